Source: an optimization exercise on an open RTL-to-GDS flow (aim: small area). Production flows keep margins and buffers that such runs may drop. In this exercise RTL edits were held to simulation tests only and were not proved equivalent to the original. Order is by start time. A run may have started before the one above it ended, and the first run may already hold edits. The series may have gaps, and a smaller design here may also do less where the tests do not look. Power and IR drop assume default switching activity.

<file path="design.v">
`default_nettype none
package exec_pkg;
  localparam int DATA_W = 32;
  localparam int ADDR_W = 5;
  localparam int NUM_REGS = 32;
  localparam logic [5:0] RTYPE = 6'b000000;
  localparam logic [5:0] J     = 6'b000010;
  localparam logic [5:0] BEQ   = 6'b000100;
  localparam logic [5:0] BNE   = 6'b000101;
  localparam logic [5:0] ADDI  = 6'b001000;
  localparam logic [5:0] ANDI  = 6'b001100;
  localparam logic [5:0] ORI   = 6'b001101;
  localparam logic [5:0] LW    = 6'b100011;
  localparam logic [5:0] SW    = 6'b101011;
  localparam logic [5:0] FN_ADD  = 6'b100000;
  localparam logic [5:0] FN_ADDU = 6'b100001;
  localparam logic [5:0] FN_SUB  = 6'b100010;
  localparam logic [5:0] FN_SUBU = 6'b100011;
  localparam logic [5:0] FN_AND  = 6'b100100;
  localparam logic [5:0] FN_OR   = 6'b100101;
  localparam logic [5:0] FN_XOR  = 6'b100110;
  localparam logic [5:0] FN_NOR  = 6'b100111;
  localparam logic [5:0] FN_SLT  = 6'b101010;
  localparam logic [5:0] FN_SLTU = 6'b101011;
  typedef enum logic [2:0] {
    ALU_AND  = 3'b000,
    ALU_OR   = 3'b001,
    ALU_ADD  = 3'b010,
    ALU_NOR  = 3'b011,
    ALU_XOR  = 3'b100,
    ALU_SLTU = 3'b101,
    ALU_SUB  = 3'b110,
    ALU_SLT  = 3'b111
  } alu_op_e;
endpackage
`default_nettype wire
`default_nettype none
import exec_pkg::*;
module reg_file
(
  input  logic              clock,
  input  logic              reset,
  input  logic              reg_write,
  input  logic [ADDR_W-1:0] write_reg,
  input  logic [DATA_W-1:0] write_data,
  input  logic [ADDR_W-1:0] read_reg1,
  input  logic [ADDR_W-1:0] read_reg2,
  output logic [DATA_W-1:0] read_data1,
  output logic [DATA_W-1:0] read_data2
);
  logic [DATA_W-1:0] r_regs [NUM_REGS];
  logic              w_wr_en;
  logic              w_byp1;
  logic              w_byp2;
  assign w_wr_en = reg_write && (write_reg != '0);
  always_ff @(posedge clock or posedge reset) begin
    if (reset) begin
      for (int i = 0; i < NUM_REGS; i++) begin
        r_regs[i] <= '0;
      end
    end else if (w_wr_en) begin
      r_regs[write_reg] <= write_data;
    end
  end
  assign w_byp1 = w_wr_en && (write_reg == read_reg1);
  assign w_byp2 = w_wr_en && (write_reg == read_reg2);
  always_comb begin
    read_data1 = r_regs[read_reg1];
    if (read_reg1 == '0) begin
      read_data1 = '0;
    end else if (w_byp1) begin
      read_data1 = write_data;
    end
  end
  always_comb begin
    read_data2 = r_regs[read_reg2];
    if (read_reg2 == '0) begin
      read_data2 = '0;
    end else if (w_byp2) begin
      read_data2 = write_data;
    end
  end
endmodule
`default_nettype wire
`default_nettype none
import exec_pkg::*;
module exec_datapath
(
  input  logic              clock,
  input  logic              reset,
  input  logic              reg_write,
  input  logic [ADDR_W-1:0] write_reg,
  input  logic [DATA_W-1:0] write_data,
  input  logic [ADDR_W-1:0] read_reg1,
  input  logic [ADDR_W-1:0] read_reg2,
  output logic [DATA_W-1:0] read_data1,
  output logic [DATA_W-1:0] read_data2,
  input  logic [5:0]        opcode,
  input  logic [5:0]        funct,
  input  logic [DATA_W-1:0] alu_a,
  input  logic [DATA_W-1:0] alu_b,
  output logic [2:0]        alu_con,
  output logic [DATA_W-1:0] alu_result,
  output logic              zero,
  output logic              overflow
);
  exec_pkg::alu_op_e w_alu_op;
  logic [DATA_W-1:0] w_sum;
  logic [DATA_W-1:0] w_diff;
  logic              w_add_ovf;
  logic              w_sub_ovf;
  reg_file u_reg_file (
    .clock      (clock),
    .reset      (reset),
    .reg_write  (reg_write),
    .write_reg  (write_reg),
    .write_data (write_data),
    .read_reg1  (read_reg1),
    .read_reg2  (read_reg2),
    .read_data1 (read_data1),
    .read_data2 (read_data2)
  );
  always_comb begin
    w_alu_op = ALU_ADD;
    case (opcode)
      RTYPE: begin
        case (funct)
          FN_ADD, FN_ADDU: w_alu_op = ALU_ADD;
          FN_SUB, FN_SUBU: w_alu_op = ALU_SUB;
          FN_AND:          w_alu_op = ALU_AND;
          FN_OR:           w_alu_op = ALU_OR;
          FN_XOR:          w_alu_op = ALU_XOR;
          FN_NOR:          w_alu_op = ALU_NOR;
          FN_SLT:          w_alu_op = ALU_SLT;
          FN_SLTU:         w_alu_op = ALU_SLTU;
          default:         w_alu_op = ALU_ADD;
        endcase
      end
      ADDI:     w_alu_op = ALU_ADD;
      ANDI:     w_alu_op = ALU_AND;
      ORI:      w_alu_op = ALU_OR;
      LW, SW:   w_alu_op = ALU_ADD;
      BEQ, BNE: w_alu_op = ALU_SUB;
      J:        w_alu_op = ALU_ADD;
      default:  w_alu_op = ALU_ADD;
    endcase
  end
  assign alu_con = w_alu_op;
  assign w_sum  = alu_a + alu_b;
  assign w_diff = alu_a - alu_b;
  assign w_add_ovf = (alu_a[DATA_W-1] == alu_b[DATA_W-1]) &&
                     (w_sum[DATA_W-1] != alu_a[DATA_W-1]);
  assign w_sub_ovf = (alu_a[DATA_W-1] != alu_b[DATA_W-1]) &&
                     (w_diff[DATA_W-1] != alu_a[DATA_W-1]);
  always_comb begin
    alu_result = '0;
    overflow   = 1'b0;
    case (w_alu_op)
      ALU_AND:  alu_result = alu_a & alu_b;
      ALU_OR:   alu_result = alu_a | alu_b;
      ALU_NOR:  alu_result = ~(alu_a | alu_b);
      ALU_XOR:  alu_result = alu_a ^ alu_b;
      ALU_ADD: begin
        alu_result = w_sum;
        overflow   = w_add_ovf;
      end
      ALU_SUB: begin
        alu_result = w_diff;
        overflow   = w_sub_ovf;
      end
      ALU_SLT:  alu_result = {{(DATA_W-1){1'b0}}, ($signed(alu_a) < $signed(alu_b))};
      ALU_SLTU: alu_result = {{(DATA_W-1){1'b0}}, (alu_a < alu_b)};
      default:  alu_result = '0;
    endcase
  end
  assign zero = (alu_result == '0);
endmodule
`default_nettype wire
</file>
<file path="run.sh">
#!/bin/bash
# synth_recipe.tcl (not shown) runs the flow's synth.tcl, then flattens the netlist and writes it again
# the make line also repeats each setting of config.mk as NAME=value (left out here)
make -C /OpenROAD-flow-scripts/flow DESIGN_CONFIG=/design/flow/config.mk WORK_HOME=/design/flow/orfs CLKGATE_MAP_FILE= SYNTH_SCRIPT=/design/flow/synth_recipe.tcl finish
</file>
<file path="config.mk">
export PLATFORM = sky130hd
export DESIGN_NAME = exec_datapath
export DESIGN_NICKNAME = exec_datapath
export VERILOG_FILES = /design/flow/design.v
export SDC_FILE = /design/flow/constraint.sdc
export NUM_CORES = 4
export LEC_CHECK = 0
export CAP_MARGIN = 20
export CORE_MARGIN = 2
export CORE_UTILIZATION = 40
export SLEW_MARGIN = 20
</file>
<file path="constraint.sdc">
create_clock -name core_clock -period 8.0 [get_ports {clock}]
set_input_delay 1.6000 -clock core_clock [delete_from_list [all_inputs] [get_ports {clock}]]
set_output_delay 1.6000 -clock core_clock [all_outputs]
set_load 0.01 [all_outputs]
</file>
==> results of run 1 <==
how the worst min path moves through the flow:
stage	cells after the start	to	slack (ns)	startpoint
final	1	u_reg_file.r_regs[1][17]	0.52	u_reg_file.r_regs[1][17]
after global routing	1	u_reg_file.r_regs[1][7]	0.54	u_reg_file.r_regs[1][7]
after CTS	1	u_reg_file.r_regs[1][17]	0.52	u_reg_file.r_regs[1][17]
after detailed placement	1	u_reg_file.r_regs[1][17]	0.51	u_reg_file.r_regs[1][17]
after global placement	1	u_reg_file.r_regs[1][12]	0.50	u_reg_file.r_regs[1][12]
after floorplan	1	u_reg_file.r_regs[1][29]	0.49	u_reg_file.r_regs[1][29]
where the power goes:
group / internal (W) / switching [W] / leakage, nW
Clock: 0.00295 / 0.00217 / 1.73
Combinational: 0.00139 / 0.00136 / 13.0
Sequential: 0.00600 / 0.000936 / 12.7
area by class of cell:
cell class	instances	share of cell area
antenna	13	0.000502
timing repair buffer	553	0.0795
clock buffer	147	0.0461
tap	1781	0.0344
multi-input combinational	3381	0.442
inverter	105	0.00615
sequential	992	0.383
clock inverter	39	0.00839
worst max-delay path, stage by stage:
cell	delay, ns
clkdlybuf4s50_1	0.49
inv_1	0.09
ha_1	0.30
o21ba_2	0.24
or4_4	0.46
a2111oi_4	0.35
buf_4	0.21
o2111ai_4	0.19
a2111oi_4	0.54
o21ai_2	0.15
buf_4	0.16
a211o_1	0.28
a21oi_1	0.13
o22a_1	0.17
buf_4	0.12
clkdlybuf4s50_1	0.53
through the flow:
step | power [W] | area, sq um | util | setup TNS [ns] | hold WS [ns]
after detailed placement | 0.00963 | 61200 | 0.450 | -0.126 | 0.507
after CTS | 0.0147 | 64700 | 0.476 | 0 | 0.521
after global routing | 0.0152 | 64700 | 0.477 | 0 | 0.536
final | 0.0148 | 64700 | 0.477 | 0 | 0.523
after global placement | 0.00955 | 61100 | 0.450 | -0.0670 | 0.500
after floorplan | 0.00837 | 54900 | - | -7208.20 | 0.491
metal layers:
layer	routed length, um	global-route usage
met5	57	0.00240
met1	99700	0.480
met4	21600	0.233
met2	113000	0.542
met3	39600	0.139
cell families after synthesis:
family                   synth area share
AO/OA/AOI/OAI                       0.196
XOR/XNOR                          0.00941
adder cells (fa/ha/maj)            0.0233
buffers and inverters              0.0406
flip-flops                          0.452
multiplexers                        0.206
AND/OR/NAND/NOR                    0.0724
synth_stat cells (14+ instances only):
cell and instances:
nor3_1 50, or3_1 15, a21oi_1 166, nor4_1 47
nor2b_1 14, nand3_1 122, a22o_1 132, o21ai_0 112
xnor2_1 49, ha_1 99, nand4_1 151, clkbuf_1 410
nand2b_1 20, a222oi_1 64, dfrtp_1 992, a211oi_1 15
o21bai_1 14, o211ai_1 17, a22oi_1 579, inv_1 104
nor2_1 227, buf_1 62, a221oi_1 201, mux2_2 995
nand2_1 86
timing repair:
item / CTS / global route
setup buffers: 0 / 1
setup endpoints to repair: 1 / 1
pin swaps: 1 / 2
gates resized for setup: 3 / 11
==> metrics.cfg, run 1 <==
[worst_setup_path]
rrSetupSlack_ns = 7.14
arrival_ns = 6.00
crit_path_end = alu_result[31]
r2r-end = u_reg_file.r_regs[11][12]
crit_fanout = 4
worstPathRequired_ns = 6.40
crit_type = in -> out
worst_setup_path_end_kind = output pin
r2r_start = u_reg_file.r_regs[11][12]
start_kind = primary input
r2r.worst_path.cells = 1
cp-startpoint = alu_b[1]

[layout]
largest_reg_flops = 992
drive_above_1_share = 0.315
areaGrowthSynthToFinish_pct = 17.9
multi_input_area_sq_mm = 0.0286
regMostFlops = u_reg_file.r_regs
fillers = 12500
regArea_sq_mm = 0.0248
final_cells = 7011
final_common_cell = mux2_2
top_regs = u_reg_file.r_regs x992
final_cell_mix = 995 x mux2_2, 992 x dfrtp_1, 579 x a22oi_1, 285 x buf_4, 208 x clkdlybuf4s50_1
fin_nets = 5363

[grt]
antenna_found_initial = 6
grt_pass1_wl_mm = 380
grt_overflow = 0
grt_max_degree = 158
track_usage = 0.377
grt_pass1_vias = 49600

[yosys]
synth_fp_nets = 5188
ys_ff_latch = 992
synth_edf_count = 0
netlist.area_leader.share = 0.452
synth_top_area_cell = dfrtp_1
synth_seq_area_share = 0.452
synthCells = 4961
synth_ff_type = dfrtp_1
mappedNetlistArea_sq_mm = 0.0549
syn_avg_cell_area_sq_um = 11.1
async_flop_share = 1.00
yosysWarnings = 3
synth_cell_types = 80
synth.area.top_cells = dfrtp_1 45%, mux2_2 20%, a22oi_1 7.9%

[timing]
fin_crit_ns = 7.60
finalWorstSetupSlack_ns = 0.399
tightest_slew_ns = 1.29
finalMaxSlewViolations = 0
clock_skew_ns = 0
fin_crit_sh = 0.950
slew_headroom = 0.141
fmax_mhz = 132
grt_setup_unrepaired = false
setup_viol = 0
hold_violations = 0

[place]
gp_congestion = 0.992
port-buffer-count = 226
dp.cells = 6810
dp_worst_setup_slack_ns = -0.126
hpwl_mm = 165

[floorplanning]
chipHeight_um = 375
initial_core_util = 0.404
io_pins = 227
die_x_um = 375
core_sq_mm = 0.136
fp.dieArea_sq_mm = 0.140
rows = 135

[min_path]
min_path_type = reg -> reg

[drt]
drt-vias-per-instance = 7.36
wirelength_mm = 273
routedWlPerCell_um = 39.0
first_pass_iters = 12
drtIter0Drc = 10100
ant_nets = 0
remaining_drc_errors = 0
vias = 51600

[clock_network]
cts_buffer_depth = 3
clock_latency_ns = 0.70
cts_hold_buf = 0
clkSlewWorstSetupHoldPaths_ns = 0.06
cts_sinks = 992
cts-htree-levels = 3
numCtsBuffers = 103
cts-root-buf = clkbuf_16
tritoncts = done

[pwr]
cellLeakagePower_nw = 27.5
ir_drop_mv = 0.195
power_density_mw_per_mm2 = 229

[status]
outcome = complete, no violations

[run]
cap_viol_max_count = 0

==> inputs of run 2 (changes only) <==
--- a/design.v
+++ b/design.v
@@ -48,38 +48,104 @@
   output logic [DATA_W-1:0] read_data1,
   output logic [DATA_W-1:0] read_data2
 );
-  logic [DATA_W-1:0] r_regs [NUM_REGS];
+  logic [NUM_REGS-1:1] w_we;
+  logic [NUM_REGS-1:1] r_valid;
   logic              w_wr_en;
   logic              w_byp1;
   logic              w_byp2;
   assign w_wr_en = reg_write && (write_reg != '0);
+  assign w_byp1 = w_wr_en && (write_reg == read_reg1);
+  assign w_byp2 = w_wr_en && (write_reg == read_reg2);
   always_ff @(posedge clock or posedge reset) begin
     if (reset) begin
-      for (int i = 0; i < NUM_REGS; i++) begin
-        r_regs[i] <= '0;
-      end
-    end else if (w_wr_en) begin
-      r_regs[write_reg] <= write_data;
-    end
-  end
-  assign w_byp1 = w_wr_en && (write_reg == read_reg1);
-  assign w_byp2 = w_wr_en && (write_reg == read_reg2);
-  always_comb begin
-    read_data1 = r_regs[read_reg1];
-    if (read_reg1 == '0) begin
-      read_data1 = '0;
-    end else if (w_byp1) begin
-      read_data1 = write_data;
-    end
-  end
-  always_comb begin
-    read_data2 = r_regs[read_reg2];
-    if (read_reg2 == '0) begin
-      read_data2 = '0;
-    end else if (w_byp2) begin
-      read_data2 = write_data;
-    end
-  end
+      r_valid <= '0;
+    end else begin
+      r_valid <= r_valid | w_we;
+    end
+  end
+  logic [DATA_W-1:0] w_q [NUM_REGS];
+  logic [NUM_REGS-1:0] w_sel1;
+  logic [NUM_REGS-1:0] w_sel2;
+  assign w_q[0]    = write_data;
+  assign w_sel1[0] = w_byp1;
+  assign w_sel2[0] = w_byp2;
+  for (genvar i = 1; i < NUM_REGS; i++) begin : g_reg
+    logic [DATA_W-1:0] r_data;
+    assign w_we[i] = reg_write && (write_reg == ADDR_W'(i));
+    always_ff @(posedge clock) begin
+      if (w_we[i]) begin
+        r_data <= write_data;
+      end
+    end
+    assign w_q[i]    = r_data;
+    assign w_sel1[i] = (read_reg1 == ADDR_W'(i)) && r_valid[i] && !w_byp1;
+    assign w_sel2[i] = (read_reg2 == ADDR_W'(i)) && r_valid[i] && !w_byp2;
+  end
+  for (genvar b = 0; b < DATA_W; b++) begin : g_bit
+    logic [NUM_REGS-1:0] w_col;
+    for (genvar i = 0; i < NUM_REGS; i++) begin : g_col
+      assign w_col[i] = w_q[i][b];
+    end
+    rf_read_bit u_rd1 (.d(w_col), .s(w_sel1), .y(read_data1[b]));
+    rf_read_bit u_rd2 (.d(w_col), .s(w_sel2), .y(read_data2[b]));
+  end
+endmodule
+module rf_read_bit
+(
+  input  logic [31:0] d,
+  input  logic [31:0] s,
+  output logic        y
+);
+  logic [10:0] w_n;
+  logic [2:0]  w_o;
+  for (genvar k = 0; k < 10; k++) begin : g_aoi
+    rf_aoi222 u_aoi (
+      .A1(d[3*k]),   .A2(s[3*k]),
+      .B1(d[3*k+1]), .B2(s[3*k+1]),
+      .C1(d[3*k+2]), .C2(s[3*k+2]),
+      .Y(w_n[k])
+    );
+  end
+  rf_aoi22  u_aoi_l (.A1(d[30]), .A2(s[30]), .B1(d[31]), .B2(s[31]), .Y(w_n[10]));
+  rf_nand4  u_nd0 (.A(w_n[0]), .B(w_n[1]), .C(w_n[2]),  .D(w_n[3]), .Y(w_o[0]));
+  rf_nand4  u_nd1 (.A(w_n[4]), .B(w_n[5]), .C(w_n[6]),  .D(w_n[7]), .Y(w_o[1]));
+  rf_nand3  u_nd2 (.A(w_n[8]), .B(w_n[9]), .C(w_n[10]), .Y(w_o[2]));
+  rf_or3    u_or  (.A(w_o[0]), .B(w_o[1]), .C(w_o[2]), .X(y));
+endmodule
+module rf_aoi222
+(
+  input  logic A1, A2, B1, B2, C1, C2,
+  output logic Y
+);
+  assign Y = !((A1 && A2) || (B1 && B2) || (C1 && C2));
+endmodule
+module rf_aoi22
+(
+  input  logic A1, A2, B1, B2,
+  output logic Y
+);
+  assign Y = !((A1 && A2) || (B1 && B2));
+endmodule
+module rf_nand4
+(
+  input  logic A, B, C, D,
+  output logic Y
+);
+  assign Y = !(A && B && C && D);
+endmodule
+module rf_nand3
+(
+  input  logic A, B, C,
+  output logic Y
+);
+  assign Y = !(A && B && C);
+endmodule
+module rf_or3
+(
+  input  logic A, B, C,
+  output logic X
+);
+  assign X = A || B || C;
 endmodule
 `default_nettype wire
 `default_nettype none
@@ -105,10 +171,6 @@
   output logic              overflow
 );
   exec_pkg::alu_op_e w_alu_op;
-  logic [DATA_W-1:0] w_sum;
-  logic [DATA_W-1:0] w_diff;
-  logic              w_add_ovf;
-  logic              w_sub_ovf;
   reg_file u_reg_file (
     .clock      (clock),
     .reset      (reset),
@@ -146,33 +208,71 @@
     endcase
   end
   assign alu_con = w_alu_op;
-  assign w_sum  = alu_a + alu_b;
-  assign w_diff = alu_a - alu_b;
-  assign w_add_ovf = (alu_a[DATA_W-1] == alu_b[DATA_W-1]) &&
-                     (w_sum[DATA_W-1] != alu_a[DATA_W-1]);
-  assign w_sub_ovf = (alu_a[DATA_W-1] != alu_b[DATA_W-1]) &&
-                     (w_diff[DATA_W-1] != alu_a[DATA_W-1]);
+  logic              w_sub;
+  logic [DATA_W-1:0] w_bx, w_p, w_g, w_t, w_c, w_sum;
+  logic              w_cout, w_slt, w_sltu, w_ovf, w_zsum, w_zlog;
+  logic [DATA_W-1:0] w_log;
+  assign w_sub = (w_alu_op == ALU_SUB) || (w_alu_op == ALU_SLT) || (w_alu_op == ALU_SLTU);
+  assign w_bx  = alu_b ^ {DATA_W{w_sub}};
+  assign w_p   = alu_a ^ w_bx;
+  assign w_g   = alu_a & w_bx;
+  logic [DATA_W-1:0] gg [6];
+  logic [DATA_W-1:0] pp [6];
+  assign gg[0] = {w_g[DATA_W-1:1], w_g[0] | (w_p[0] & w_sub)};
+  assign pp[0] = w_p;
+  for (genvar l = 0; l < 5; l++) begin : g_pre
+    for (genvar i = 0; i < DATA_W; i++) begin : g_bit
+      if (((i >> l) & 1) == 1) begin : g_op
+        localparam int SRC = ((i >> l) << l) - 1;
+        assign gg[l+1][i] = gg[l][i] | (pp[l][i] & gg[l][SRC]);
+        assign pp[l+1][i] = pp[l][i] & pp[l][SRC];
+      end else begin : g_pass
+        assign gg[l+1][i] = gg[l][i];
+        assign pp[l+1][i] = pp[l][i];
+      end
+    end
+  end
+  assign w_c    = {gg[5][DATA_W-2:0], w_sub};
+  assign w_cout = gg[5][DATA_W-1];
+  assign w_sum  = w_p ^ w_c;
+  assign w_ovf  = (alu_a[DATA_W-1] == w_bx[DATA_W-1]) &&
+                  (w_sum[DATA_W-1] != alu_a[DATA_W-1]);
+  assign w_slt  = w_sum[DATA_W-1] ^ w_ovf;
+  assign w_sltu = !w_cout;
+  assign w_t    = {alu_a[DATA_W-2:0] | w_bx[DATA_W-2:0], w_sub};
+  assign w_zsum = (w_p == w_t);
   always_comb begin
-    alu_result = '0;
-    overflow   = 1'b0;
     case (w_alu_op)
-      ALU_AND:  alu_result = alu_a & alu_b;
-      ALU_OR:   alu_result = alu_a | alu_b;
-      ALU_NOR:  alu_result = ~(alu_a | alu_b);
-      ALU_XOR:  alu_result = alu_a ^ alu_b;
-      ALU_ADD: begin
+      ALU_AND: w_log = w_g;
+      ALU_OR:  w_log = w_g | w_p;
+      ALU_NOR: w_log = ~(w_g | w_p);
+      default: w_log = w_p;
+    endcase
+  end
+  assign w_zlog = (w_log == '0);
+  always_comb begin
+    case (w_alu_op)
+      ALU_AND, ALU_OR, ALU_NOR, ALU_XOR: begin
+        alu_result = w_log;
+        overflow   = 1'b0;
+        zero       = w_zlog;
+      end
+      ALU_SLT: begin
+        alu_result = {{(DATA_W-1){1'b0}}, w_slt};
+        overflow   = 1'b0;
+        zero       = !w_slt;
+      end
+      ALU_SLTU: begin
+        alu_result = {{(DATA_W-1){1'b0}}, w_sltu};
+        overflow   = 1'b0;
+        zero       = !w_sltu;
+      end
+      default: begin  
         alu_result = w_sum;
-        overflow   = w_add_ovf;
-      end
-      ALU_SUB: begin
-        alu_result = w_diff;
-        overflow   = w_sub_ovf;
-      end
-      ALU_SLT:  alu_result = {{(DATA_W-1){1'b0}}, ($signed(alu_a) < $signed(alu_b))};
-      ALU_SLTU: alu_result = {{(DATA_W-1){1'b0}}, (alu_a < alu_b)};
-      default:  alu_result = '0;
+        overflow   = w_ovf;
+        zero       = w_zsum;
+      end
     endcase
   end
-  assign zero = (alu_result == '0);
 endmodule
 `default_nettype wire
==> flow/run.sh (new file) <==
#!/bin/bash
# The standard layout (standard.sh) with these changes:
#  - synthesis: the standard flow's script with flow/hooks.tcl added (read-port gate
#    modules mapped to cells; abc maps the ALU with the speed script and the
#    rest with flow/area.abc); flip-flop mapping is the standard flow's;
#  - smaller port buffers;
#  - a clock tree built without dummy loads.
# Each tool's full output goes to standard.log.
set -e
here=$(pwd)
export FLOW_FLOW_DIR=$here/flow
{ head -n 1 synth_recipe.tcl; cat flow/hooks.tcl; tail -n +2 synth_recipe.tcl; } > flow_synth.tcl
sed "s|SYNTH_SCRIPT=[^ ]*|SYNTH_SCRIPT=$here/flow_synth.tcl|" standard.sh > flow_standard.sh
bash flow_standard.sh \
  BUFFER_PORTS_ARGS="-buffer_cell sky130_fd_sc_hd__buf_2" \
  CTS_ARGS="-sink_clustering_enable -repair_clock_nets -dont_use_dummy_load -buf_list {sky130_fd_sc_hd__clkbuf_4 sky130_fd_sc_hd__clkbuf_8}" \
  finish > standard.log 2>&1
==> flow/area.abc (new file) <==
&get -n
&st
&syn2
&dch
&nf -a -R 1000
&put
==> flow/hooks.tcl (new file) <==
# Additions to the standard flow's synthesis script. run.sh inserts this file after the
# first line of synth_recipe.tcl (the standard flow's synth wrapper), so both procs below
# wrap the commands that the rest of the standard flow's script calls.
set flow_dir $::env(FLOW_FLOW_DIR)

# The read ports are written in the RTL as small gate modules whose ports match
# library cells. Before the first synth call, their instances become those
# cells and the modules are dropped, so the read ports keep that structure.
rename synth synth_recipe
proc synth {args} {
  if { ![info exists ::gates_mapped] } {
    set ::gates_mapped 1
    foreach {mod cell} {
      rf_aoi222 sky130_fd_sc_hd__a222oi_1
      rf_aoi22  sky130_fd_sc_hd__a22oi_1
      rf_nand4  sky130_fd_sc_hd__nand4_1
      rf_nand3  sky130_fd_sc_hd__nand3_1
      rf_or3    sky130_fd_sc_hd__or3_1
    } {
      yosys chtype -map $mod $cell
      yosys delete $mod
    }
  }
  synth_recipe {*}$args
}

# abc maps the ALU (the input cone of the ALU outputs) with the speed script
# that the standard flow's flow uses, and the rest of the logic with an area script.
proc abc {args} {
  set i [lsearch $args -script]
  set speed [lreplace $args $i [expr {$i + 1}] -script $::flow_dir/speed.abc]
  set area [lreplace $args $i [expr {$i + 1}] -script $::flow_dir/area.abc]
  set top $::env(DESIGN_NAME)
  yosys select -set alu $top/o:alu_result $top/o:zero %u $top/o:overflow %u $top/o:alu_con %u %ci*
  yosys select -set rest $top/* @alu %d
  yosys abc {*}$speed @alu
  yosys abc {*}$area @rest
  yosys select -clear
}
==> flow/speed.abc (new file) <==
&get -n
&st
&dch
&nf
&st
&syn2
&if -g -K 6
&synch2
&nf
&st
&syn2
&if -g -K 6
&synch2
&nf
&st
&syn2
&if -g -K 6
&synch2
&nf
&st
&syn2
&if -g -K 6
&synch2
&nf
&st
&syn2
&if -g -K 6
&synch2
&nf
&put
buffer -c
topo
stime -c
upsize -c
dnsize -c
==> standard.sh (new file) <==
#!/bin/bash
# synth_recipe.tcl (not shown) runs the flow's synth.tcl, then flattens the netlist and writes it again
# the make line also repeats each setting of config.mk as NAME=value (left out here)
make -C /OpenROAD-flow-scripts/flow DESIGN_CONFIG=/design/flow/config.mk WORK_HOME=/design/flow/orfs CLKGATE_MAP_FILE= SYNTH_SCRIPT=/design/flow/synth_recipe.tcl "${@:-finish}"
--- a/config.mk
+++ b/config.mk
@@ -7,5 +7,6 @@
 export LEC_CHECK = 0
 export CAP_MARGIN = 20
 export CORE_MARGIN = 2
-export CORE_UTILIZATION = 40
+export CORE_UTILIZATION = 45
+export CTS_BUF_LIST = sky130_fd_sc_hd__clkbuf_4 sky130_fd_sc_hd__clkbuf_8
 export SLEW_MARGIN = 20
removed: run.sh
==> run 2 against run 1 <==
Net effect: critical path depth grew 5; power shrank 27%; non-clock buffer count shrank 178; design area shrank 21%; synthesized cell count shrank 42%; critical path type unchanged.
==> metrics.cfg, run 2 <==
[status]
outcome = complete, no violations

[drt]
drt-vias-per-instance = 7.91  ; +7.4%
first_pass_iters = 14  ; +2
drtIter0Drc = 9697  ; -3.6%
wirelength_mm = 185  ; -32%
vias = 36400  ; -29%
routedWlPerCell_um = 40.3  ; +3.2%
remaining_drc_errors = 0  ; unchanged
ant_nets = 0  ; unchanged

[clock_network]
clock_latency_ns = 0.81  ; +0.11 ns
cts-root-buf = clkbuf_8
cts_resized = 0  ; -3
cts-htree-levels = 4  ; +1
post_cts_buffers = 0  ; unchanged
numCtsBuffers = 164  ; +59%
clkSlewWorstSetupHoldPaths_ns = 0.06  ; about the same
cts_buffer_depth = 3  ; unchanged
cts_hold_buf = 0  ; unchanged
tritoncts = done
cts_sinks = 1023  ; +3.1%

[yosys]
synth_fp_nets = 3079  ; -41%
mappedNetlistArea_sq_mm = 0.0452  ; -18%
synth.area.top_cells = edfxtp_1 66%, a222oi_1 15%, ha_1 2.5%
netlist.area_leader.share = 0.660  ; +0.208
synth_seq_area_share = 0.677  ; +0.225
synthCells = 2857  ; -42%
yosysWarnings = 5  ; +2
synth_cell_types = 65  ; -19%
synth_edf_count = 992  ; +992
synth_top_area_cell = edfxtp_1
synthTopCellsByCount = 992 x edfxtp_1, 670 x a222oi_1, 145 x nand4_1
syn_avg_cell_area_sq_um = 15.8  ; +43%
yosysMostFrequentCell = edfxtp_1
synth_ff_type = edfxtp_1
async_flop_share = 0.0303  ; -0.970
ys_ff_latch = 1023  ; +3.1%

[timing]
clock_skew_ns = 0  ; unchanged
fin_crit_sh = 0.967  ; +0.0173
finalSetupTns_ns = 0  ; unchanged
fmax_mhz = 129  ; -1.8%
slew_headroom = 0.240  ; +0.0992
tightest_slew_ns = 1.14  ; -0.146 ns
setup_viol = 0  ; unchanged
grt_setup_unrepaired = false
fin_crit_ns = 7.74  ; +0.138 ns
finalMaxSlewViolations = 0  ; unchanged
hold_violations = 0  ; unchanged

[worst_setup_path]
cp-startpoint = opcode[0]
rrSetupSlack_ns = 7.23  ; +0.09 ns
arrival_ns = 6.14  ; +0.14 ns
crit_fanout = 20  ; +16
r2r_start = u_reg_file.r_valid[31]
crit_buf_inv = 5  ; -1
worst_setup_path_end_kind = output pin
worstPathRequired_ns = 6.40  ; about the same
critPathTopFamily = simple AND/OR/NAND/NOR gates
crit_type = in -> out
r2r.worst_path.cells = 1  ; unchanged
start_kind = primary input
path_cells = buf_2, nor2_1, nand3b_1, o31ai_1, and2_1, inv_1, nor2_1, nor2_4, buf_4, xor2_1, inv_1, ha_1, and4_1, nor2b_1, o41a_1, o21ai_0, o21ai_0, fa_1, nand2_1, o21ai_0, buf_2
r2r-end = u_reg_file.r_valid[31]
crit_slowest_cell = fa_1
slowest_delay_ns = 0.48  ; -0.06 ns
crit_top_cell = o21ai_0

[floorplanning]
chipHeight_um = 321  ; -14%
die_x_um = 321  ; -14%
initial_core_util = 0.453  ; +0.0484
fp.dieArea_sq_mm = 0.103  ; -27%
io_pins = 227  ; unchanged
core_sq_mm = 0.0997  ; -27%
rows = 116  ; -14%

[pwr]
seqPwrFrac = 0.560  ; +0.092
power_density_mw_per_mm2 = 210  ; -8.2%
ir_drop_mv = 0.154  ; -21%
pwr-share-clk = 0.338  ; -0.008
cellLeakagePower_nw = 17.5  ; -36%
combPwrFrac = 0.102  ; -0.084
intPower_w = 0.00815  ; -21%
p_sw_frac = 0.244  ; -0.0571
p_switching_w = 0.00264  ; -41%

[min_path]
hold_path_end = u_reg_file.r_valid[3]
hold_start = u_reg_file.r_valid[3]
hold-path-cell-count = 1  ; unchanged
min_path_type = reg -> reg

[grt]
grt_max_degree = 38  ; -76%
grt_pass1_vias = 35600  ; -28%
grt_pass1_wl_mm = 254  ; -33%
antenna_found_initial = 21  ; +15
grt_overflow = 0  ; unchanged
track_usage = 0.349  ; -0.0282

[layout]
top_regs = u_reg_file.g.r_data x992, u_reg_file.r_valid x31
drive_above_1_share = 0.196  ; -0.119
fillers = 8178  ; -34%
multi_input_area_sq_mm = 0.0139  ; -51%
regMostFlops = u_reg_file.g.r_data
largest_reg_flops = 992  ; unchanged
final_common_cell = edfxtp_1
areaGrowthSynthToFinish_pct = 13.6
final_cell_mix = 992 x edfxtp_1, 670 x a222oi_1, 226 x buf_2, 164 x clkbuf_8, 145 x nand4_1
fin_nets = 3523  ; -34%
regArea_sq_mm = 0.0306  ; +23%
fin_area_sq_mm = 0.0513  ; -21%

[place]
port-buffer-count = 226  ; unchanged
placed_area_sq_mm = 0.0490  ; -20%
hpwl_mm = 114  ; -31%
gp_congestion = 0.964  ; -2.9%

[run]
cap_viol_max_count = 0  ; unchanged

==> run 2: cell types whose count changed after synthesis, sizes merged, moves of 63 or more <==
cell | before | now
a222oi | 64 | 670
nor2 | 227 | 59
nand2 | 86 | 23
a221oi | 201 | 2
a22oi | 579 | 66
o21ai | 114 | 22
dfrtp | 992 | 31
a21oi | 166 | 20
clkbuf | 410 | 24
a22o | 132 | 0
xor2 | 10 | 73
edfxtp | 0 | 992
mux2 | 995 | 0
==> run 2: how the worst max path moves through the flow <==
stage	end	cells after the start
final	alu_result[16]	21
after detailed placement	alu_result[28]	20
after floorplan	read_data2[0]	8
after global routing	zero	21
after global placement	alu_result[17]	20
after CTS	alu_result[28]	20
==> run 2: through the flow <==
| stage | setup slack, ns | utilization | hold slack [ns] | power (W) | std cells |
|---|---|---|---|---|---|
| final | 0.261 | 0.515 | 0.495 | 0.0108 | 4606 |
| after global routing | 0.00439 | 0.515 | 0.510 | 0.0111 | 4601 |
| after CTS | 0.292 | 0.514 | 0.487 | 0.0108 | 4597 |
| after detailed placement | 0.311 | 0.492 | 0.472 | 0.00721 | 4433 |
| after global placement | 0.379 | 0.492 | 0.463 | 0.00719 | 4433 |
| after floorplan | 0.428 | - | 0.449 | 0.00673 | 2857 |
==> run 2: power groups by stage <==
stage / Combinational [W] / Sequential [W] / Clock (W)
floorplan: 0.000607 / 0.00612 / 0
global placement: 0.00105 / 0.00613 / 0
detailed placement: 0.00107 / 0.00614 / 0
CTS: 0.00108 / 0.00603 / 0.00366
global route: 0.00116 / 0.00604 / 0.00388
finish: 0.00110 / 0.00604 / 0.00364
==> run 2: area by class of cell <==
| cell class | count | share of cell area |
|---|---|---|
| clock buffer | 164 | 0.0440 |
| multi-input combinational | 1626 | 0.271 |
| tap | 1298 | 0.0316 |
| antenna | 9 | 0.000439 |
| inverter | 111 | 0.00822 |
| timing repair buffer | 375 | 0.0490 |
| sequential | 1023 | 0.596 |
==> run 2: kinds of logic after synthesis <==
logic type | synth area share
adder cells (fa/ha/maj) | 0.0274
flip-flops | 0.677
XOR/XNOR | 0.0169
AO/OA/AOI/OAI | 0.175
AND/OR/NAND/NOR | 0.0727
multiplexers | 0.00732
buffers and inverters | 0.0236
==> run 2: routing by layer <==
layer | part of all wire | global-route usage
met5 | 0.00047 | 0
met4 | 0.054 | 0.184
met3 | 0.17 | 0.133
met2 | 0.43 | 0.508
met1 | 0.35 | 0.453
==> inputs of run 3 (changes only) <==
--- a/design.v
+++ b/design.v
@@ -99,48 +99,48 @@
   logic [10:0] w_n;
   logic [2:0]  w_o;
   for (genvar k = 0; k < 10; k++) begin : g_aoi
-    rf_aoi222 u_aoi (
+    gate_aoi222 u_aoi (
       .A1(d[3*k]),   .A2(s[3*k]),
       .B1(d[3*k+1]), .B2(s[3*k+1]),
       .C1(d[3*k+2]), .C2(s[3*k+2]),
       .Y(w_n[k])
     );
   end
-  rf_aoi22  u_aoi_l (.A1(d[30]), .A2(s[30]), .B1(d[31]), .B2(s[31]), .Y(w_n[10]));
-  rf_nand4  u_nd0 (.A(w_n[0]), .B(w_n[1]), .C(w_n[2]),  .D(w_n[3]), .Y(w_o[0]));
-  rf_nand4  u_nd1 (.A(w_n[4]), .B(w_n[5]), .C(w_n[6]),  .D(w_n[7]), .Y(w_o[1]));
-  rf_nand3  u_nd2 (.A(w_n[8]), .B(w_n[9]), .C(w_n[10]), .Y(w_o[2]));
-  rf_or3    u_or  (.A(w_o[0]), .B(w_o[1]), .C(w_o[2]), .X(y));
-endmodule
-module rf_aoi222
+  gate_aoi22  u_aoi_l (.A1(d[30]), .A2(s[30]), .B1(d[31]), .B2(s[31]), .Y(w_n[10]));
+  gate_nand4  u_nd0 (.A(w_n[0]), .B(w_n[1]), .C(w_n[2]),  .D(w_n[3]), .Y(w_o[0]));
+  gate_nand4  u_nd1 (.A(w_n[4]), .B(w_n[5]), .C(w_n[6]),  .D(w_n[7]), .Y(w_o[1]));
+  gate_nand3  u_nd2 (.A(w_n[8]), .B(w_n[9]), .C(w_n[10]), .Y(w_o[2]));
+  gate_or3    u_or  (.A(w_o[0]), .B(w_o[1]), .C(w_o[2]), .X(y));
+endmodule
+module gate_aoi222
 (
   input  logic A1, A2, B1, B2, C1, C2,
   output logic Y
 );
   assign Y = !((A1 && A2) || (B1 && B2) || (C1 && C2));
 endmodule
-module rf_aoi22
+module gate_aoi22
 (
   input  logic A1, A2, B1, B2,
   output logic Y
 );
   assign Y = !((A1 && A2) || (B1 && B2));
 endmodule
-module rf_nand4
+module gate_nand4
 (
   input  logic A, B, C, D,
   output logic Y
 );
   assign Y = !(A && B && C && D);
 endmodule
-module rf_nand3
+module gate_nand3
 (
   input  logic A, B, C,
   output logic Y
 );
   assign Y = !(A && B && C);
 endmodule
-module rf_or3
+module gate_or3
 (
   input  logic A, B, C,
   output logic X
@@ -218,14 +218,19 @@
   assign w_g   = alu_a & w_bx;
   logic [DATA_W-1:0] gg [6];
   logic [DATA_W-1:0] pp [6];
-  assign gg[0] = {w_g[DATA_W-1:1], w_g[0] | (w_p[0] & w_sub)};
+  gate_ao21 u_cin (.A1(w_p[0]), .A2(w_sub), .B1(w_g[0]), .X(gg[0][0]));
+  assign gg[0][DATA_W-1:1] = w_g[DATA_W-1:1];
   assign pp[0] = w_p;
   for (genvar l = 0; l < 5; l++) begin : g_pre
     for (genvar i = 0; i < DATA_W; i++) begin : g_bit
       if (((i >> l) & 1) == 1) begin : g_op
         localparam int SRC = ((i >> l) << l) - 1;
-        assign gg[l+1][i] = gg[l][i] | (pp[l][i] & gg[l][SRC]);
-        assign pp[l+1][i] = pp[l][i] & pp[l][SRC];
+        gate_ao21 u_g (.A1(pp[l][i]), .A2(gg[l][SRC]), .B1(gg[l][i]), .X(gg[l+1][i]));
+        if (((i >> (l + 1)) != 0) && ((i >> (l + 1)) != (i >> 5))) begin : g_p
+          gate_and2 u_p (.A(pp[l][i]), .B(pp[l][SRC]), .X(pp[l+1][i]));
+        end else begin : g_nop
+          assign pp[l+1][i] = 1'b0;  
+        end
       end else begin : g_pass
         assign gg[l+1][i] = gg[l][i];
         assign pp[l+1][i] = pp[l][i];
@@ -275,4 +280,18 @@
     endcase
   end
 endmodule
+module gate_ao21
+(
+  input  logic A1, A2, B1,
+  output logic X
+);
+  assign X = (A1 && A2) || B1;
+endmodule
+module gate_and2
+(
+  input  logic A, B,
+  output logic X
+);
+  assign X = A && B;
+endmodule
 `default_nettype wire
--- a/flow/run.sh
+++ b/flow/run.sh
@@ -1,8 +1,8 @@
 #!/bin/bash
 # The standard layout (standard.sh) with these changes:
-#  - synthesis: the standard flow's script with flow/hooks.tcl added (read-port gate
-#    modules mapped to cells; abc maps the ALU with the speed script and the
-#    rest with flow/area.abc); flip-flop mapping is the standard flow's;
+#  - synthesis: the standard flow's script with flow/hooks.tcl added (the RTL's gate
+#    modules mapped to cells; abc maps the rest with flow/area.abc);
+#    flip-flop mapping is the standard flow's;
 #  - smaller port buffers;
 #  - a clock tree built without dummy loads.
 # Each tool's full output goes to standard.log.
==> flow/hooks.tcl (replaced) <==
# Additions to the standard flow's synthesis script. run.sh inserts this file after the
# first line of synth_recipe.tcl (the standard flow's synth wrapper), so both procs below
# wrap the commands that the rest of the standard flow's script calls.
set flow_dir $::env(FLOW_FLOW_DIR)

# The read ports are written in the RTL as small gate modules whose ports match
# library cells. Before the first synth call, their instances become those
# cells and the modules are dropped, so the read ports keep that structure.
rename synth synth_recipe
proc synth {args} {
  if { ![info exists ::gates_mapped] } {
    set ::gates_mapped 1
    foreach {mod cell} {
      gate_aoi222 sky130_fd_sc_hd__a222oi_1
      gate_aoi22  sky130_fd_sc_hd__a22oi_1
      gate_nand4  sky130_fd_sc_hd__nand4_1
      gate_nand3  sky130_fd_sc_hd__nand3_1
      gate_or3    sky130_fd_sc_hd__or3_1
      gate_ao21   sky130_fd_sc_hd__a21o_1
      gate_and2   sky130_fd_sc_hd__and2_1
    } {
      yosys chtype -map $mod $cell
      yosys delete $mod
    }
  }
  synth_recipe {*}$args
}

# abc maps the logic with an area script (flow/area.abc) in place of the
# speed script; the prefix adder and the read ports are already cells.
proc abc {args} {
  set i [lsearch $args -script]
  yosys abc {*}[lreplace $args $i [expr {$i + 1}] -script $::flow_dir/area.abc]
}
removed: flow/speed.abc
==> run 3 against run 2 <==
Net effect: still clean; clock skew unchanged; core utilization fell by 0.39 points; register-to-register slack about the same; routed wire length is 4.8% lower; die area fell by 0.90%; sequential power about the same; power hardly changed; synthesized cell count is 1.1% lower; via count fell by 2.8%; critical path type unchanged; highest routed layer unchanged.
==> metrics.cfg, run 3 <==
[status]
outcome = complete, no violations

[clock_network]
numCtsBuffers = 163  ; -0.61%
clkSlewWorstSetupHoldPaths_ns = 0.06  ; about the same
tritoncts = done
cts_sinks = 1023  ; unchanged
cts-root-buf = clkbuf_8
post_cts_buffers = 0  ; unchanged
cts-htree-levels = 4  ; unchanged
clock_latency_ns = 0.81  ; about the same
cts_buffer_depth = 3  ; unchanged

[grt]
grt_overflow = 0  ; unchanged
use_met2 = 0.499  ; -0.00895
grtUsageMet3 = 0.117  ; -0.0155
grt_pass1_wl_mm = 243  ; -4.2%
track_usage = 0.332  ; -0.0168
antenna_found_initial = 13  ; -38%
grt_pass1_vias = 35000  ; -1.8%
grt_max_degree = 37  ; -2.6%
grt_util_met1 = 0.416  ; -0.0364
grt_busiest_layer = met2

[drt]
vias = 35400  ; -2.8%
ant_nets = 0  ; unchanged
drt-vias-per-instance = 7.84  ; -0.87%
first_pass_iters = 14  ; unchanged
routedWlPerCell_um = 39.1  ; -2.9%
wirelength_mm = 177  ; -4.8%
drtIter0Drc = 9161  ; -5.5%
remaining_drc_errors = 0  ; unchanged

[place]
hpwl_mm = 98.4  ; -13%
dp.cells = 4338  ; -2.1%
dp_worst_setup_slack_ns = 0.201  ; -0.110 ns
gp_congestion = 0.964  ; about the same
placed_area_sq_mm = 0.0479  ; -2.3%
port-buffer-count = 226  ; unchanged

[worst_setup_path]
cp-startpoint = opcode[1]
slowest_delay_ns = 0.31  ; -0.17 ns
start_kind = primary input
r2r_start = u_reg_file.r_valid[14]
arrival_ns = 6.04  ; -0.10 ns
worstPathRequired_ns = 6.40  ; about the same
crit_slowest_cell = nor4b_2
rrSetupSlack_ns = 7.24  ; about the same
worst_setup_path_end_kind = output pin
crit_type = in -> out
crit_fanout = 17  ; -15%
crit_top_cell = a21o_1

[timing]
clock_skew_ns = 0  ; unchanged
slew_headroom = 0.106  ; -0.134
setup_viol = 0  ; unchanged
tightest_slew_ns = 1.34  ; +0.201 ns
finalMaxSlewViolations = 0  ; unchanged
grt_setup_unrepaired = false
fin_crit_ns = 7.64  ; -0.0999 ns
finalWorstSetupSlack_ns = 0.361  ; +0.0999 ns
hold_violations = 0  ; unchanged
hold_slack_ns = 0.490  ; -0.00552 ns
fin_crit_sh = 0.955  ; -0.0125
fmax_mhz = 131  ; +1.3%

[pwr]
pwr-share-clk = 0.336  ; -0.002
p_sw_frac = 0.244  ; -0.000351
power_density_mw_per_mm2 = 215  ; +2.2%
cellLeakagePower_nw = 16.6  ; -5.0%
seqPwrFrac = 0.559  ; about the same
intPower_w = 0.00816  ; +0.14%
p_switching_w = 0.00263  ; about the same
combPwrFrac = 0.105  ; +0.003
ir_drop_mv = 0.152  ; -1.1%

[yosys]
synthCells = 2826  ; -1.1%
mappedNetlistArea_sq_mm = 0.0447  ; -0.91%
synth_ff_type = edfxtp_1
synth.area.top_cells = edfxtp_1 67%, a222oi_1 14%, xnor2_1 2.2%
synthTopCellsByCount = 992 x edfxtp_1, 640 x a222oi_1, 140 x nand4_1
synth_cell_types = 41  ; -37%
syn_avg_cell_area_sq_um = 15.8  ; +0.18%
synth_seq_area_share = 0.683  ; +0.00623
synth_edf_count = 992  ; unchanged
netlist.area_leader.share = 0.666  ; +0.00607
ys_ff_latch = 1023  ; unchanged
synth_fp_nets = 3017  ; -2.0%
async_flop_share = 0.0303  ; unchanged
yosysWarnings = 7  ; +2
yosysMostFrequentCell = edfxtp_1
synth_top_area_cell = edfxtp_1

[min_path]
hold_start = u_reg_file.r_valid[15]
min_path_type = reg -> reg

[run]
cap_viol_max_count = 0  ; unchanged

[layout]
regMostFlops = u_reg_file.g.r_data
final_cells = 4515  ; -2.0%
areaGrowthSynthToFinish_pct = 12.3
fin_area_sq_mm = 0.0503  ; -2.0%
top_regs = u_reg_file.g.r_data x992, u_reg_file.r_valid x31
fin_nets = 3410  ; -3.2%
drive_above_1_share = 0.174  ; -0.0214
fin_util = 0.511  ; -0.00391
final_cell_mix = 992 x edfxtp_1, 640 x a222oi_1, 226 x buf_2, 163 x clkbuf_8, 140 x nand4_1
largest_reg_flops = 992  ; unchanged
final_common_cell = edfxtp_1

[floorplanning]
core_sq_mm = 0.0984  ; -1.3%
io_pins = 227  ; unchanged
rows = 115  ; -0.86%
initial_core_util = 0.455  ; +0.00176
fp.dieArea_sq_mm = 0.102  ; -0.90%
die_x_um = 319  ; -0.45%
chipHeight_um = 319  ; -0.45%

run 3: layer usage:
metal	part of all wire	wire (um)	up-vias
met4	0.059	10500	10
met5	0.00054	95	-
met3	0.16	27700	666
met1	0.34	60500	17500
li1	-	-	13700
met2	0.44	77800	3490
run 3: worst paths after layout:
path	cells after the start	to
hold reg to reg	1	u_reg_file.r_valid[15]
setup reg to reg	1	u_reg_file.r_valid[14]
max in group asynchronous	3	u_reg_file.r_valid[24]
setup / recovery	26	alu_result[0]
min in group asynchronous	3	u_reg_file.r_valid[23]
hold / removal	1	u_reg_file.r_valid[15]
run 3: layout make-up:
type	count	area (sq um)
repair buffers	292	1670
inverters	72	283
clock buffers	163	2240
fillers	8281	48200
multi-input cells	1667	13900
diodes	11	27.5
flip-flops and latches	1023	30600
well taps	1287	1610
run 3: metrics by stage:
stage	setup TNS, ns	power, W
after floorplan	-14.05	0.00678
after global placement	0	0.00721
after detailed placement	0	0.00724
after CTS	0	0.0108
after global routing	0	0.0111
final	0	0.0108
run 3: logic make-up after synthesis:
group,synth area share
adders and majority gates,0.0182
xor gates and xnor gates,0.0247
muxes,0.000224
buffers and inverters,0.0168
DFF,0.683
and+or+nand+nor,0.0721
AOI/OAI and AO/OA,0.185
run 3: critical path, delay by kind of cell:
| family | cells | cell delay (ns) |
|---|---|---|
| mux | 1 | 0.14 |
| compound gates | 11 | 1.91 |
| xor+xnor | 1 | 0.20 |
| buf+inv | 6 | 0.79 |
| fa+ha+maj | 1 | 0.31 |
| simple gates | 6 | 1.07 |
run 3: power by group through the flow:
stage                     clock, W  sequential (W)  combinational (W)
final                      0.00363         0.00604            0.00113
after global routing       0.00387         0.00604            0.00118
after CTS                  0.00365         0.00603            0.00110
after detailed placement         0         0.00614            0.00110
after global placement           0         0.00613            0.00108
after floorplan                  0         0.00612           0.000654
run 3: repair_timing:
| item | in CTS | in global routing |
|---|---|---|
| gates resized for setup | 0 | 4 |
| setup endpoints to repair | 0 | 2 |
| hold buffers | 0 | 0 |
==> inputs of run 4 (changes only) <==
--- a/design.v
+++ b/design.v
@@ -209,13 +209,14 @@
   end
   assign alu_con = w_alu_op;
   logic              w_sub;
-  logic [DATA_W-1:0] w_bx, w_p, w_g, w_t, w_c, w_sum;
+  logic [DATA_W-1:0] w_bx, w_p, w_g, w_c, w_sum;
   logic              w_cout, w_slt, w_sltu, w_ovf, w_zsum, w_zlog;
   logic [DATA_W-1:0] w_log;
   assign w_sub = (w_alu_op == ALU_SUB) || (w_alu_op == ALU_SLT) || (w_alu_op == ALU_SLTU);
-  assign w_bx  = alu_b ^ {DATA_W{w_sub}};
-  assign w_p   = alu_a ^ w_bx;
-  assign w_g   = alu_a & w_bx;
+  for (genvar i = 0; i < DATA_W; i++) begin : g_pg
+    gate_xor2 u_bx (.A(alu_b[i]), .B(w_sub), .X(w_bx[i]));
+    gate_ha   u_pg (.A(alu_a[i]), .B(w_bx[i]), .SUM(w_p[i]), .COUT(w_g[i]));
+  end
   logic [DATA_W-1:0] gg [6];
   logic [DATA_W-1:0] pp [6];
   gate_ao21 u_cin (.A1(w_p[0]), .A2(w_sub), .B1(w_g[0]), .X(gg[0][0]));
@@ -239,13 +240,14 @@
   end
   assign w_c    = {gg[5][DATA_W-2:0], w_sub};
   assign w_cout = gg[5][DATA_W-1];
-  assign w_sum  = w_p ^ w_c;
+  for (genvar i = 0; i < DATA_W; i++) begin : g_sum
+    gate_xor2 u_s (.A(w_p[i]), .B(w_c[i]), .X(w_sum[i]));
+  end
   assign w_ovf  = (alu_a[DATA_W-1] == w_bx[DATA_W-1]) &&
                   (w_sum[DATA_W-1] != alu_a[DATA_W-1]);
   assign w_slt  = w_sum[DATA_W-1] ^ w_ovf;
   assign w_sltu = !w_cout;
-  assign w_t    = {alu_a[DATA_W-2:0] | w_bx[DATA_W-2:0], w_sub};
-  assign w_zsum = (w_p == w_t);
+  assign w_zsum = (w_sum == '0);
   always_comb begin
     case (w_alu_op)
       ALU_AND: w_log = w_g;
@@ -287,6 +289,21 @@
 );
   assign X = (A1 && A2) || B1;
 endmodule
+module gate_xor2
+(
+  input  logic A, B,
+  output logic X
+);
+  assign X = A ^ B;
+endmodule
+module gate_ha
+(
+  input  logic A, B,
+  output logic SUM, COUT
+);
+  assign SUM  = A ^ B;
+  assign COUT = A && B;
+endmodule
 module gate_and2
 (
   input  logic A, B,
==> flow/run.sh (replaced) <==
#!/bin/bash
# The standard layout (standard.sh) with these changes:
#  - synthesis: the standard flow's script with flow/hooks.tcl added (the RTL's gate
#    modules mapped to cells; abc maps the rest with flow/area.abc);
#    flip-flop mapping is the standard flow's;
#  - smaller port buffers;
#  - a clock tree built without dummy loads, with sinks clustered by
#    CTS_CLUSTER_SIZE and CTS_CLUSTER_DIAMETER;
# Each tool's full output goes to standard.log.
set -e
here=$(pwd)
export FLOW_FLOW_DIR=$here/flow
{ head -n 1 synth_recipe.tcl; cat flow/hooks.tcl; tail -n +2 synth_recipe.tcl; } > flow_synth.tcl
sed "s|SYNTH_SCRIPT=[^ ]*|SYNTH_SCRIPT=$here/flow_synth.tcl|" standard.sh > flow_standard.sh
bash flow_standard.sh \
  BUFFER_PORTS_ARGS="-buffer_cell sky130_fd_sc_hd__buf_1" \
  CTS_ARGS="-sink_clustering_enable -repair_clock_nets -dont_use_dummy_load -buf_list {sky130_fd_sc_hd__clkbuf_4 sky130_fd_sc_hd__clkbuf_8} -sink_clustering_size 12 -sink_clustering_max_diameter 50" \
  finish > standard.log 2>&1
--- a/flow/hooks.tcl
+++ b/flow/hooks.tcl
@@ -18,6 +18,8 @@
       gate_or3    sky130_fd_sc_hd__or3_1
       gate_ao21   sky130_fd_sc_hd__a21o_1
       gate_and2   sky130_fd_sc_hd__and2_1
+      gate_xor2   sky130_fd_sc_hd__xor2_1
+      gate_ha     sky130_fd_sc_hd__ha_1
     } {
       yosys chtype -map $mod $cell
       yosys delete $mod
--- a/config.mk
+++ b/config.mk
@@ -9,4 +9,6 @@
 export CORE_MARGIN = 2
 export CORE_UTILIZATION = 45
 export CTS_BUF_LIST = sky130_fd_sc_hd__clkbuf_4 sky130_fd_sc_hd__clkbuf_8
+export CTS_CLUSTER_DIAMETER = 50
+export CTS_CLUSTER_SIZE = 12
 export SLEW_MARGIN = 20
==> run 4 against run 3 <==
Net effect: still clean on timing, DRC and antenna; final cell count decreased by 1.6%; clock power shrank 22%; global-route usage down 0.31 points; register-to-register slack barely moved; flip-flop and latch count unchanged; clock skew is the same; critical path type unchanged; critical endpoint is now zero; largest power group unchanged.
==> metrics.cfg, run 4 <==
[worst_setup_path]
worstPathRequired_ns = 6.40  ; about the same
worst_setup_path_end_kind = output pin
crit_fanout = 17  ; unchanged
arrival_ns = 6.10  ; +0.06 ns
crit_type = in -> out
start_kind = primary input

[grt]
use_met2 = 0.519  ; +0.0205
grt_util_met1 = 0.428  ; +0.0115
grt_pass1_wl_mm = 235  ; -3.5%
grt_overflow = 0  ; unchanged
grt_max_degree = 35  ; -5.4%
track_usage = 0.329  ; -0.00308
antenna_found_initial = 14  ; +1
grtUsageMet3 = 0.0809  ; -0.0364
grt_pass1_vias = 33400  ; -4.4%
grt_busiest_layer = met2

[yosys]
synth_top_area_cell = edfxtp_1
yosysMostFrequentCell = edfxtp_1
mappedNetlistArea_sq_mm = 0.0438  ; -2.2%
async_flop_share = 0.0303  ; unchanged
synthSimpleGateAreaFrac = 0.0775  ; +0.00533
syn_avg_cell_area_sq_um = 16.2  ; +2.5%
ys_ff_latch = 1023  ; unchanged
synth_xor_area_frac = 0.0148  ; -0.00985
synth_comb_area_leader = compound AO/OA/AOI/OAI gates
synthCells = 2697  ; -4.6%
synth_ff_type = edfxtp_1
synth-compound-area-share = 0.189  ; +0.00368
synth_seq_area_share = 0.698  ; +0.0153
yosysWarnings = 7  ; unchanged
synthTopCellsByCount = 992 x edfxtp_1, 655 x a222oi_1, 138 x nand4_1
netlist.area_leader.share = 0.681  ; +0.0149
synth_cell_types = 38  ; -7.3%
synth_fa_ha_area_frac = 0.00915  ; -0.00903
synthMuxAreaShare = 0.000257  ; +0.0000336
synth.area.top_cells = edfxtp_1 68%, a222oi_1 15%, nand4_1 2.0%
synth_edf_count = 992  ; unchanged
synth_fp_nets = 2855  ; -5.4%

[timing]
fin_crit_ns = 7.70  ; +0.0635 ns
setup_viol = 0  ; unchanged
hold_violations = 0  ; unchanged
grt_setup_unrepaired = false
clock_skew_ns = 0  ; unchanged
finalMaxSlewViolations = 0  ; unchanged
finalSetupTns_ns = 0  ; unchanged
fmax_mhz = 130  ; -0.82%
slew_headroom = 0.178  ; +0.0720
tightest_slew_ns = 1.23  ; -0.108 ns
fin_crit_sh = 0.963  ; +0.00794
hold_slack_ns = 0.488  ; -0.00189 ns

[layout]
top_regs = u_reg_file.g.r_data x992, u_reg_file.r_valid x31
fillers = 8032  ; -3.0%
areaGrowthSynthToFinish_pct = 12.5
final_cells = 4442  ; -1.6%
regMostFlops = u_reg_file.g.r_data
final_cell_mix = 992 x edfxtp_1, 655 x a222oi_1, 225 x buf_1, 183 x buf_4, 138 x nand4_1
final_common_cell = edfxtp_1
drive_above_1_share = 0.123  ; -0.0514
fin_nets = 3322  ; -2.6%
largest_reg_flops = 992  ; unchanged

[place]
gp_congestion = 0.931  ; -3.4%
port-buffer-count = 226  ; unchanged
dp.cells = 4332  ; -0.14%
hpwl_mm = 102  ; +3.2%

[clock_network]
numCtsBuffers = 103  ; -37%
cts_sinks = 1023  ; unchanged
cts_buffer_depth = 3  ; unchanged
cts-root-buf = clkbuf_8
cts-htree-levels = 3  ; -1
tritoncts = done
clkSlewWorstSetupHoldPaths_ns = 0.09  ; +0.03 ns
clock_latency_ns = 0.76  ; -0.05 ns

[drt]
remaining_drc_errors = 0  ; unchanged
first_pass_iters = 14  ; unchanged
ant_nets = 0  ; unchanged
routedWlPerCell_um = 38.5  ; -1.5%
wirelength_mm = 171  ; -3.1%
vias = 34700  ; -2.1%
drt-vias-per-instance = 7.81  ; -0.46%
drtIter0Drc = 8923  ; -2.6%

[pwr]
ir_drop_mv = 0.145  ; -4.6%
p_total_w = 0.00996  ; -7.7%
pwr-share-clk = 0.284  ; -0.052
seqPwrFrac = 0.604  ; +0.045
p_sw_frac = 0.252  ; +0.00760
cellLeakagePower_nw = 16.1  ; -3.2%
p_switching_w = 0.00251  ; -4.8%
power_density_mw_per_mm2 = 202  ; -5.8%
intPower_w = 0.00746  ; -8.6%
combPwrFrac = 0.111  ; +0.006

[floorplanning]
core_sq_mm = 0.0966  ; -1.9%
fp.dieArea_sq_mm = 0.0998  ; -2.2%
io_pins = 227  ; unchanged
rows = 114  ; -0.87%
initial_core_util = 0.453  ; -0.00142
chipHeight_um = 316  ; -1.1%
die_x_um = 316  ; -1.1%

[status]
outcome = complete, no violations

[run]
cap_viol_max_count = 0  ; unchanged

[min_path]
min_path_type = reg -> reg

==> run 4: changes by cell type after synthesis, sizes merged, moves of 15 or more <==
cell,change
nor2,+16
a22oi,-32
clkinv,-68
a222oi,+15
o31ai,+16
xor2,+55
o22ai,-32
a22o,+15
ha,-33
xnor2,-107
==> run 4: worst paths after layout <==
check                      depth (start not counted)  slack, ns              startpoint                      to
max                                               20       0.30                funct[1]                    zero
min                                                1       0.49  u_reg_file.r_valid[15]  u_reg_file.r_valid[15]
max reg2reg                                        1       7.23  u_reg_file.r_valid[14]  u_reg_file.r_valid[14]
min reg2reg                                        1       0.49  u_reg_file.r_valid[15]  u_reg_file.r_valid[15]
max in group asynchronous                          3       6.67                   reset  u_reg_file.r_valid[27]
min in group asynchronous                          3       0.98                   reset  u_reg_file.r_valid[28]
==> run 4: worst max-delay path, stage by stage <==
cell and delay, ns:
buf_1 0.11, nor2b_2 0.18, a32o_1 0.27, a21oi_2 0.18, nor3_4 0.06, a21oi_4 0.23
xor2_1 0.22, ha_1 0.28, a21o_1 0.19, a21o_1 0.24, a21o_1 0.28, a21o_1 0.28
a21o_4 0.32, a21o_1 0.21, xor2_1 0.15, nor4_1 0.30, nand4_1 0.20, or4_1 0.44
a21oi_1 0.18, buf_1 0.17
==> run 4: layout make-up <==
cell class                      instances  area (sq um)  area share
Multi-Input combinational cell       1606         13100       0.266
Tap cell                             1276          1600      0.0324
Inverter                                4          15.0    0.000305
Antenna cell                            4          10.0    0.000203
Sequential cell                      1023         30600       0.621
Timing Repair Buffer                  426          2560      0.0521
Clock buffer                          103          1420      0.0288
==> run 4: per-stage QoR <==
stage	worst slack [ns]	cell area, sq um	utilization
after floorplan	0.0275	43800	-
after global placement	0.0723	47700	0.494
after detailed placement	-0.0362	47700	0.494
after CTS	0.0465	49100	0.509
after global routing	0.0212	49200	0.510
final	0.297	49200	0.510
==> run 4: power by group through the flow <==
stage | logic [W] | clock network (W) | registers, W
floorplan | 0.000611 | 0 | 0.00612
global placement | 0.00104 | 0 | 0.00613
detailed placement | 0.00106 | 0 | 0.00614
CTS | 0.00107 | 0.00284 | 0.00602
global route | 0.00116 | 0.00302 | 0.00603
finish | 0.00111 | 0.00283 | 0.00602
==> run 4: kinds of logic (layout without fill, tap and decap cells) <==
logic type,count (synthesis),count (layout)
flip-flops,1023,1023
AO/OA/AOI/OAI,896,896
AND/OR/NAND/NOR,603,603
XOR/XNOR,74,74
buffers and inverters,68,533
adder cells (fa/ha/maj),32,32
multiplexers,1,1
other,0,4
==> run 4: what timing repair did <==
item / CTS / global route
gates cloned: 0 / 1
endpoints found under the setup margin: 1 / 2
resized for setup: 1 / 15
setup buffers: 0 / 1
hold buffers: 0 / 0
endpoints found under the hold margin: 0 / 0
pin swaps: 0 / 1
==> run 4: per-layer routing <==
metal  share of wire  vias to the layer above
met5         0.00033                        -
met3            0.14                      576
li1                -                    13500
met4           0.052                        8
met2            0.45                     3335
met1            0.35                    17200
==> inputs of run 5 (changes only) <==
--- a/flow/run.sh
+++ b/flow/run.sh
@@ -14,5 +14,5 @@
 sed "s|SYNTH_SCRIPT=[^ ]*|SYNTH_SCRIPT=$here/flow_synth.tcl|" standard.sh > flow_standard.sh
 bash flow_standard.sh \
   BUFFER_PORTS_ARGS="-buffer_cell sky130_fd_sc_hd__buf_1" \
-  CTS_ARGS="-sink_clustering_enable -repair_clock_nets -dont_use_dummy_load -buf_list {sky130_fd_sc_hd__clkbuf_4 sky130_fd_sc_hd__clkbuf_8} -sink_clustering_size 12 -sink_clustering_max_diameter 50" \
+  CTS_ARGS="-sink_clustering_enable -repair_clock_nets -dont_use_dummy_load -buf_list {sky130_fd_sc_hd__clkbuf_4 sky130_fd_sc_hd__clkbuf_8} -sink_clustering_size 14 -sink_clustering_max_diameter 55" \
   finish > standard.log 2>&1
==> config.mk (replaced) <==
export PLATFORM = sky130hd
export DESIGN_NAME = exec_datapath
export DESIGN_NICKNAME = exec_datapath
export VERILOG_FILES = /design/flow/design.v
export SDC_FILE = /design/flow/constraint.sdc
export NUM_CORES = 4
export LEC_CHECK = 0
export CAP_MARGIN = 10
export CORE_MARGIN = 2
export CORE_UTILIZATION = 50
export CTS_BUF_LIST = sky130_fd_sc_hd__clkbuf_4 sky130_fd_sc_hd__clkbuf_8
export CTS_CLUSTER_DIAMETER = 55
export CTS_CLUSTER_SIZE = 14
export SLEW_MARGIN = 10
==> run 5 against run 4 <==
Net effect: worst hold slack improved by 0.0057 ns; sequential power hardly changed; critical path depth grew 1; design area decreased by 1.1%; sequential share of layout area rose by 0.70 points; clock skew did not move; register-to-register slack about the same; maximum frequency shrank 2.1%; routed wire length up 0.99%; critical endpoint unchanged.
==> metrics.cfg, run 5 <==
[worst_setup_path]
worst_setup_path_end_kind = output pin
start_kind = primary input
crit_type = in -> out
r2r-end = u_reg_file.r_valid[8]
rrSetupSlack_ns = 7.24  ; about the same
crit_fanout = 17  ; unchanged
r2r.worst_path.cells = 1  ; unchanged
worstPathRequired_ns = 6.40  ; about the same
r2r_start = u_reg_file.r_valid[8]
arrival_ns = 6.27  ; +0.17 ns

[grt]
track_usage = 0.372  ; +0.0426
antenna_found_initial = 12  ; -2
grt_max_degree = 34  ; -2.9%
grt_util_met1 = 0.500  ; +0.0716
grt_overflow = 0  ; unchanged
grt_busiest_layer = met2
grt_pass1_wl_mm = 239  ; +1.8%
grt_pass1_vias = 34100  ; +2.0%
grtUsageMet3 = 0.119  ; +0.0381
use_met2 = 0.549  ; +0.0303

[status]
outcome = complete, no violations

[pwr]
combPwrFrac = 0.109  ; -0.002
pwr-share-clk = 0.276  ; -0.008
p_switching_w = 0.00245  ; -2.4%
p_sw_frac = 0.250  ; -0.00162
ir_drop_mv = 0.128  ; -12%
intPower_w = 0.00734  ; -1.5%
seqPwrFrac = 0.615  ; +0.011
cellLeakagePower_nw = 15.9  ; -1.3%
power_density_mw_per_mm2 = 201  ; -0.63%

[yosys]
mappedNetlistArea_sq_mm = 0.0438  ; unchanged
synth.area.top_cells = edfxtp_1 68%, a222oi_1 15%, nand4_1 2.0%
synth_ff_type = edfxtp_1
synth_top_area_cell = edfxtp_1
async_flop_share = 0.0303  ; unchanged
ys_ff_latch = 1023  ; unchanged
netlist.area_leader.share = 0.681  ; unchanged
yosysWarnings = 7  ; unchanged
synth_fp_nets = 2855  ; unchanged
synth_edf_count = 992  ; unchanged
synth_seq_area_share = 0.698  ; unchanged
yosysMostFrequentCell = edfxtp_1
syn_avg_cell_area_sq_um = 16.2  ; unchanged
synth_cell_types = 38  ; unchanged
synthCells = 2697  ; unchanged
synthTopCellsByCount = 992 x edfxtp_1, 655 x a222oi_1, 138 x nand4_1

[clock_network]
cts_sinks = 1023  ; unchanged
cts-htree-levels = 3  ; unchanged
cts_hold_buf = 0  ; unchanged
numCtsBuffers = 93  ; -9.7%
cts-root-buf = clkbuf_8
clkSlewWorstSetupHoldPaths_ns = 0.08  ; about the same
tritoncts = done
clock_latency_ns = 0.75  ; about the same
cts_buffer_depth = 3  ; unchanged

[drt]
remaining_drc_errors = 0  ; unchanged
wirelength_mm = 173  ; +0.99%
ant_nets = 0  ; unchanged
first_pass_iters = 13  ; -1
vias = 35100  ; +1.2%
routedWlPerCell_um = 40.2  ; +4.5%
drt-vias-per-instance = 8.17  ; +4.7%
drtIter0Drc = 9262  ; +3.8%

[min_path]
min_path_type = reg -> reg
hold_path_end = u_reg_file.r_valid[26]
hold_start = u_reg_file.r_valid[26]
hold-path-cell-count = 1  ; unchanged

[timing]
slew_headroom = 0.0717  ; -0.106
finalWorstSetupSlack_ns = 0.129  ; -0.168 ns
fmax_mhz = 127  ; -2.1%
hold_violations = 0  ; unchanged
finalMaxSlewViolations = 0  ; unchanged
fin_crit_sh = 0.984  ; +0.0210
setup_viol = 0  ; unchanged
tightest_slew_ns = 1.39  ; +0.159 ns
clock_skew_ns = 0  ; unchanged
fin_crit_ns = 7.87  ; +0.168 ns

[layout]
fin_nets = 3294  ; -0.84%
drive_above_1_share = 0.121  ; -0.00177
areaGrowthSynthToFinish_pct = 11.3
regMostFlops = u_reg_file.g.r_data
final_common_cell = edfxtp_1
top_regs = u_reg_file.g.r_data x992, u_reg_file.r_valid x31
fin_area_sq_mm = 0.0487  ; -1.1%
largest_reg_flops = 992  ; unchanged
final_cell_mix = 992 x edfxtp_1, 655 x a222oi_1, 226 x buf_1, 176 x buf_4, 138 x nand4_1

[floorplanning]
chipHeight_um = 300  ; -5.1%
die_x_um = 300  ; -5.1%
initial_core_util = 0.504  ; +0.0513
fp.dieArea_sq_mm = 0.0899  ; -9.9%
io_pins = 227  ; unchanged
core_sq_mm = 0.0868  ; -10%
rows = 108  ; -5.3%

[run]
cap_viol_max_count = 0  ; unchanged

[place]
port-buffer-count = 226  ; unchanged
gp_congestion = 0.926  ; -0.54%
dp_worst_setup_slack_ns = 0.0556  ; +0.0918 ns
placed_area_sq_mm = 0.0473  ; -0.79%
hpwl_mm = 103  ; +1.0%

## run 5: cell counts after synthesis
Identical to the previous run, type by type.
## run 5: worst max-delay path by stage
stage	from	to	slack (ns)	cells past startpoint
2_1_floorplan	opcode[1]	zero	0.03	18
3_3_place_gp	opcode[1]	zero	0.12	20
3_5_place_dp	opcode[1]	zero	0.06	21
4_1_cts	opcode[1]	zero	0.02	21
5_1_grt	opcode[1]	zero	-0.05	22
6_report	funct[1]	zero	0.13	21
## run 5: kinds of logic after synthesis
logic type,synth area share
buf+inv,0.0113
compound gates,0.189
simple gates,0.0775
mux,0.000257
xor+xnor,0.0148
fa+ha+maj,0.00915
flops,0.698
## run 5: area by class of cell
| class | instances | area (sq um) |
|---|---|---|
| fillers | 6936 | 38100 |
| inverters | 4 | 15.0 |
| diodes | 6 | 15.0 |
| repair buffers | 408 | 2280 |
| flip-flops and latches | 1023 | 30600 |
| well taps | 1155 | 1450 |
| clock buffers | 93 | 1280 |
| multi-input cells | 1606 | 13100 |
## run 5: through the flow
step	cells	TNS [ns]	util	total power, W	hold WS (ns)
final	4295	0	0.561	0.00979	0.494
after global routing	4293	-0.0451	0.561	0.0100	0.517
after CTS	4287	0	0.560	0.00974	0.495
after detailed placement	4194	0	0.545	0.00716	0.474
after global placement	4194	0	0.545	0.00713	0.469
after floorplan	2697	0	-	0.00673	0.449
## run 5: routing by layer
metal	vias up	wire length (um)
li1	13500	-
met1	17400	59400
met2	3577	75000
met3	661	28700
met4	10	9580
met5	-	69
## run 5: critical path: stages
cell and delay, ns:
buf_1 0.11, nor2b_2 0.18, a32o_1 0.27, a21oi_1 0.27
nor3_4 0.07, a21oi_4 0.23, buf_12 0.14, buf_12 0.16
xor2_1 0.17, ha_1 0.29, a21o_1 0.21, a21o_1 0.25
a21o_1 0.24, a21o_4 0.31, a21o_1 0.21, xor2_1 0.17
nor4_2 0.37, nand4_1 0.18, or4_1 0.43, a21oi_1 0.21
buf_1 0.18
## run 5: power groups by stage
| stage | registers, W | logic [W] | clock network [W] |
|---|---|---|---|
| finish | 0.00602 | 0.00107 | 0.00270 |
| global route | 0.00603 | 0.00112 | 0.00289 |
| CTS | 0.00602 | 0.00103 | 0.00270 |
| detailed placement | 0.00614 | 0.00103 | 0 |
| global placement | 0.00613 | 0.00100 | 0 |
| floorplan | 0.00612 | 0.000611 | 0 |
## run 5: repair_timing
item | 4_1_cts | 5_1_grt
endpoints found under the setup margin | 0 | 2
setup buffers | 0 | 2
gates resized for setup | 0 | 13
==> inputs of run 6 (changes only) <==
--- a/flow/run.sh
+++ b/flow/run.sh
@@ -14,5 +14,5 @@
 sed "s|SYNTH_SCRIPT=[^ ]*|SYNTH_SCRIPT=$here/flow_synth.tcl|" standard.sh > flow_standard.sh
 bash flow_standard.sh \
   BUFFER_PORTS_ARGS="-buffer_cell sky130_fd_sc_hd__buf_1" \
-  CTS_ARGS="-sink_clustering_enable -repair_clock_nets -dont_use_dummy_load -buf_list {sky130_fd_sc_hd__clkbuf_4 sky130_fd_sc_hd__clkbuf_8} -sink_clustering_size 14 -sink_clustering_max_diameter 55" \
+  CTS_ARGS="-sink_clustering_enable -repair_clock_nets -dont_use_dummy_load -buf_list {sky130_fd_sc_hd__clkbuf_4 sky130_fd_sc_hd__clkbuf_8} -sink_clustering_size 16 -sink_clustering_max_diameter 60" \
   finish > standard.log 2>&1
==> config.mk (replaced) <==
export PLATFORM = sky130hd
export DESIGN_NAME = exec_datapath
export DESIGN_NICKNAME = exec_datapath
export VERILOG_FILES = /design/flow/design.v
export SDC_FILE = /design/flow/constraint.sdc
export NUM_CORES = 4
export LEC_CHECK = 0
export CAP_MARGIN = 20
export CORE_MARGIN = 2
export CORE_UTILIZATION = 45
export CTS_BUF_LIST = sky130_fd_sc_hd__clkbuf_4 sky130_fd_sc_hd__clkbuf_8
export CTS_CLUSTER_DIAMETER = 60
export CTS_CLUSTER_SIZE = 16
export SLEW_MARGIN = 20
==> run 6 against run 5 <==
Net effect: maximum frequency up 2.2%; die area is 11% higher; clock power decreased by 8.5%; non-clock buffer count grew 17; synthesized cell count is the same; count of clock-buffer cells in the layout is 18 lower; flip-flop and latch count did not move; routed wire length shrank 1.4%; critical path depth shrank 1; sequential power is essentially flat; highest routed layer unchanged.
==> metrics.cfg, run 6 <==
[status]
outcome = complete, no violations

[layout]
fin_nets = 3293  ; -0.030%
drive_above_1_share = 0.115  ; -0.00634
areaGrowthSynthToFinish_pct = 11.6
top_regs = u_reg_file.g.r_data x992, u_reg_file.r_valid x31
regMostFlops = u_reg_file.g.r_data
largest_reg_flops = 992  ; unchanged
fillers = 8048  ; +16%
final_cell_mix = 992 x edfxtp_1, 655 x a222oi_1, 225 x buf_1, 183 x buf_4, 138 x nand4_1
fin_util = 0.506  ; -0.0555
fin_area_sq_mm = 0.0488  ; +0.30%
final_common_cell = edfxtp_1

[grt]
grt_overflow = 0  ; unchanged
grt_pass1_wl_mm = 234  ; -2.1%
track_usage = 0.328  ; -0.0433
grt_max_degree = 35  ; +2.9%
grt_pass1_vias = 33100  ; -2.8%
antenna_found_initial = 9  ; -3

[yosys]
synth_fp_nets = 2855  ; unchanged
syn_avg_cell_area_sq_um = 16.2  ; unchanged
synthCells = 2697  ; unchanged
synthTopCellsByCount = 992 x edfxtp_1, 655 x a222oi_1, 138 x nand4_1
synth.area.top_cells = edfxtp_1 68%, a222oi_1 15%, nand4_1 2.0%
synth_seq_area_share = 0.698  ; unchanged
ys_ff_latch = 1023  ; unchanged
synth_edf_count = 992  ; unchanged
synth_cell_types = 38  ; unchanged
netlist.area_leader.share = 0.681  ; unchanged
yosysWarnings = 7  ; unchanged
synth_ff_type = edfxtp_1
yosysMostFrequentCell = edfxtp_1
mappedNetlistArea_sq_mm = 0.0438  ; unchanged
synth_top_area_cell = edfxtp_1
async_flop_share = 0.0303  ; unchanged

[timing]
clock_skew_ns = 0  ; unchanged
fin_crit_ns = 7.70  ; -0.169 ns
fmax_mhz = 130  ; +2.2%
hold_slack_ns = 0.496  ; +0.00216 ns
fin_crit_sh = 0.963  ; -0.0211
finalMaxSlewViolations = 0  ; unchanged
setup_viol = 0  ; unchanged
grt_setup_unrepaired = false
hold_violations = 0  ; unchanged
slew_headroom = 0.165  ; +0.0932
tightest_slew_ns = 1.25  ; -0.140 ns

[place]
port-buffer-count = 226  ; unchanged
gp_congestion = 0.931  ; +0.54%
hpwl_mm = 102  ; -1.0%
placed_area_sq_mm = 0.0477  ; +0.80%

[floorplanning]
fp.dieArea_sq_mm = 0.0998  ; +11%
initial_core_util = 0.453  ; -0.0513
rows = 114  ; +5.6%
die_x_um = 316  ; +5.3%
core_sq_mm = 0.0966  ; +11%
io_pins = 227  ; unchanged
chipHeight_um = 316  ; +5.3%

[drt]
ant_nets = 0  ; unchanged
wirelength_mm = 170  ; -1.4%
remaining_drc_errors = 0  ; unchanged
drt-vias-per-instance = 7.79  ; -4.7%
drtIter0Drc = 8560  ; -7.6%
first_pass_iters = 13  ; unchanged
routedWlPerCell_um = 38.6  ; -4.1%
vias = 34400  ; -2.0%

[worst_setup_path]
r2r.worst_path.cells = 1  ; unchanged
crit_path_end = zero
arrival_ns = 6.10  ; -0.17 ns
worst_setup_path_end_kind = output pin
r2r_start = u_reg_file.r_valid[14]
start_kind = primary input
crit_fanout = 17  ; unchanged
crit_type = in -> out
worstPathRequired_ns = 6.40  ; about the same
rrSetupSlack_ns = 7.22  ; -0.02 ns
r2r-end = u_reg_file.r_valid[14]
cp-startpoint = funct[1]

[run]
cap_viol_max_count = 0  ; unchanged

[pwr]
combPwrFrac = 0.116  ; +0.007
pwr-share-clk = 0.257  ; -0.019
intPower_w = 0.00716  ; -2.5%
ir_drop_mv = 0.163  ; +28%
seqPwrFrac = 0.627  ; +0.012
p_sw_frac = 0.254  ; +0.00366
p_switching_w = 0.00243  ; -0.60%
power_density_mw_per_mm2 = 196  ; -2.3%
cellLeakagePower_nw = 15.9  ; about the same

[clock_network]
cts_buffer_depth = 3  ; unchanged
cts_hold_buf = 0  ; unchanged
clock_latency_ns = 0.75  ; about the same
clkSlewWorstSetupHoldPaths_ns = 0.10  ; +0.02 ns
cts-htree-levels = 3  ; unchanged
numCtsBuffers = 75  ; -19%
tritoncts = done
cts_sinks = 1023  ; unchanged
cts-root-buf = clkbuf_8

[min_path]
min_path_type = reg -> reg

run 6: cell counts after synthesis:
Identical to the previous run, type by type.
run 6: worst max-delay path, stage by stage:
cell and delay (ns):
buf_1 0.11, nor2b_2 0.18, a32o_1 0.27, a21oi_2 0.18, nor3_4 0.06, a21oi_4 0.22
xor2_1 0.22, ha_1 0.28, a21o_1 0.19, a21o_1 0.25, a21o_1 0.28, a21o_1 0.28
a21o_4 0.32, a21o_1 0.21, xor2_1 0.15, nor4_1 0.30, nand4_1 0.20, or4_1 0.44
a21oi_1 0.18, buf_1 0.17
run 6: layout make-up:
class | instances | area [sq um] | share of cell area
antenna | 6 | 15.0 | 0.000307
clock buffer | 75 | 1030 | 0.0211
tap | 1276 | 1600 | 0.0327
sequential | 1023 | 30600 | 0.626
inverter | 4 | 15.0 | 0.000307
timing repair buffer | 425 | 2540 | 0.0521
multi-input combinational | 1606 | 13100 | 0.268
run 6: metrics by stage:
stage | setup slack, ns | setup TNS, ns | instances | power, W
6_report | 0.298 | 0 | 4415 | 0.00959
5_1_grt | 0.0212 | 0 | 4410 | 0.00984
4_1_cts | 0.0465 | 0 | 4407 | 0.00955
3_5_place_dp | -0.0362 | -0.0362 | 4332 | 0.00720
3_3_place_gp | 0.0723 | 0 | 4332 | 0.00717
2_1_floorplan | 0.0275 | 0 | 2697 | 0.00673
run 6: power groups by stage:
| stage | clock network [W] | registers (W) | logic, W |
|---|---|---|---|
| CTS | 0.00247 | 0.00601 | 0.00107 |
| detailed placement | 0 | 0.00614 | 0.00106 |
| finish | 0.00247 | 0.00602 | 0.00111 |
| global route | 0.00266 | 0.00603 | 0.00116 |
| global placement | 0 | 0.00613 | 0.00104 |
| floorplan | 0 | 0.00612 | 0.000611 |
run 6: repair_timing:
item                       4_1_cts  5_1_grt
pin swaps                        0        1
cloned                           0        1
gates resized for setup          1       15
setup buffers                    0        1
setup endpoints to repair        1        2
run 6: routing by layer:
| layer | global-route usage | vias to the layer above | share of wire |
|---|---|---|---|
| li1 | - | 13500 | - |
| met2 | 0.519 | 3251 | 0.45 |
| met3 | 0.0791 | 553 | 0.15 |
| met1 | 0.432 | 17100 | 0.35 |
| met5 | 0 | - | 0.00033 |
| met4 | 0.148 | 8 | 0.047 |
run 6: worst min path at each step:
stage                           startpoint                     end  slack, ns  depth (start not counted)
floorplan           u_reg_file.r_valid[10]  u_reg_file.r_valid[10]       0.45                          1
global placement     u_reg_file.r_valid[7]   u_reg_file.r_valid[7]       0.47                          1
detailed placement   u_reg_file.r_valid[4]   u_reg_file.r_valid[4]       0.47                          1
CTS                 u_reg_file.r_valid[15]  u_reg_file.r_valid[15]       0.50                          1
global route         u_reg_file.r_valid[8]   u_reg_file.r_valid[8]       0.51                          1
finish              u_reg_file.r_valid[15]  u_reg_file.r_valid[15]       0.50                          1
run 6: kinds of logic after synthesis:
family,count (synthesis),synth area share
AOI/OAI and AO/OA,896,0.189
adders and majority gates,32,0.00915
muxes,1,0.000257
and+or+nand+nor,603,0.0775
buffers and inverters,68,0.0113
xor gates and xnor gates,74,0.0148
DFF,1023,0.698
==> inputs of run 7 (changes only) <==
--- a/config.mk
+++ b/config.mk
@@ -5,10 +5,10 @@
 export SDC_FILE = /design/flow/constraint.sdc
 export NUM_CORES = 4
 export LEC_CHECK = 0
-export CAP_MARGIN = 20
+export CAP_MARGIN = 10
 export CORE_MARGIN = 2
-export CORE_UTILIZATION = 45
+export CORE_UTILIZATION = 50
 export CTS_BUF_LIST = sky130_fd_sc_hd__clkbuf_4 sky130_fd_sc_hd__clkbuf_8
 export CTS_CLUSTER_DIAMETER = 60
 export CTS_CLUSTER_SIZE = 16
-export SLEW_MARGIN = 20
+export SLEW_MARGIN = 10
==> run 7 against run 6 <==
Net effect: critical endpoint unchanged; still clean on timing, DRC and antenna; critical path type unchanged; routed wire length up 1.3%; core utilization up 5.4 points; clock skew unchanged; sequential share of layout area up 0.37 points; critical path depth up 1; via count up 1.9%; power up 0.36%; count of clock-buffer cells in the layout up 7; highest routed layer unchanged.
==> metrics.cfg, run 7 <==
[status]
outcome = complete, no violations

[grt]
antenna_found_initial = 10  ; +1
track_usage = 0.371  ; +0.0429
grt_pass1_wl_mm = 239  ; +2.0%
grt_max_degree = 34  ; -2.9%
grt_overflow = 0  ; unchanged
grt_pass1_vias = 34100  ; +2.9%

[worst_setup_path]
crit_type = in -> out
slowest_delay_ns = 0.44  ; about the same
crit_top_cell = a21o_1
start_kind = primary input
path_cells = buf_1, nor2b_2, a32o_1, a21oi_1, nor3_4, a21oi_4, buf_12, buf_12, xor2_1, ha_1, a21o_1, a21o_1, a21o_1, a21o_4, a21o_1, xor2_1, nor4_2, nand4_1, or4_1, a21oi_1, buf_1
worst_setup_path_end_kind = output pin
arrival_ns = 6.26  ; +0.16 ns
crit_fanout = 17  ; unchanged
crit_slowest_cell = or4_1
rrSetupSlack_ns = 7.23  ; about the same
worstPathRequired_ns = 6.40  ; about the same

[yosys]
yosysMostFrequentCell = edfxtp_1
ys_ff_latch = 1023  ; unchanged
synth_top_area_cell = edfxtp_1
syn_avg_cell_area_sq_um = 16.2  ; unchanged
synth_seq_area_share = 0.698  ; unchanged
mappedNetlistArea_sq_mm = 0.0438  ; unchanged
synthSimpleGateAreaFrac = 0.0775  ; unchanged
yosysWarnings = 7  ; unchanged
synth-compound-area-share = 0.189  ; unchanged
synth_edf_count = 992  ; unchanged
synth_comb_area_leader = compound AO/OA/AOI/OAI gates
synth_ff_type = edfxtp_1
synth.area.top_cells = edfxtp_1 68%, a222oi_1 15%, nand4_1 2.0%
synthTopCellsByCount = 992 x edfxtp_1, 655 x a222oi_1, 138 x nand4_1
synth_fp_nets = 2855  ; unchanged
synth_cell_types = 38  ; unchanged
synth_fa_ha_area_frac = 0.00915  ; unchanged
synthCells = 2697  ; unchanged
synthMuxAreaShare = 0.000257  ; unchanged
synth_xor_area_frac = 0.0148  ; unchanged
async_flop_share = 0.0303  ; unchanged
netlist.area_leader.share = 0.681  ; unchanged

[timing]
tightest_slew_ns = 1.43  ; +0.174 ns
finalMaxSlewViolations = 0  ; unchanged
hold_slack_ns = 0.499  ; +0.00304 ns
slew_headroom = 0.0487  ; -0.116
hold_violations = 0  ; unchanged
clock_skew_ns = 0  ; unchanged
fmax_mhz = 127  ; -2.0%
fin_crit_ns = 7.86  ; +0.159 ns
fin_crit_sh = 0.983  ; +0.0199
setup_viol = 0  ; unchanged

[pwr]
cellLeakagePower_nw = 15.8  ; -0.53%
power_density_mw_per_mm2 = 198  ; +0.96%
p_total_w = 0.00963  ; +0.36%
ir_drop_mv = 0.138  ; -16%

[layout]
final_cell_mix = 992 x edfxtp_1, 655 x a222oi_1, 226 x buf_1, 176 x buf_4, 138 x nand4_1
regMostFlops = u_reg_file.g.r_data
top_regs = u_reg_file.g.r_data x992, u_reg_file.r_valid x31
final_common_cell = edfxtp_1
areaGrowthSynthToFinish_pct = 11.0
fin_nets = 3283  ; -0.30%
drive_above_1_share = 0.118  ; +0.00325
fillers = 6950  ; -14%
largest_reg_flops = 992  ; unchanged

[drt]
vias = 35100  ; +1.9%
drt-vias-per-instance = 8.17  ; +4.9%
remaining_drc_errors = 0  ; unchanged
drtIter0Drc = 9476  ; +11%
wirelength_mm = 172  ; +1.3%
routedWlPerCell_um = 40.2  ; +4.3%
first_pass_iters = 13  ; unchanged
ant_nets = 0  ; unchanged

[min_path]
min_path_type = reg -> reg

[clock_network]
numCtsBuffers = 82  ; +9.3%
tritoncts = done
clock_latency_ns = 0.73  ; -0.02 ns
cts-htree-levels = 3  ; unchanged
cts_buffer_depth = 3  ; unchanged
cts-root-buf = clkbuf_8
clkSlewWorstSetupHoldPaths_ns = 0.08  ; -0.02 ns
cts_sinks = 1023  ; unchanged

[place]
hpwl_mm = 103  ; +1.0%
port-buffer-count = 226  ; unchanged
gp_congestion = 0.926  ; -0.54%

[floorplanning]
rows = 108  ; -5.3%
chipHeight_um = 300  ; -5.1%
initial_core_util = 0.504  ; +0.0513
io_pins = 227  ; unchanged
die_x_um = 300  ; -5.1%
fp.dieArea_sq_mm = 0.0899  ; -9.9%
core_sq_mm = 0.0868  ; -10%

[run]
cap_viol_max_count = 0  ; unchanged

run 7: layout make-up:
| type | instances | area (sq um) | area share |
|---|---|---|---|
| Sequential cell | 1023 | 30600 | 0.629 |
| Multi-Input combinational cell | 1606 | 13100 | 0.270 |
| Timing Repair Buffer | 408 | 2280 | 0.0470 |
| Tap cell | 1155 | 1450 | 0.0298 |
| Clock buffer | 82 | 1130 | 0.0232 |
| Antenna cell | 10 | 25.0 | 0.000515 |
| Inverter | 4 | 15.0 | 0.000309 |
run 7: logic make-up after synthesis:
group                      after synthesis
xor gates and xnor gates                74
buffers and inverters                   68
muxes                                    1
AOI/OAI and AO/OA                      896
and+or+nand+nor                        603
adders and majority gates               32
DFF                                   1023
run 7: final timing paths:
check	from	endpoint	depth (start not counted)
max	funct[1]	zero	21
min	u_reg_file.r_valid[26]	u_reg_file.r_valid[26]	1
max reg2reg	u_reg_file.r_valid[8]	u_reg_file.r_valid[8]	1
min reg2reg	u_reg_file.r_valid[26]	u_reg_file.r_valid[26]	1
max in group asynchronous	reset	u_reg_file.r_valid[28]	2
min in group asynchronous	reset	u_reg_file.r_valid[14]	2
run 7: timing repair:
action / in CTS / in global routing
setup buffers: 0 / 2
endpoints found under the setup margin: 0 / 2
hold buffers: 0 / 0
gates resized for setup: 0 / 13
run 7: report_power, final:
part           internal [W]  total, W  switching [W]
logic              0.000344   0.00107       0.000722
registers           0.00597   0.00602      0.0000563
clock network      0.000917   0.00254        0.00162
run 7: critical path, delay by kind of cell:
family / cells / cell delay, ns
compound gates: 9 / 2.20
xor+xnor: 2 / 0.33
fa+ha+maj: 1 / 0.29
buf+inv: 4 / 0.59
simple gates: 5 / 1.24
run 7: metal layers:
metal	routed length (um)	up-vias	track usage
li1	-	13500	-
met1	59800	17400	0.502
met5	13	-	0.00212
met4	9780	2	0.182
met3	27800	657	0.113
met2	75100	3561	0.548
run 7: per-stage QoR:
step	cell area, sq um	TNS, ns	cells	setup WS [ns]	utilization
after floorplan	43800	0	2697	0.0275	-
after global placement	47300	0	4194	0.121	0.545
after detailed placement	47300	0	4194	0.0556	0.545
after CTS	48400	0	4276	0.0249	0.558
after global routing	48500	-0.0451	4279	-0.0451	0.560
final	48600	0	4288	0.138	0.560

port drivers added, routing unchanged:
The results above use ideal ports. As a check the final layouts listed here were re-extracted and re-timed, cells and wires unchanged.
Step 1 (the two cells are an assumption about what drives the block):
set clk [get_ports {clock}]
set_driving_cell -lib_cell sky130_fd_sc_hd__clkbuf_16 $clk
set_driving_cell -lib_cell sky130_fd_sc_hd__buf_2 [delete_from_list [all_inputs] $clk]
Step 2 adds t to the input delays and takes it off the output delays; t is the mean of the earliest and latest rising clock arrival at the registers after step 1. Input paths then give back, and output paths get back, about the clock's delay inside the block.
Slacks: no drivers / after step 1 / after step 2; pairs: no drivers / after step 1.
| run | t, ns | setup WS [ns] | hold WS [ns] | clock arrival spread, ns | cell pins on the clock port's net |
|---|---|---|---|---|---|
| run 1 | 0.773 | 0.399 / 0.368 / 0.368 | 0.523 / 0.523 / 0.523 | 0.042 / 0.042 | 1 |
| run 2 | 0.877 | 0.261 / 0.229 / 0.229 | 0.495 / 0.495 / 0.495 | 0.088 / 0.088 | 1 |
| run 3 | 0.877 | 0.361 / 0.337 / 0.337 | 0.490 / 0.490 / 0.490 | 0.109 / 0.109 | 1 |
| run 4 | 0.809 | 0.297 / 0.277 / 0.277 | 0.488 / 0.488 / 0.488 | 0.058 / 0.059 | 1 |
| run 5 | 0.773 | 0.129 / 0.107 / 0.107 | 0.494 / 0.494 / 0.494 | 0.111 / 0.111 | 1 |
| run 6 | 0.793 | 0.298 / 0.278 / 0.278 | 0.496 / 0.496 / 0.496 | 0.050 / 0.050 | 1 |
| run 7 | 0.765 | 0.138 / 0.117 / 0.117 | 0.499 / 0.499 / 0.499 | 0.107 / 0.107 | 1 |
After both steps every run listed still meets setup and hold. The setup slack of run 2, which loses most, moves by -0.032 ns with the drivers and by -0.032 ns with both steps.
